What follows belongs to an exercise in optimizing a design on an open flow for small area; a production flow would make more cautious choices.
Where RTL was checked, it was by simulation tests only, not by an equivalence proof against the original.
Runs are listed by start time; runs that overlapped did not see each other's results, and the first one shown may already differ from the original design.
The series may have gaps, and a smaller design here may also do less where the tests do not look.
The RTL of run 1 was laid out without a check of its function.
Power figures rest on the tool's default switching activity, not on a simulated workload. No driver is modelled on the clock port, so clocking that relies on it looks cheaper here than on a real chip.

## design/flow/design.v

```verilog
module ddr3_cmd_engine #(
  parameter int BA_W    = 3,
  parameter int ROW_W   = 13,
  parameter int COL_W   = 10,
  parameter int MAX_LAT = 24,
  parameter int DEF_CL  = 5,
  parameter int DEF_CWL = 5,
  parameter int DEF_AL  = 0,
  parameter int T_RCD   = 5,
  parameter int T_RP    = 5,
  parameter int T_RAS   = 15
) (
  input  logic                         i_ck,
  input  logic                         i_reset_n,
  input  logic                         i_cke,
  input  logic                         i_cs_n,
  input  logic                         i_ras_n,
  input  logic                         i_cas_n,
  input  logic                         i_we_n,
  input  logic [BA_W-1:0]              i_ba,
  input  logic [15:0]                  i_a,
  output logic                         o_rd_beat,
  output logic [BA_W+ROW_W+COL_W-1:0]  o_rd_addr,
  output logic                         o_rd_last,
  output logic                         o_wr_beat,
  output logic [BA_W+ROW_W+COL_W-1:0]  o_wr_addr,
  output logic                         o_wr_last,
  output logic [4:0]                   o_cl,
  output logic [4:0]                   o_cwl,
  output logic [4:0]                   o_al,
  output logic                         o_err_cmd,
  output logic                         o_err_ovl,
  output logic                         o_err_mrs,
  output logic                         o_err_timing
);
  localparam int NBANK = 2**BA_W;
  localparam int AW = BA_W + ROW_W + COL_W;
  localparam int LW = $clog2(MAX_LAT);
  logic [NBANK-1:0] r_open;
  logic [ROW_W-1:0] r_row [NBANK];
  logic [4:0] r_cl, r_cwl, r_al;
  logic [1:0] r_alm, r_bl;
  logic r_err_cmd, r_err_ovl, r_err_mrs;
  logic [MAX_LAT-1:0][AW+1:0] r_pipe [2];
  logic [1:0] r_cnt [2];
  logic [1:0] r_beat, r_last;
  logic [AW-1:0] r_addr [2];
  logic [2:0] w_cmd;
  logic w_act, w_pre, w_ref, w_mrs, w_rw, w_open, w_len, w_mrs_bad;
  logic [1:0] w_go;
  logic [LW-1:0] w_slot [2];
  logic [NBANK-1:0] w_sel, w_close;
  logic [AW-1:0] w_addr;
  logic [4:0] w_cl_n, w_cwl_n, w_al_n;
  logic [1:0] w_alm_n, w_bl_n;
  logic w_unused;
  assign w_unused = ^i_a[15:13];
  always_comb begin
    w_cmd = i_cke && !i_cs_n ? {i_ras_n, i_cas_n, i_we_n} : 3'b111;
    w_act = w_cmd == 3'b011;
    w_pre = w_cmd == 3'b010;
    w_ref = w_cmd == 3'b001;
    w_mrs = w_cmd == 3'b000;
    w_rw = w_cmd[2:1] == 2'b10;
    w_open = r_open[i_ba];
    w_go = {w_cmd == 3'b100, w_cmd == 3'b101} & {2{w_open}};
    w_sel = NBANK'(1) << i_ba;
    w_close = w_pre ? (i_a[10] ? '1 : w_sel) : (|w_go && i_a[10] ? w_sel : '0);
    w_len = r_bl == 2'b00 || (r_bl == 2'b01 && i_a[12]);
    w_addr = {i_ba, r_row[i_ba], i_a[COL_W-1:0]};
    w_slot[0] = LW'(r_al + r_cl - 5'd1);
    w_slot[1] = LW'(r_al + r_cwl - 5'd1);
    w_cl_n = r_cl;
    w_cwl_n = r_cwl;
    w_alm_n = r_alm;
    w_bl_n = r_bl;
    w_mrs_bad = 1'b0;
    case (i_ba[1:0])
      2'd0: begin
        w_cl_n = 5'(i_a[6:4]) + 5'd4;
        w_bl_n = i_a[1:0];
        w_mrs_bad = i_a[2] || i_a[6:4] == 3'd0 || &i_a[1:0];
      end
      2'd1: begin
        w_alm_n = i_a[4:3];
        w_mrs_bad = &i_a[4:3];
      end
      2'd2: w_cwl_n = 5'(i_a[5:3]) + 5'd5;
      default: ;
    endcase
    w_al_n = w_alm_n == 2'd1 ? w_cl_n - 5'd1 : w_alm_n == 2'd2 ? w_cl_n - 5'd2 : i_ba[1:0] == 2'd1 ? 5'd0 : r_al;
    w_mrs_bad = w_mrs_bad || int'(w_al_n) + int'(w_cl_n) > MAX_LAT || int'(w_al_n) + int'(w_cwl_n) > MAX_LAT;
  end
  always_ff @(posedge i_ck) begin
    if (!i_reset_n) begin
      r_open <= '0;
      r_cl <= 5'(DEF_CL);
      r_cwl <= 5'(DEF_CWL);
      r_al <= 5'(DEF_AL);
      r_alm <= 2'd0;
      r_bl <= 2'd0;
      r_err_cmd <= 1'b0;
      r_err_mrs <= 1'b0;
    end else begin
      r_open <= (r_open & ~w_close) | (w_act ? w_sel : '0);
      if (w_act) r_row[i_ba] <= i_a[ROW_W-1:0];
      if ((w_act && w_open) || (w_rw && !w_open) || (w_ref && |r_open)) r_err_cmd <= 1'b1;
      if (w_mrs && w_mrs_bad) r_err_mrs <= 1'b1;
      if (w_mrs && !w_mrs_bad) begin
        r_cl <= w_cl_n;
        r_cwl <= w_cwl_n;
        r_al <= w_al_n;
        r_alm <= w_alm_n;
        r_bl <= w_bl_n;
      end
    end
  end
  always_ff @(posedge i_ck) begin
    if (!i_reset_n) begin
      r_beat <= '0;
      r_last <= '0;
      r_err_ovl <= 1'b0;
      for (int d = 0; d < 2; d++) begin
        r_pipe[d] <= '0;
        r_cnt[d] <= '0;
        r_addr[d] <= '0;
      end
    end else begin
      for (int d = 0; d < 2; d++) begin
        r_pipe[d] <= r_pipe[d] >> (AW + 2);
        if (w_go[d]) r_pipe[d][w_slot[d]] <= {1'b1, w_len, w_addr};
        if (r_pipe[d][0][AW+1]) begin
          r_beat[d] <= 1'b1;
          r_last[d] <= 1'b0;
          r_addr[d] <= r_pipe[d][0][AW-1:0];
          r_cnt[d] <= r_pipe[d][0][AW] ? 2'd3 : 2'd1;
          if (r_cnt[d] != 2'd0) r_err_ovl <= 1'b1;
        end else if (r_cnt[d] != 2'd0) begin
          r_last[d] <= r_cnt[d] == 2'd1;
          r_addr[d][2:0] <= r_addr[d][2:0] + 3'd2;
          r_cnt[d] <= r_cnt[d] - 2'd1;
        end else begin
          r_beat[d] <= 1'b0;
          r_last[d] <= 1'b0;
        end
      end
    end
  end
  logic [7:0] r_rcd [NBANK];
  logic [7:0] r_rp [NBANK];
  logic [7:0] r_ras [NBANK];
  logic r_err_timing;
  logic w_viol;
  always_comb begin
    w_viol = (w_act && r_rp[i_ba] != 8'd0) || (|w_go && r_rcd[i_ba] != 8'd0);
    for (int b = 0; b < NBANK; b++)
      w_viol = w_viol || (w_pre && w_close[b] && r_open[b] && r_ras[b] != 8'd0);
  end
  always_ff @(posedge i_ck) begin
    if (!i_reset_n) begin
      r_err_timing <= 1'b0;
      for (int b = 0; b < NBANK; b++) begin
        r_rcd[b] <= '0;
        r_rp[b] <= '0;
        r_ras[b] <= '0;
      end
    end else begin
      if (w_viol) r_err_timing <= 1'b1;
      for (int b = 0; b < NBANK; b++) begin
        r_rcd[b] <= w_act && w_sel[b] ? 8'(T_RCD - 1) : r_rcd[b] - 8'(r_rcd[b] != 8'd0);
        r_ras[b] <= w_act && w_sel[b] ? 8'(T_RAS - 1) : r_ras[b] - 8'(r_ras[b] != 8'd0);
        r_rp[b] <= w_close[b] && r_open[b] ? 8'(T_RP - 1) : r_rp[b] - 8'(r_rp[b] != 8'd0);
      end
    end
  end
  assign o_err_timing = r_err_timing;
  assign o_rd_beat = r_beat[0];
  assign o_rd_last = r_last[0];
  assign o_rd_addr = r_addr[0];
  assign o_wr_beat = r_beat[1];
  assign o_wr_last = r_last[1];
  assign o_wr_addr = r_addr[1];
  assign o_cl = r_cl;
  assign o_cwl = r_cwl;
  assign o_al = r_al;
  assign o_err_cmd = r_err_cmd;
  assign o_err_ovl = r_err_ovl;
  assign o_err_mrs = r_err_mrs;
endmodule
```

## design/flow/run.sh

```bash
#!/bin/bash
# synth_recipe.tcl (not shown) runs the flow's synth.tcl, then flattens the netlist and writes it again
# the make line also repeats each setting of config.mk as NAME=value (left out here)
make -C /OpenROAD-flow-scripts/flow DESIGN_CONFIG=/design/flow/config.mk WORK_HOME=/design/flow/orfs CLKGATE_MAP_FILE= SYNTH_SCRIPT=/design/flow/synth_recipe.tcl finish
```

## design/flow/config.mk

```make
export PLATFORM = sky130hd
export DESIGN_NAME = ddr3_cmd_engine
export DESIGN_NICKNAME = ddr3_cmd_engine
export VERILOG_FILES = /design/flow/design.v
export SDC_FILE = /design/flow/constraint.sdc
export NUM_CORES = 4
export LEC_CHECK = 0
export CAP_MARGIN = 40
export CORE_MARGIN = 2
export CORE_UTILIZATION = 40
export SLEW_MARGIN = 30
```

## design/flow/constraint.sdc

```tcl
create_clock -name core_clock -period 10.0 [get_ports {i_ck}]
set_input_delay 2.0000 -clock core_clock [delete_from_list [all_inputs] [get_ports {i_ck}]]
set_output_delay 2.0000 -clock core_clock [all_outputs]
set_load 0.01 [all_outputs]
```

==> impl_results.md, run 1 <==
* Worst path max stage delay at roughly 960 ps
* Reg2reg path depth at 22
* CTS max path bufs at 3
* TritonCTS clock tree: built
* First-pass GRT wire length at 488 mm
* Gr usage total at 37.6%
* Critical Path AT at roughly 9500 ps
* Post-CTS Resized at 0
* Detailed Route Iter0 Violations at approximately 11000
* Root Driver: clkbuf_16
* I/O Buffers at between 90 and 100
* Synth async-reset ratio at 0%
* Mapped Cells at 7919
* Static Leak at approximately 0.029 uW
* DPL Wire Length at 252 mm
* RR Endpoint: r_pipe[1][341]
* Worst Tran Pin Value at between 1000 and 1500 ps
* Worst path most repeated cell: inv_1
* DRC errors left at 0
* Crit start category: flop
* HP Class: reg -> reg
* H-Tree Level Count at 4
* Detail Route Antenna Nets at 0
* Initial Utilization at between 40% and 50%
* Cts bufs inserted at between 150 and 200
* Library cells used by synthesis at between 100 and 150
* Final worst path period need at about 9000 ps
* Pre-CTS WS at between 1500 and 2000 ps
* Drt total wl at between 300 and 400 mm
* CP cell instances: inv_1, ha_1, inv_1, ha_2, fa_2, inv_1, fa_1, inv_1, ha_1, inv_1, fa_1, xor2_1, nor4b_2, o21ai_1, a21oi_1, ha_1, nand2_1, o32a_1, nand2_2, and3_1, a22oi_1, o21ai_0
* First-pass iteration count of the detailed router at 10
* Crit. Startpoint: r_al[1]
* Relative slew margins at 22.2%
* Initial antenna violation count at 24
* Area grow syn2layout at 16.2%
* Fmax at roughly 0.11 GHz
* CP Max Fanout at 24
* Max IR drop VDD at between 0.2 and 0.25 mV
* Gate power share at approximately a quarter
* Cell taking the most area after synthesis: dfxtp_1
* Fin. Hold Viols at 0
* Gr ovfl total at 0
* Most used DFF post-synth: dfxtp_1
* Setup Buffers After CTS at 0
* Power density over the cells at 239 mW/mm^2
* Yosys warning total at 8
* CP Class: reg -> reg
* Setup_tns at 0 ps
* IO Count at a little over 100
* Internal cell power at roughly 13000 uW
* Final setup vio count at 0
* WP data required at 10640 ps
* Outcome: no timing/DRC/antenna violations
* Leading cell types by count after synthesis: dfxtp_1 (1627), nand2_1 (1092), nor2_1 (987)
* Top cells by area, synth: dfxtp_1 (46%), nand2_1 (5.7%), nor2_1 (5.2%)
* Synth Register Bits at between 1500 and 2000
* # nets final at 8187
* WL per Instance at between 30 and 40 um
* Slowest stage cell on the critical path: o21ai_0
* Top-count cell post-synth: dfxtp_1
* Clock Power Share at 35.3%
* Crit share post-route at approximately 89%
* Share of cells above drive strength 1 at around 11%
* Pin count of the biggest net entering global routing at around 170
* Max-cap violations at 0
* Final WS setup at 1090 ps
* Routability cong. at approximately 1.1
* Die Wd at about 430 um
* Die height at ~430 um
* Share of Yosys cell area claimed by the top area cell type at 45.6%
* RSZ-0062 raised after global routing: no
* Post-synth EDFFs at 104
* Avg Inst Size Synth at around 9.0 sq um
* Core Region at about 0.18 sq mm
* Cell Area, Synth at around 0.071 sq mm
* CTS Sinks at between 1500 and 2000
* Vias at 69200
* Seq/Total Area, Yosys at between 40% and 50%
* Switching part of the total at around a third
* Num rows at roughly 160
* Clock slew at reported path FFs at about 60 ps
* Psw at approximately 7000 uW
* Worst Skew at 65.5 ps
* Hold-fix buffers, CTS at 0
* Vias in the first global route at 64000
* Seq pwr share at between 30% and 40%
* Crit path capture: r_pipe[1][341]
* Detailed-route vias per instance at about 6.5
* Slew Viols, Final at 0
* Reg2reg start: r_al[1]
* R2r setup slk at 1090 ps
* Clock latency (worst-skew pair) at 880 ps
* Crit end category: flop
* Area of the die at roughly 0.18 sq mm
[power by group through the flow]
stage | Clock (uW) | Combinational (uW) | Sequential [uW]
finish | 7020 | 5250 | 7620
global route | 7330 | 5410 | 7660
CTS | 7060 | 4960 | 7610
detailed placement | 0 | 4930 | 7760
global placement | 0 | 4770 | 7740
floorplan | 0 | 2890 | 7700
[critical path, delay by kind of cell (launching register included)]
| family | cells | cell delay [ps] |
|---|---|---|
| AOI/OAI and AO/OA | 5 | 2450 |
| buffers and inverters | 5 | 460 |
| and+or+nand+nor | 4 | 1920 |
| xor gates and xnor gates | 1 | 490 |
| DFF | 1 | 410 |
| adders and majority gates | 7 | 2910 |
[logic make-up (layout without fill, tap and decap cells)]
logic type	Yosys count	in the layout	synth area share, %
flip-flops	1731	1731	49.9
AND/OR/NAND/NOR	2944	2944	18.0
adder cells (fa/ha/maj)	106	106	1.96
AO/OA/AOI/OAI	2180	2180	21.5
buffers and inverters	629	912	3.54
XOR/XNOR	180	180	2.41
multiplexers	149	149	2.71
other	0	16	0
[sequential cells by signal (all words and copies together) (netlist names), 8 cells and up]
| signal | cells |
|---|---|
| r_ras | 64 |
| r_rp | 64 |
| r_open | 8 |
| r_rcd | 64 |
| r_row | 104 |
| r_pipe | 1344 |
| r_addr | 52 |
[layer usage]
metal	routed length (um)	global-route usage, %	vias up
met5	153	0	-
met4	31500	28.0	22
met3	43200	11.7	1444
met2	147000	54.6	5199
met1	132000	46.8	33500
li1	-	-	29000
[cell usage in the layout, fill, tap and decap left out, drive strengths merged, types with 96 or more instances in the layout]
master / instances
dfxtp: 1627
nand2: 1098
nor2: 994
o21ai: 516
nand3: 353
buf: 335
a22oi: 324
o22ai: 299
a21oi: 296
clkbuf: 271
nor3: 185
a32o: 160
inv: 157
xnor2: 117
a22o: 109
edfxtp: 104
mux2i: 102
ha: 96
[metrics by stage]
stage | util, % | area, sq um | power (uW) | hold WS (ps) | instances
after floorplan | - | 71500 | 10600 | 392 | 7919
after global placement | 42.5 | 75700 | 12500 | 411 | 10100
after detailed placement | 43.0 | 76500 | 12700 | 414 | 10200
after global routing | 46.6 | 83000 | 20400 | 441 | 10600
final | 46.7 | 83100 | 19900 | 423 | 10600
after CTS | 46.5 | 82800 | 19600 | 423 | 10500
[worst min path at each step]
stage	to	depth (start not counted)	startpoint	slack (ps)
CTS	r_pipe[1][393]	2	r_pipe[1][421]	420
global placement	r_pipe[0][475]	2	r_pipe[0][503]	410
detailed placement	r_pipe[1][521]	2	r_pipe[1][549]	410
finish	r_pipe[1][619]	2	r_pipe[1][647]	420
floorplan	r_pipe[0][16]	2	r_pipe[0][44]	390
global route	r_pipe[1][461]	1	r_pipe[1][489]	440
[final cells by class]
| cell class | count | area [sq um] |
|---|---|---|
| Antenna cell | 16 | 40.0 |
| Clock buffer | 267 | 5480 |
| Clock inverter | 63 | 752 |
| Fill cell | 17100 | 95000 |
| Inverter | 150 | 571 |
| Multi-Input combinational cell | 5559 | 33800 |
| Sequential cell | 1731 | 35700 |
| Tap cell | 2355 | 2950 |
| Timing Repair Buffer | 432 | 3830 |
==> inputs of run 2 (changes only) <==
==> design/flow/design.v (replaced) <==
module ddr3_cmd_engine #(
  parameter int BA_W    = 3,
  parameter int ROW_W   = 13,
  parameter int COL_W   = 10,
  parameter int MAX_LAT = 24,
  parameter int DEF_CL  = 5,
  parameter int DEF_CWL = 5,
  parameter int DEF_AL  = 0,
  parameter int T_RCD   = 5,
  parameter int T_RP    = 5,
  parameter int T_RAS   = 15
) (
  input  logic                         i_ck,
  input  logic                         i_reset_n,
  input  logic                         i_cke,
  input  logic                         i_cs_n,
  input  logic                         i_ras_n,
  input  logic                         i_cas_n,
  input  logic                         i_we_n,
  input  logic [BA_W-1:0]              i_ba,
  input  logic [15:0]                  i_a,
  output logic                         o_rd_beat,
  output logic [BA_W+ROW_W+COL_W-1:0]  o_rd_addr,
  output logic                         o_rd_last,
  output logic                         o_wr_beat,
  output logic [BA_W+ROW_W+COL_W-1:0]  o_wr_addr,
  output logic                         o_wr_last,
  output logic [4:0]                   o_cl,
  output logic [4:0]                   o_cwl,
  output logic [4:0]                   o_al,
  output logic                         o_err_cmd,
  output logic                         o_err_ovl,
  output logic                         o_err_mrs,
  output logic                         o_err_timing
);
  localparam int NBANK = 2**BA_W;
  localparam int AW = BA_W + ROW_W + COL_W;
  localparam int DW = AW + 1;           
  localparam int SMIN = 4;              
  localparam int NQ = 22;               
  logic [NBANK-1:0] r_open;
  logic [ROW_W-1:0] r_row [NBANK];
  logic [2:0] r_clc, r_cwlc;            
  logic [1:0] r_alm, r_bl;
  logic r_err_cmd, r_err_ovl, r_err_mrs;
  logic [4:0] w_cl, w_cwl, w_al;
  logic [2:0] w_cmd;
  logic w_act, w_pre, w_ref, w_mrs, w_rw, w_open, w_len, w_mrs_bad;
  logic [1:0] w_go;
  logic [4:0] w_slot;
  logic [NBANK-1:0] w_sel, w_close;
  logic [AW-1:0] w_addr;
  logic w_unused;
  assign w_unused = ^i_a[15:13];
  assign w_cl = 5'(r_clc) + 5'd4;
  assign w_cwl = 5'(r_cwlc) + 5'd5;
  assign w_al = r_alm == 2'd1 ? w_cl - 5'd1 : r_alm == 2'd2 ? w_cl - 5'd2 : 5'd0;
  always_comb begin
    w_cmd = i_cke && !i_cs_n ? {i_ras_n, i_cas_n, i_we_n} : 3'b111;
    w_act = w_cmd == 3'b011;
    w_pre = w_cmd == 3'b010;
    w_ref = w_cmd == 3'b001;
    w_mrs = w_cmd == 3'b000;
    w_rw = w_cmd[2:1] == 2'b10;
    w_open = r_open[i_ba];
    w_go = {w_cmd == 3'b100, w_cmd == 3'b101} & {2{w_open}};
    w_sel = NBANK'(1) << i_ba;
    w_close = w_pre ? (i_a[10] ? '1 : w_sel) : (|w_go && i_a[10] ? w_sel : '0);
    w_len = r_bl == 2'b00 || (r_bl == 2'b01 && i_a[12]);
    w_addr = {i_ba, r_row[i_ba], i_a[COL_W-1:0]};
    w_slot = w_al + (w_cmd[0] ? w_cl : w_cwl) - 5'd1;
    case (i_ba[1:0])
      2'd0: w_mrs_bad = i_a[2] || i_a[6:4] == 3'd0 || &i_a[1:0];
      2'd1: w_mrs_bad = &i_a[4:3];
      default: w_mrs_bad = 1'b0;
    endcase
  end
  always_ff @(posedge i_ck) begin
    if (!i_reset_n) begin
      r_open <= '0;
      r_clc <= 3'(DEF_CL - 4);
      r_cwlc <= 3'(DEF_CWL - 5);
      r_alm <= 2'd0;
      r_bl <= 2'd0;
      r_err_cmd <= 1'b0;
      r_err_mrs <= 1'b0;
    end else begin
      r_open <= (r_open & ~w_close) | (w_act ? w_sel : '0);
      if (w_act) r_row[i_ba] <= i_a[ROW_W-1:0];
      if ((w_act && w_open) || (w_rw && !w_open) || (w_ref && |r_open)) r_err_cmd <= 1'b1;
      if (w_mrs && w_mrs_bad) r_err_mrs <= 1'b1;
      if (w_mrs && !w_mrs_bad) begin
        case (i_ba[1:0])
          2'd0: begin
            r_clc <= i_a[6:4];
            r_bl <= i_a[1:0];
          end
          2'd1: r_alm <= i_a[4:3];
          2'd2: r_cwlc <= i_a[5:3];
          default: ;
        endcase
      end
    end
  end
  logic [NQ-1:0] q_v, q_wr;
  logic [4:0] q_slot [NQ];
  logic [DW-1:0] q_dat [NQ];
  always_ff @(posedge i_ck) begin
    if (!i_reset_n) q_v <= '0;
    else q_v <= {q_v[NQ-2:0], |w_go};
  end
  always_ff @(posedge i_ck) begin
    q_wr <= {q_wr[NQ-2:0], w_go[1]};
    q_slot[0] <= w_slot;
    q_dat[0] <= {w_len, w_addr};
    for (int k = 1; k < NQ; k++) begin
      q_slot[k] <= q_slot[k-1];
      q_dat[k] <= q_dat[k-1];
    end
  end
  logic [NQ-1:0] w_hit [2];
  logic [NQ-1:0] w_pick [2];
  logic [DW-1:0] w_fdat [2];
  logic [1:0] w_fire;
  always_comb begin
    for (int d = 0; d < 2; d++) begin
      w_hit[d] = '0;
      for (int k = SMIN; k < NQ; k++)
        w_hit[d][k] = q_v[k] && q_wr[k] == d[0] && q_slot[k] == 5'(k);
      w_pick[d] = w_hit[d] & ~(w_hit[d] - 1'b1) ;
      w_fire[d] = |w_hit[d];
      w_fdat[d] = '0;
      for (int k = SMIN; k < NQ; k++)
        w_fdat[d] = w_fdat[d] | (q_dat[k] & {DW{w_pick[d][k]}});
    end
  end
  logic [1:0] r_cnt [2];
  logic [1:0] r_last;
  logic [AW-1:0] r_addr [2];
  always_ff @(posedge i_ck) begin
    if (!i_reset_n) begin
      r_last <= '0;
      r_err_ovl <= 1'b0;
      for (int d = 0; d < 2; d++) begin
        r_cnt[d] <= '0;
        r_addr[d] <= '0;
      end
    end else begin
      for (int d = 0; d < 2; d++) begin
        if (w_fire[d]) begin
          r_last[d] <= 1'b0;
          r_addr[d] <= w_fdat[d][AW-1:0];
          r_cnt[d] <= w_fdat[d][AW] ? 2'd3 : 2'd1;
          if (r_cnt[d] != 2'd0) r_err_ovl <= 1'b1;
        end else if (r_cnt[d] != 2'd0) begin
          r_last[d] <= r_cnt[d] == 2'd1;
          r_addr[d][2:1] <= r_addr[d][2:1] + 2'd1;
          r_cnt[d] <= r_cnt[d] - 2'd1;
        end else begin
          r_last[d] <= 1'b0;
        end
      end
    end
  end
  logic [3:0] r_tc [NBANK];
  logic r_err_timing;
  logic w_viol;
  always_comb begin
    w_viol = (w_act && !w_open && r_tc[i_ba] != 4'd0) ||
             (|w_go && r_tc[i_ba] > 4'(T_RAS - T_RCD));
    for (int b = 0; b < NBANK; b++)
      w_viol = w_viol || (w_pre && w_close[b] && r_open[b] && r_tc[b] != 4'd0);
  end
  always_ff @(posedge i_ck) begin
    if (!i_reset_n) begin
      r_err_timing <= 1'b0;
      for (int b = 0; b < NBANK; b++) r_tc[b] <= '0;
    end else begin
      if (w_viol) r_err_timing <= 1'b1;
      for (int b = 0; b < NBANK; b++)
        r_tc[b] <= w_act && w_sel[b] ? 4'(T_RAS - 1) :
                   w_close[b] && r_open[b] ? 4'(T_RP - 1) : r_tc[b] - 4'(r_tc[b] != 4'd0);
    end
  end
  assign o_err_timing = r_err_timing;
  assign o_rd_beat = r_cnt[0] != 2'd0 || r_last[0];
  assign o_rd_last = r_last[0];
  assign o_rd_addr = r_addr[0];
  assign o_wr_beat = r_cnt[1] != 2'd0 || r_last[1];
  assign o_wr_last = r_last[1];
  assign o_wr_addr = r_addr[1];
  assign o_cl = w_cl;
  assign o_cwl = w_cwl;
  assign o_al = w_al;
  assign o_err_cmd = r_err_cmd;
  assign o_err_ovl = r_err_ovl;
  assign o_err_mrs = r_err_mrs;
endmodule
==> impl_results.md, run 2 <==
* Detail Route Antenna Nets at 0 (unchanged)
* Most frequent cells in the layout: dfxtp_1 (860), nand2_1 (195), o21ai_0 (154)
* Worst path max stage delay at 640 ps (-320 ps)
* HP Class: reg -> reg
* IO Count at 101 (unchanged)
* Antenna cells at 0 (-16)
* Worst path top cell family by delay: flip-flops
* Crit end category: primary output
* WL per Instance at 23.6 um (-30%)
* Pin count of the biggest net entering global routing at 71 (-59%)
* Share of Yosys cell area claimed by the top area cell type at 54.4% (+8.8 points)
* Routability cong. at 0.920 (-16%)
* Top-count cell post-synth: dfxtp_1
* Max reg flops at 594 (-56%)
* Fmax at 0.219 GHz (+95%)
* Worst path depth at 6 (-73%)
* Area of the die at 0.0815 sq mm (-55%)
* Cell Area, Synth at 0.0317 sq mm (-56%)
* CP cell instances: ha_1, nand2_1, nand2_1, xnor2_1, o22ai_1, clkdlybuf4s50_1
* Crit path buffers/inverters at 1 (-4)
* Power density over the cells at 226 mW/mm^2 (-5.5%)
* CP Max Fanout at 9 (-63%)
* Yosys warning total at 9 (+1)
* I/O Buffers at 94 (-3.1%)
* Max IR drop VDD at 0.120 mV (-42%)
* Fin. Hold Viols at 0 (unchanged)
* Most common cell after layout, fill and taps aside: dfxtp_1
* Final worst path period need at 4570 ps (-4330 ps)
* Crit share post-route at 45.7% (-43 points)
* Top reg by flops: q_dat
* Mapped Cells at 2707 (-66%)
* Post-synth EDFFs at 104 (unchanged)
* Root Driver: clkbuf_16
* Detailed Route Iter0 Violations at 2992 (-72%)
* Detailed-route vias per instance at 5.84 (-11%)
* First-pass iteration count of the detailed router at 9 (-1)
* Setup Buffers After CTS at 0 (unchanged)
* Share of cells above drive strength 1 at 11.0% (-0.044 points)
* Crit start category: flop
* TritonCTS clock tree: built
* # nets final at 2871 (-65%)
* Post-CTS Resized at 0 (unchanged)
* Gr usage total at 22.3% (-15 points)
* Worst Tran Pin Value at 947 ps (-219 ps)
* CTS Sinks at 964 (-44%)
* Most used DFF post-synth: dfxtp_1
* Final WS setup at 5430 ps (+4330 ps)
* H-Tree Level Count at 3 (-1)
* Initial Utilization at 40.2% (+0.082 points)
* Synth Register Bits at 964 (-44%)
* Worst path most repeated cell: nand2_1
* Reg2reg path depth at 11 (-50%)
* Num rows at 103 (-34%)
* Cell taking the most area after synthesis: dfxtp_1
* Max-cap violations at 0 (unchanged)
* Die height at 285 um (-33%)
* Final setup vio count at 0 (unchanged)
* Synth async-reset ratio at 0% (unchanged)
* Clock latency (worst-skew pair) at 650 ps (-230 ps)
* Core Region at 0.0787 sq mm (-56%)
* Slew Viols, Final at 0 (unchanged)
* Clock slew at reported path FFs at 60 ps (about the same)
* Die Wd at 285 um (-33%)
* Vias at 23000 (-67%)
* Library cells used by synthesis at 83 (-28%)
* Critical Path AT at 2570 ps (-6970 ps)
* DRC errors left at 0 (unchanged)
* Vias in the first global route at 22600 (-65%)
* Area grow syn2layout at 17.4%
* Outcome: no timing/DRC/antenna violations
* Initial antenna violation count at 0 (-100%)
* Seq/Total Area, Yosys at 64.2% (+14 points)
* WP data required at 8000 ps (-2640 ps)
* Hold Crit Depth at 0 (-2)
* Static Leak at 0.0141 uW (-52%)
* Setup_tns at 0 ps (unchanged)
* Gr ovfl total at 0 (unchanged)
* Hold-fix buffers, CTS at 0 (unchanged)
* RSZ-0062 raised after global routing: no
* First-pass GRT wire length at 140 mm (-71%)
* Avg Inst Size Synth at 11.7 sq um (+30%)
* Cts bufs inserted at 91 (-50%)
* Leading cell types by count after synthesis: dfxtp_1 (860), nand2_1 (196), o21ai_0 (154)
* Worst Skew at 23.5 ps (-42.1 ps)
* Top cells by area, synth: dfxtp_1 (54%), edfxtp_1 (9.9%), a22oi_1 (2.6%)
* Slowest stage cell on the critical path: dfxtp_1
* Relative slew margins at 36.7% (+14 points)
* DPL Wire Length at 60.6 mm (-76%)
* Pre-CTS WS at 4900 ps (+3250 ps)
* Drt total wl at 92.7 mm (-74%)
* CP Class: reg -> out
* CTS max path bufs at 3 (unchanged)
==> run 2: cell count changes after synthesis, moves of 227 or more <==
cell      before  now
clkbuf_1     351  124
dfxtp_1     1627  860
nand2_1     1092  196
nand3_1      353   53
nor2_1       987  125
o21ai_0      436  154
o22ai_1      289   10
==> run 2: cell families (layout without fill, tap and decap cells) <==
kind of cell    after synthesis  after routing  share of synthesized area, %
other cells                   1              3                        0.0118
fa+ha+maj                    33             33                          1.33
xor+xnor                     27             27                         0.747
flops                       964            964                          64.2
simple gates                664            664                          11.0
mux                          62             62                          3.16
compound gates              743            743                          16.8
buf+inv                     213            389                          2.68
==> run 2: worst paths after layout <==
| check | slack (ps) | end | start |
|---|---|---|---|
| max | 5430 | o_al[3] | r_clc[2] |
| min reg2reg | 320 | q_dat[3][5] | q_dat[2][5] |
| max reg2reg | 5930 | r_addr[1][4] | q_slot[5][2] |
| min | 320 | q_dat[3][5] | q_dat[2][5] |
==> run 2: layer usage <==
| metal | GRT usage (%) | routed length (um) | vias up |
|---|---|---|---|
| met5 | 0 | 0 | - |
| met4 | 9.29 | 3590 | 0 |
| met3 | 5.26 | 8880 | 253 |
| met2 | 35.5 | 42200 | 1198 |
| met1 | 29.3 | 38000 | 11200 |
| li1 | - | - | 10400 |
==> run 2: area by class of cell <==
cell class / instances / area, sq um
Sequential cell: 964 / 20300
Tap cell: 1050 / 1310
Clock buffer: 135 / 2700
Multi-Input combinational cell: 1532 / 10700
Fill cell: 7046 / 41600
Timing Repair Buffer: 168 / 1510
Inverter: 55 / 206
Clock inverter: 31 / 448
==> run 2: through the flow <==
stage / hold WS, ps / instance area, sq um / power [uW] / util [%] / instances
global placement: 310 / 33900 / 4850 / 43.1 / 3764
finish: 316 / 37200 / 8410 / 47.2 / 3935
CTS: 307 / 37200 / 8470 / 47.2 / 3935
floorplan: 310 / 31700 / 4700 / - / 2709
global route: 308 / 37200 / 8720 / 47.2 / 3935
detailed placement: 312 / 34000 / 4900 / 43.2 / 3769
==> run 2: power by group <==
group | internal, uW | leakage (uW) | switching [uW]
Clock | 2130 | 0.00155 | 1460
Sequential | 4160 | 0.00811 | 183
Combinational | 223 | 0.00440 | 257
==> inputs of run 3 (changes only) <==
--- a/design/flow/design.v
+++ b/design/flow/design.v
@@ -49,7 +49,6 @@
   logic [1:0] w_go;
   logic [4:0] w_slot;
   logic [NBANK-1:0] w_sel, w_close;
-  logic [AW-1:0] w_addr;
   logic w_unused;
   assign w_unused = ^i_a[15:13];
   assign w_cl = 5'(r_clc) + 5'd4;
@@ -67,7 +66,6 @@
     w_sel = NBANK'(1) << i_ba;
     w_close = w_pre ? (i_a[10] ? '1 : w_sel) : (|w_go && i_a[10] ? w_sel : '0);
     w_len = r_bl == 2'b00 || (r_bl == 2'b01 && i_a[12]);
-    w_addr = {i_ba, r_row[i_ba], i_a[COL_W-1:0]};
     w_slot = w_al + (w_cmd[0] ? w_cl : w_cwl) - 5'd1;
     case (i_ba[1:0])
       2'd0: w_mrs_bad = i_a[2] || i_a[6:4] == 3'd0 || &i_a[1:0];
@@ -86,7 +84,6 @@
       r_err_mrs <= 1'b0;
     end else begin
       r_open <= (r_open & ~w_close) | (w_act ? w_sel : '0);
-      if (w_act) r_row[i_ba] <= i_a[ROW_W-1:0];
       if ((w_act && w_open) || (w_rw && !w_open) || (w_ref && |r_open)) r_err_cmd <= 1'b1;
       if (w_mrs && w_mrs_bad) r_err_mrs <= 1'b1;
       if (w_mrs && !w_mrs_bad) begin
@@ -102,21 +99,45 @@
       end
     end
   end
+  localparam int D = SMIN;
   logic [NQ-1:0] q_v, q_wr;
-  logic [4:0] q_slot [NQ];
-  logic [DW-1:0] q_dat [NQ];
+  logic [D:0] q_act;
+  logic [4:0] q_slot [NQ];              
+  logic [NQ-1:0] w_due;
+  logic [NQ-1:0] q_len;
+  logic [BA_W-1:0] q_ba [NQ];
+  logic [COL_W-1:0] q_col [NQ];         
+  logic [ROW_W-1:0] q_row [NQ];         
+  logic [ROW_W-1:0] w_row [NQ];
   always_ff @(posedge i_ck) begin
     if (!i_reset_n) q_v <= '0;
-    else q_v <= {q_v[NQ-2:0], |w_go};
-  end
-  always_ff @(posedge i_ck) begin
+    else q_v <= {q_v[NQ-2:0] & ~w_due[NQ-2:0], |w_go};
+  end
+  always_ff @(posedge i_ck) begin
+    q_act <= {q_act[D-1:0], w_act && i_reset_n};
     q_wr <= {q_wr[NQ-2:0], w_go[1]};
-    q_slot[0] <= w_slot;
-    q_dat[0] <= {w_len, w_addr};
+    q_len <= {q_len[NQ-2:0], w_len};
+    q_slot[0] <= w_act ? {2'b00, i_a[12:10]} : 5'(NQ - 1) - w_slot;
+    q_ba[0] <= i_ba;
+    q_col[0] <= i_a[COL_W-1:0];
     for (int k = 1; k < NQ; k++) begin
       q_slot[k] <= q_slot[k-1];
-      q_dat[k] <= q_dat[k-1];
-    end
+      q_ba[k] <= q_ba[k-1];
+      q_col[k] <= q_col[k-1];
+    end
+    if (q_act[D]) r_row[q_ba[D]] <= {q_slot[D][2:0], q_col[D]};
+    q_row[D+1] <= w_row[D];
+    for (int k = D + 2; k < NQ; k++) q_row[k] <= q_row[k-1];
+  end
+  always_comb begin
+    for (int k = 0; k < NQ; k++) w_row[k] = k == D ? r_row[q_ba[D]] : q_row[k];
+  end
+  always_comb begin
+    w_due = '0;
+    for (int k = SMIN; k < NQ; k++)
+      w_due[k] = ((q_slot[k] ^ 5'(NQ - 1 - k)) &
+                  (NQ - 1 - k >= 16 ? 5'h1f : NQ - 1 - k >= 8 ? 5'h0f : NQ - 1 - k >= 4 ? 5'h07 :
+                   NQ - 1 - k >= 2 ? 5'h03 : NQ - 1 - k >= 1 ? 5'h01 : 5'h00)) == 5'd0;
   end
   logic [NQ-1:0] w_hit [2];
   logic [NQ-1:0] w_pick [2];
@@ -126,12 +147,12 @@
     for (int d = 0; d < 2; d++) begin
       w_hit[d] = '0;
       for (int k = SMIN; k < NQ; k++)
-        w_hit[d][k] = q_v[k] && q_wr[k] == d[0] && q_slot[k] == 5'(k);
-      w_pick[d] = w_hit[d] & ~(w_hit[d] - 1'b1) ;
+        w_hit[d][k] = q_v[k] && w_due[k] && (k == NQ - 1 ? d == 1 : q_wr[k] == d[0]);
+      w_pick[d] = w_hit[d] & ~(w_hit[d] - 1'b1);
       w_fire[d] = |w_hit[d];
       w_fdat[d] = '0;
       for (int k = SMIN; k < NQ; k++)
-        w_fdat[d] = w_fdat[d] | (q_dat[k] & {DW{w_pick[d][k]}});
+        w_fdat[d] = w_fdat[d] | ({q_len[k], q_ba[k], w_row[k], q_col[k]} & {DW{w_pick[d][k]}});
     end
   end
   logic [1:0] r_cnt [2];
@@ -162,14 +183,22 @@
       end
     end
   end
+  localparam logic [3:0] TC_LAST = 4'd15;
+  localparam logic [3:0] TC_RAS = 4'd13;    
+  localparam logic [3:0] TC_RP = 4'd1;     
+  logic w_unused_t;
+  assign w_unused_t = ^(T_RCD ^ T_RP ^ T_RAS);
   logic [3:0] r_tc [NBANK];
   logic r_err_timing;
   logic w_viol;
-  always_comb begin
-    w_viol = (w_act && !w_open && r_tc[i_ba] != 4'd0) ||
-             (|w_go && r_tc[i_ba] > 4'(T_RAS - T_RCD));
-    for (int b = 0; b < NBANK; b++)
-      w_viol = w_viol || (w_pre && w_close[b] && r_open[b] && r_tc[b] != 4'd0);
+  logic [NBANK-1:0] w_nz, w_rcd;
+  always_comb begin
+    for (int b = 0; b < NBANK; b++) begin
+      w_nz[b] = r_tc[b] != 4'd0;
+      w_rcd[b] = r_tc[b] == 4'd13 || r_tc[b] == 4'd10 || r_tc[b] == 4'd5 || r_tc[b] == 4'd11;
+    end
+    w_viol = (w_act && |(w_sel & ~r_open & w_nz)) || (|w_go && |(w_sel & w_rcd)) ||
+             (w_pre && |(w_close & r_open & w_nz));
   end
   always_ff @(posedge i_ck) begin
     if (!i_reset_n) begin
@@ -178,8 +207,9 @@
     end else begin
       if (w_viol) r_err_timing <= 1'b1;
       for (int b = 0; b < NBANK; b++)
-        r_tc[b] <= w_act && w_sel[b] ? 4'(T_RAS - 1) :
-                   w_close[b] && r_open[b] ? 4'(T_RP - 1) : r_tc[b] - 4'(r_tc[b] != 4'd0);
+        r_tc[b] <= w_act && w_sel[b] ? TC_RAS :
+                   w_close[b] && r_open[b] ? TC_RP :
+                   r_tc[b] == TC_LAST ? 4'd0 : {r_tc[b][2:0], r_tc[b][3] ^ r_tc[b][0]};
     end
   end
   assign o_err_timing = r_err_timing;
--- a/design/flow/config.mk
+++ b/design/flow/config.mk
@@ -5,7 +5,10 @@
 export SDC_FILE = /design/flow/constraint.sdc
 export NUM_CORES = 4
 export LEC_CHECK = 0
-export CAP_MARGIN = 40
+export CAP_MARGIN = 0
 export CORE_MARGIN = 2
 export CORE_UTILIZATION = 40
-export SLEW_MARGIN = 30
+export CTS_BUF_LIST = sky130_fd_sc_hd__clkbuf_16
+export CTS_CLUSTER_DIAMETER = 100
+export CTS_CLUSTER_SIZE = 30
+export SLEW_MARGIN = 0
==> impl_results.md, run 3 <==
* Outcome: no timing/DRC/antenna violations
* Post-CTS Resized at 0 (unchanged)
* Power density over the cells at 179 mW/mm^2 (-21%)
* Crit end category: flop
* Static Leak at 0.0118 uW (-16%)
* Synth async-reset ratio at 0% (unchanged)
* First-pass GRT wire length at 128 mm (-8.6%)
* Library cells used by synthesis at 94 (+13%)
* Detail Route Antenna Nets at 0 (unchanged)
* Cell taking the most area after synthesis: dfxtp_1
* Top-count cell post-synth: dfxtp_1
* Crit start category: input pin
* Worst path max stage delay at 1190 ps (+550 ps)
* First-pass iteration count of the detailed router at 9 (unchanged)
* Clock latency (worst-skew pair) at 620 ps (-30 ps)
* Mapped Cells at 2506 (-7.4%)
* WP data required at 10490 ps (+2490 ps)
* Leading cell types by count after synthesis: dfxtp_1 (768), nand2_1 (192), nor2_1 (125)
* Slowest stage cell on the critical path: clkdlybuf4s50_1
* Worst Skew at 48.9 ps (+25.4 ps)
* Vias in the first global route at 20400 (-9.9%)
* H-Tree Level Count at 2 (-1)
* Share of cells above drive strength 1 at 7.35% (-3.6 points)
* Fin. Hold Viols at 0 (unchanged)
* Antenna cells at 0 (unchanged)
* Worst Tran Pin Value at 1230 ps (+281 ps)
* Top reg by flops: q_row
* Setup_tns at 0 ps (unchanged)
* Die height at 275 um (-3.5%)
* Critical Path AT at 5320 ps (+2750 ps)
* Share of Yosys cell area claimed by the top area cell type at 52.2% (-2.2 points)
* Pre-CTS WS at 4610 ps (-290 ps)
* Max IR drop VDD at 0.150 mV (+24%)
* Initial Utilization at 40.4% (+0.18 points)
* Seq pwr share at 65.7% (+14 points)
* IO Count at 101 (unchanged)
* Synth Register Bits at 872 (-9.5%)
* Vias at 21100 (-8.0%)
* Avg Inst Size Synth at 11.8 sq um (+0.54%)
* Slew Viols, Final at 0 (unchanged)
* Num rows at 99 (-3.9%)
* RSZ-0062 raised after global routing: no
* Hold-fix buffers, CTS at 0 (unchanged)
* CTS Sinks at 872 (-9.5%)
* Area of the die at 0.0759 sq mm (-6.8%)
* DRC errors left at 0 (unchanged)
* Cell Area, Synth at 0.0295 sq mm (-6.9%)
* Setup Buffers After CTS at 0 (unchanged)
* HP Class: reg -> reg
* Root Driver: clkbuf_16
* Max reg flops at 221 (-63%)
* Die Wd at 275 um (-3.5%)
* Gr usage total at 22.0% (-0.38 points)
* Post-synth EDFFs at 104 (unchanged)
* Met1 GRT Util at 30.3% (+0.99 points)
* GR Util met2 at 35.7% (+0.18 points)
* Clock slew at reported path FFs at 100 ps (+40 ps)
* DPL Wire Length at 57.9 mm (-4.6%)
* # nets final at 2585 (-10%)
* Top cells by area, synth: dfxtp_1 (52%), edfxtp_1 (11%), a22oi_1 (2.6%)
* Fmax at 0.207 GHz (-5.4%)
* Yosys warning total at 12 (+3)
* Final setup vio count at 0 (unchanged)
* CP Max Fanout at 28 (+19)
* Final worst path period need at 4830 ps (+261 ps)
* Most common cell after layout, fill and taps aside: dfxtp_1
* CP Class: in -> reg
* CTS max path bufs at 3 (unchanged)
* Drt total wl at 85.2 mm (-8.0%)
* Crit share post-route at 48.3% (+2.6 points)
* Most frequent cells in the layout: dfxtp_1 (767), nand2_1 (192), nor2_1 (118)
* Seq/Total Area, Yosys at 62.7% (-1.5 points)
* Final WS setup at 5170 ps (-261 ps)
* Initial antenna violation count at 1 (+1)
* CP cell instances: clkdlybuf4s50_1, nor2b_1, a221oi_1, o21ai_1, o22ai_2, and3_1, o21ai_1, and3_1, a2bb2o_1
* Psw at 1320 uW (-30%)
* Relative slew margins at 17.5% (-19 points)
* Worst path top cell family by delay: compound AO/OA/AOI/OAI gates
* Final hold slack at 321 ps (+5.56 ps)
* Gate power share at 3.4% (-2.3 points)
* Max-cap violations at 0 (unchanged)
* Pin count of the biggest net entering global routing at 52 (-27%)
* M3 GR Usage at 3.95% (-1.3 points)
* Core Region at 0.0730 sq mm (-7.3%)
* Most used DFF post-synth: dfxtp_1
* Detailed Route Iter0 Violations at 2850 (-4.7%)
* Gr ovfl total at 0 (unchanged)
* WL per Instance at 24.2 um (+2.9%)
* Internal cell power at 4500 uW (-31%)
* I/O Buffers at 94 (unchanged)
* Routability cong. at 0.890 (-3.2%)
* Clock Power Share at 30.8% (-12 points)
* Area grow syn2layout at 10.2%
* Detailed-route vias per instance at 6.01 (+2.9%)
* Cts bufs inserted at 36 (-60%)
* Crit path buffers/inverters at 1 (unchanged)
* Switching part of the total at 22.8% (+0.17 points)
* Busiest grt layer: met2
* TritonCTS clock tree: built
-- run 3: worst paths after layout --
| kind | from | endpoint | slack [ps] | cells past startpoint |
|---|---|---|---|---|
| worst max-delay path | i_ba[0] | r_tc[1][3] | 5170 | 9 |
| worst min-delay path | q_col[0][9] | q_col[1][9] | 320 | 0 |
| worst max register to register | q_slot[4][0] | r_addr[1][22] | 6050 | 9 |
| worst min register to register | q_col[0][9] | q_col[1][9] | 320 | 0 |
-- run 3: cells by family (layout without fill, tap and decap cells) --
group | Yosys count | in the layout | share of synthesized area [%]
compound gates | 761 | 761 | 19.3
buf+inv | 179 | 228 | 2.69
xor+xnor | 18 | 18 | 0.535
other cells | 1 | 3 | 0.0127
flops | 872 | 872 | 62.7
fa+ha+maj | 17 | 17 | 0.747
simple gates | 608 | 608 | 11.1
mux | 50 | 50 | 2.87
-- run 3: final cells by class --
type | instances | area [sq um]
sequential | 872 | 18500
clock buffer | 37 | 926
clock inverter | 16 | 123
multi-input combinational | 1457 | 10300
tap | 959 | 1200
fill | 6663 | 40500
timing repair buffer | 142 | 1300
inverter | 33 | 124
-- run 3: metal layers --
| metal | wire length, um | share of wire [%] | vias up |
|---|---|---|---|
| li1 | - | - | 9668 |
| met5 | 7 | 0.0082 | - |
| met3 | 7080 | 8.3 | 124 |
| met4 | 1780 | 2.1 | 2 |
| met1 | 36900 | 43 | 10400 |
| met2 | 39400 | 46 | 970 |
-- run 3: through the flow --
stage          cell area [sq um]  instances  util [%]  total power (uW)
3_5_place_dp               31400       3463      43.1              4100
2_1_floorplan              29500       2508         -              3990
4_1_cts                    32500       3516      44.5              5850
3_3_place_gp               31400       3463      43.1              4090
6_report                   32500       3516      44.5              5820
5_1_grt                    32500       3516      44.5              6010
-- run 3: power by group through the flow --
stage,clock [uW],combinational (uW),sequential [uW]
after floorplan,0,125,3860
after global placement,0,196,3890
after detailed placement,0,199,3900
after CTS,1830,201,3820
after global routing,1950,219,3840
final,1790,199,3830
==> inputs of run 4 (changes only) <==
==> design/flow/flow/run.sh (new file) <==
#!/bin/bash
# Own layout flow: the standard flow (standard synthesis, floorplan, power grid,
# placement, CTS, routing) with three changes:
#  - CTS: no dummy loads, clkbuf_16 sink clusters of up to 30 flip-flops within 100 um;
#  - port buffers are sky130_fd_sc_hd__buf_1 instead of the default buffer.
# Every tool's output goes to the ORFS logs under orfs/logs and to standard.log here.
set -e
cat >> config.mk <<'EOT'
export CTS_ARGS = -sink_clustering_enable -repair_clock_nets -sink_clustering_size 30 -sink_clustering_max_diameter 100 -buf_list sky130_fd_sc_hd__clkbuf_16 -dont_use_dummy_load
export BUFFER_PORTS_ARGS = -buffer_cell sky130_fd_sc_hd__buf_1
EOT
export CTS_ARGS="-sink_clustering_enable -repair_clock_nets -sink_clustering_size 30 -sink_clustering_max_diameter 100 -buf_list sky130_fd_sc_hd__clkbuf_16 -dont_use_dummy_load"
export BUFFER_PORTS_ARGS="-buffer_cell sky130_fd_sc_hd__buf_1"
cp config.mk config_used.log
bash standard.sh > standard.log 2>&1
==> design/flow/standard.sh (new file) <==
#!/bin/bash
# synth_recipe.tcl (not shown) runs the flow's synth.tcl, then flattens the netlist and writes it again
# the make line also repeats each setting of config.mk as NAME=value (left out here)
make -C /OpenROAD-flow-scripts/flow DESIGN_CONFIG=/design/flow/config.mk WORK_HOME=/design/flow/orfs CLKGATE_MAP_FILE= SYNTH_SCRIPT=/design/flow/synth_recipe.tcl "${@:-finish}"
--- a/design/flow/config.mk
+++ b/design/flow/config.mk
@@ -12,3 +12,5 @@
 export CTS_CLUSTER_DIAMETER = 100
 export CTS_CLUSTER_SIZE = 30
 export SLEW_MARGIN = 0
+export CTS_ARGS = -sink_clustering_enable -repair_clock_nets -sink_clustering_size 30 -sink_clustering_max_diameter 100 -buf_list sky130_fd_sc_hd__clkbuf_16 -dont_use_dummy_load
+export BUFFER_PORTS_ARGS = -buffer_cell sky130_fd_sc_hd__buf_1
removed: design/flow/run.sh
==> impl_results.md, run 4 <==
* Gr usage total at 21.9% (-0.056 points)
* Psw at 1270 uW (-4.4%)
* # nets final at 2588 (+0.12%)
* Avg Inst Size Synth at 11.8 sq um (unchanged)
* Clock slew at reported path FFs at 70 ps (-30 ps)
* Vias in the first global route at 20200 (-0.67%)
* Placed Cells at 3466 (+0.087%)
* Power density over the cells at 179 mW/mm^2 (+0.13%)
* WP data required at 10450 ps (-40 ps)
* Static Leak at 0.0115 uW (-2.6%)
* Detailed-route vias per instance at 6.07 (+0.90%)
* WL per Instance at 24.4 um (+0.69%)
* Yosys warning total at 12 (unchanged)
* Post-place instance area at 0.0309 sq mm (-1.8%)
* Gr ovfl total at 0 (unchanged)
* Post-CTS Resized at 0 (unchanged)
* Crit end category: flop
* Worst Skew at 81.2 ps (+32.3 ps)
* RSZ-0062 raised after global routing: no
* Pin count of the biggest net entering global routing at 58 (+12%)
* Relative slew margins at 18.1% (+0.63 points)
* Top-count cell post-synth: dfxtp_1
* Routability cong. at 0.920 (+3.4%)
* Overall power at 5700 uW (-2.1%)
* Top cells by area, synth: dfxtp_1 (52%), edfxtp_1 (11%), a22oi_1 (2.6%)
* Fin. Hold Viols at 0 (unchanged)
* Clock Power Share at 29.7% (-1.1 points)
* Synth Register Bits at 872 (unchanged)
* Leading cell types by count after synthesis: dfxtp_1 (768), nand2_1 (192), nor2_1 (125)
* Pre-CTS WS at 5210 ps (+604 ps)
* HP Class: reg -> reg
* Detailed Route Iter0 Violations at 2771 (-2.8%)
* Most frequent cells in the layout: dfxtp_1 (767), nand2_1 (192), nor2_1 (123)
* Antenna cells at 0 (unchanged)
* Root Driver: clkbuf_16
* Setup_tns at 0 ps (unchanged)
* Setup Buffers After CTS at 0 (unchanged)
* Internal cell power at 4430 uW (-1.4%)
* Gate power share at 3.1% (-0.3 points)
* Final Cell Area at 0.0318 sq mm (-2.2%)
* Fmax at 0.233 GHz (+13%)
* Drt total wl at 85.5 mm (+0.29%)
* Die Wd at 275 um (unchanged)
* Vias at 21200 (+0.50%)
* CP cell instances: buf_1, inv_1, a221oi_1, o21ai_1, o22ai_2, and3_1, o21ai_0, o211a_1, a2bb2o_1
* Seq pwr share at 67.2% (+1.5 points)
* Most common cell after layout, fill and taps aside: dfxtp_1
* CP Class: in -> reg
* Detail Route Antenna Nets at 0 (unchanged)
* Synth async-reset ratio at 0% (unchanged)
* H-Tree Level Count at 2 (unchanged)
* DRC errors left at 0 (unchanged)
* CP Max Fanout at 18 (-36%)
* Library cells used by synthesis at 94 (unchanged)
* Critical Path AT at 4730 ps (-590 ps)
* Crit start category: input pin
* Post-synth EDFFs at 104 (unchanged)
* Slowest stage cell on the critical path: buf_1
* Max-cap violations at 0 (unchanged)
* IO Count at 101 (unchanged)
* Mapped Cells at 2506 (unchanged)
* Cts bufs inserted at 36 (unchanged)
* DPL Wire Length at 57.6 mm (-0.43%)
* Area grow syn2layout at 7.71%
* Hold-fix buffers, CTS at 0 (unchanged)
* Max IR drop VDD at 0.113 mV (-25%)
* Outcome: no timing/DRC/antenna violations
* Worst path top cell family by delay: compound AO/OA/AOI/OAI gates
* Core Region at 0.0730 sq mm (unchanged)
* Max reg flops at 221 (unchanged)
* I/O Buffers at 94 (unchanged)
* Initial Utilization at 40.4% (unchanged)
* Share of cells above drive strength 1 at 7.00% (-0.35 points)
* Area of the die at 0.0759 sq mm (unchanged)
* Cell Area, Synth at 0.0295 sq mm (unchanged)
* Final setup vio count at 0 (unchanged)
* CTS Sinks at 872 (unchanged)
* CTS max path bufs at 3 (unchanged)
* Clock latency (worst-skew pair) at 600 ps (-20 ps)
* Num rows at 99 (unchanged)
* Initial antenna violation count at 0 (-1)
* Crit path buffers/inverters at 2 (+1)
* Cell taking the most area after synthesis: dfxtp_1
* TritonCTS clock tree: built
* Worst Tran Pin Value at 1220 ps (-4.73 ps)
* Seq/Total Area, Yosys at 62.7% (unchanged)
* Worst path max stage delay at 670 ps (-520 ps)
* Final worst path period need at 4290 ps (-546 ps)
* Die height at 275 um (unchanged)
* First-pass GRT wire length at 128 mm (-0.12%)
* Most used DFF post-synth: dfxtp_1
* First-pass iteration count of the detailed router at 8 (-1)
* Crit share post-route at 42.9% (-5.5 points)
* Share of Yosys cell area claimed by the top area cell type at 52.2% (unchanged)
* Final WS setup at 5710 ps (+546 ps)
* Top reg by flops: q_row
* Fin cells at 3502 (-0.40%)
* Slew Viols, Final at 0 (unchanged)
* Switching part of the total at 22.2% (-0.53 points)
## run 4: cell counts after synthesis
Identical to the previous run, type by type.
## run 4: power groups by stage
stage,clock network (uW),registers (uW),logic (uW)
2_1_floorplan,0,3860,125
3_3_place_gp,0,3890,174
3_5_place_dp,0,3900,178
4_1_cts,1740,3820,179
5_1_grt,1850,3840,197
6_report,1690,3830,177
## run 4: logic make-up after synthesis
logic type	after synthesis	share of synthesized area, %
adders and majority gates	17	0.747
and+or+nand+nor	608	11.1
xor gates and xnor gates	18	0.535
muxes	50	2.87
buffers and inverters	179	2.69
DFF	872	62.7
other	1	0.0127
AOI/OAI and AO/OA	761	19.3
## run 4: routing by layer
metal / vias to the layer above / track usage, % / wire length, um
met2: 956 / 35.1 / 39500
met5: - / 0 / 0
met3: 121 / 3.53 / 6930
met1: 10500 / 30.7 / 37100
met4: 0 / 5.99 / 1970
li1: 9647 / - / -
## run 4: final cells by class
class / instances / area [sq um]
Sequential cell: 872 / 18500
Tap cell: 959 / 1200
Inverter: 33 / 124
Timing Repair Buffer: 145 / 739
Clock buffer: 36 / 901
Multi-Input combinational cell: 1457 / 10300
Fill cell: 6716 / 41200
## run 4: path summary, 6_finish.rpt
check / cells past startpoint / to / slack, ps / start
setup / recovery: 9 / r_tc[2][2] / 5710 / i_ba[1]
hold / removal: 0 / q_col[1][8] / 300 / q_col[0][8]
setup reg to reg: 9 / r_addr[1][22] / 6120 / q_slot[4][0]
hold reg to reg: 0 / q_col[1][8] / 300 / q_col[0][8]
## run 4: per-stage QoR
stage	hold slack [ps]	utilization (%)
6_report	297	43.5
5_1_grt	292	43.5
4_1_cts	293	43.5
3_5_place_dp	312	42.3
3_3_place_gp	311	42.3
2_1_floorplan	310	-
## run 4: worst reg2reg max path, cell delays in order, from the launching register on
cell      delay, ps
dfxtp_1         550
nand4_1         230
or4_1           670
nand4b_2        200
buf_4           380
nor2_1          270
and3_2          590
a222oi_1        530
and3_1          280
a31oi_1         100
==> inputs of run 5 (changes only) <==
--- a/design/flow/design.v
+++ b/design/flow/design.v
@@ -183,9 +183,9 @@
       end
     end
   end
-  localparam logic [3:0] TC_LAST = 4'd15;
-  localparam logic [3:0] TC_RAS = 4'd13;    
-  localparam logic [3:0] TC_RP = 4'd1;     
+  localparam logic [3:0] TC_LAST = 4'd4;
+  localparam logic [3:0] TC_RAS = 4'd1;    
+  localparam logic [3:0] TC_RP = 4'd12;     
   logic w_unused_t;
   assign w_unused_t = ^(T_RCD ^ T_RP ^ T_RAS);
   logic [3:0] r_tc [NBANK];
@@ -195,7 +195,7 @@
   always_comb begin
     for (int b = 0; b < NBANK; b++) begin
       w_nz[b] = r_tc[b] != 4'd0;
-      w_rcd[b] = r_tc[b] == 4'd13 || r_tc[b] == 4'd10 || r_tc[b] == 4'd5 || r_tc[b] == 4'd11;
+      w_rcd[b] = r_tc[b] == 4'd1 || r_tc[b] == 4'd3 || r_tc[b] == 4'd7 || r_tc[b] == 4'd15;
     end
     w_viol = (w_act && |(w_sel & ~r_open & w_nz)) || (|w_go && |(w_sel & w_rcd)) ||
              (w_pre && |(w_close & r_open & w_nz));
==> impl_results.md, run 5 <==
* R2r setup slk at 5940 ps (-180 ps)
* Max-cap violations at 0 (unchanged)
* Static Leak at 0.0114 uW (-0.60%)
* Hold-fix buffers, CTS at 0 (unchanged)
* CP Class: in -> reg
* Detailed Route Iter0 Violations at 2126 (-23%)
* Adder-Cell Fraction of Synth Area at 0.763% (+0.016 points)
* Avg Inst Size Synth at 11.7 sq um (-0.65%)
* Die height at 273 um (-1.1%)
* Top-count cell post-synth: dfxtp_1
* Crit share post-route at 40.8% (-2.0 points)
* Vias at 20000 (-5.8%)
* TritonCTS clock tree: built
* Post-synthesis mux area share at 3.23% (+0.36 points)
* CP Max Fanout at 22 (+4)
* Final worst path period need at 4080 ps (-202 ps)
* Relative slew margins at 8.38% (-9.7 points)
* Fin util at 43.6% (+0.093 points)
* Share of cells above drive strength 1 at 6.32% (-0.68 points)
* Critical Path AT at 4550 ps (-180 ps)
* # nets final at 2544 (-1.7%)
* Drt total wl at 75.6 mm (-12%)
* Power density over the cells at 182 mW/mm^2 (+1.4%)
* HP Class: reg -> reg
* Cts bufs inserted at 35 (-2.8%)
* CP cell instances: buf_1, mux2i_1, mux4_2, nor3b_1, a21oi_1, o21ai_0, a21oi_1
* Vias in the first global route at 18800 (-6.9%)
* Worst path most repeated cell: a21oi_1
* CTS max path bufs at 3 (unchanged)
* Setup_tns at 0 ps (unchanged)
* Library cells used by synthesis at 84 (-11%)
* Xor/xnor share of the synthesized area at 0.547% (+0.012 points)
* First-pass iteration count of the detailed router at 7 (-1)
* H-Tree Level Count at 2 (unchanged)
* Post-synthesis simple-gate area fraction at 11.6% (+0.48 points)
* DPL Wire Length at 51.4 mm (-11%)
* Clock slew at reported path FFs at 120 ps (+50 ps)
* Yosys warning total at 12 (unchanged)
* Setup Buffers After CTS at 0 (unchanged)
* Most used DFF post-synth: dfxtp_1
* Cell Area, Synth at 0.0288 sq mm (-2.2%)
* Cell taking the most area after synthesis: dfxtp_1
* Most common cell after layout, fill and taps aside: dfxtp_1
* Detailed-route vias per instance at 5.80 (-4.4%)
* Worst Tran Pin Value at 1370 ps (+145 ps)
* Die Wd at 273 um (-1.1%)
* Slowest stage cell on the critical path: buf_1
* RSZ-0062 raised after global routing: no
* Final Cell Area at 0.0312 sq mm (-1.8%)
* Compound-cell area share of the yosys netlist at 16.6% (-2.8 points)
* Mapped Cells at 2468 (-1.5%)
* Num rows at 98 (-1.0%)
* Max reg flops at 221 (unchanged)
* Worst Skew at 62.6 ps (-18.6 ps)
* IO Count at 101 (unchanged)
* Pin count of the biggest net entering global routing at 54 (-6.9%)
* Post-synth EDFFs at 104 (unchanged)
* CTS Sinks at 872 (unchanged)
* Post-CTS Resized at 0 (unchanged)
* Root Driver: clkbuf_16
* Max IR drop VDD at 0.123 mV (+9.1%)
* Synth async-reset ratio at 0% (unchanged)
* Top reg by flops: q_row
* Worst path max stage delay at 690 ps (+20 ps)
* Detail Route Antenna Nets at 0 (unchanged)
* Seq/Total Area, Yosys at 64.1% (+1.4 points)
* Gr ovfl total at 0 (unchanged)
* Synth Register Bits at 872 (unchanged)
* Final setup vio count at 0 (unchanged)
* Top cells by area, synth: dfxtp_1 (53%), edfxtp_1 (11%), a222oi_1 (3.1%)
* Share of Yosys cell area claimed by the top area cell type at 53.3% (+1.2 points)
* Post-place instance area at 0.0303 sq mm (-1.8%)
* Crit end category: flop
* First-pass GRT wire length at 115 mm (-10%)
* Clock latency (worst-skew pair) at 590 ps (about the same)
* Leading cell types by count after synthesis: dfxtp_1 (768), nand2_1 (191), clkbuf_1 (136)
* WL per Instance at 21.9 um (-10%)
* Most frequent cells in the layout: dfxtp_1 (767), nand2_1 (191), nor2_1 (119)
* WP data required at 10460 ps (about the same)
* Area of the die at 0.0743 sq mm (-2.1%)
* I/O Buffers at 94 (unchanged)
* Combinational family with the most area after synthesis: compound AO/OA/AOI/OAI gates
* Core Region at 0.0715 sq mm (-2.0%)
* Crit start category: input pin
* DRC errors left at 0 (unchanged)
* Area grow syn2layout at 8.09%
* Routability cong. at 0.871 (-5.4%)
* Initial Utilization at 40.3% (-0.058 points)
* Slew Viols, Final at 0 (unchanged)
* Gr usage total at 19.7% (-2.2 points)
* Fin. Hold Viols at 0 (unchanged)
* Initial antenna violation count at 1 (+1)
* Outcome: no timing/DRC/antenna violations
* Fmax at 0.245 GHz (+4.9%)
run 5: changes by cell type after synthesis, moves of 13 or more:
cell	previous run	this run
inv_1	33	86
clkbuf_1	86	136
a22oi_1	103	54
o21ai_0	114	66
buf_2	38	4
and4_1	8	39
a222oi_1	67	88
a2bb2oi_1	22	1
a31oi_1	46	66
o22ai_1	18	36
a211oi_1	27	10
a22o_1	41	28
mux2i_1	17	30
run 5: path summary, 6_finish.rpt:
kind | startpoint | to | depth (start not counted)
worst min-delay path | q_wr[0] | q_wr[1] | 0
worst max-delay path | i_ba[0] | r_tc[2][0] | 7
worst max register to register | q_slot[4][0] | r_addr[0][20] | 7
worst min register to register | q_wr[0] | q_wr[1] | 0
run 5: layout make-up:
class | count | area [sq um]
Sequential cell | 872 | 18500
Clock buffer | 35 | 876
Fill cell | 6634 | 40300
Antenna cell | 2 | 5.00
Timing Repair Buffer | 144 | 729
Tap cell | 950 | 1190
Inverter | 86 | 323
Multi-Input combinational cell | 1362 | 9560
run 5: routing by layer:
layer  GRT usage [%]  part of all wire [%]
met1            28.1                    46
met2            31.2                    45
met3            3.18                   7.2
met4            5.10                   2.2
met5               0                     0
run 5: worst max-delay path: cells and delay by family:
kind | cells | cell delay [ps]
AND/OR/NAND/NOR | 1 | 370
AO/OA/AOI/OAI | 3 | 780
buffers and inverters | 1 | 690
multiplexers | 2 | 680
run 5: logic make-up after synthesis:
| logic type | after synthesis |
|---|---|
| flops | 872 |
| simple gates | 633 |
| compound gates | 632 |
| buf+inv | 236 |
| mux | 59 |
| xor+xnor | 18 |
| fa+ha+maj | 17 |
| other cells | 1 |
run 5: through the flow:
| step | setup slack (ps) | instances | power, uW | hold WS [ps] |
|---|---|---|---|---|
| 6_report | 5920 | 3451 | 5670 | 270 |
| 5_1_grt | 5620 | 3449 | 5880 | 271 |
| 3_3_place_gp | 5420 | 3414 | 4070 | 310 |
| 2_1_floorplan | 6040 | 2470 | 3990 | 310 |
| 3_5_place_dp | 5380 | 3414 | 4080 | 312 |
| 4_1_cts | 5930 | 3449 | 5710 | 267 |
run 5: power breakdown:
| group | internal, uW | total (uW) | switching [uW] |
|---|---|---|---|
| combinational | 75.2 | 181 | 105 |
| sequential | 3700 | 3820 | 122 |
| clock | 637 | 1670 | 1030 |
| total | 4420 | 5670 | 1260 |
==> inputs of run 6 (changes only) <==
--- a/design/flow/design.v
+++ b/design/flow/design.v
@@ -140,19 +140,29 @@
                    NQ - 1 - k >= 2 ? 5'h03 : NQ - 1 - k >= 1 ? 5'h01 : 5'h00)) == 5'd0;
   end
   logic [NQ-1:0] w_hit [2];
-  logic [NQ-1:0] w_pick [2];
+  logic [NQ-1:0] w_nxt [2];
+  logic [NQ-1:0] r_pick [2];
   logic [DW-1:0] w_fdat [2];
   logic [1:0] w_fire;
   always_comb begin
     for (int d = 0; d < 2; d++) begin
       w_hit[d] = '0;
       for (int k = SMIN; k < NQ; k++)
-        w_hit[d][k] = q_v[k] && w_due[k] && (k == NQ - 1 ? d == 1 : q_wr[k] == d[0]);
-      w_pick[d] = w_hit[d] & ~(w_hit[d] - 1'b1);
-      w_fire[d] = |w_hit[d];
+        w_hit[d][k] = q_v[k-1] && (k == NQ - 1 ? d == 1 : q_wr[k-1] == d[0]) &&
+                      ((q_slot[k-1] ^ 5'(NQ - 1 - k)) &
+                       (NQ - k >= 16 ? 5'h1f : NQ - k >= 8 ? 5'h0f : NQ - k >= 4 ? 5'h07 :
+                        NQ - k >= 2 ? 5'h03 : 5'h01)) == 5'd0;
+      w_nxt[d] = w_hit[d] & ~(w_hit[d] - 1'b1);
+      w_fire[d] = |r_pick[d];
       w_fdat[d] = '0;
       for (int k = SMIN; k < NQ; k++)
-        w_fdat[d] = w_fdat[d] | ({q_len[k], q_ba[k], w_row[k], q_col[k]} & {DW{w_pick[d][k]}});
+        w_fdat[d] = w_fdat[d] | ({q_len[k], q_ba[k], w_row[k], q_col[k]} & {DW{r_pick[d][k]}});
+    end
+  end
+  always_ff @(posedge i_ck) begin
+    for (int d = 0; d < 2; d++) begin
+      if (!i_reset_n) r_pick[d] <= '0;
+      else r_pick[d] <= w_nxt[d];
     end
   end
   logic [1:0] r_cnt [2];
==> impl_results.md, run 6 <==
* Vias in the first global route at 20100 (+6.7%)
* Critical Path AT at 1980 ps (-2570 ps)
* Drt total wl at 85.0 mm (+12%)
* Detailed-route vias per instance at 6.12 (+5.6%)
* TritonCTS clock tree: built
* DPL Wire Length at 48.0 mm (-6.6%)
* Fin util at 43.5% (-0.15 points)
* Worst Tran Pin Value at 1140 ps (-228 ps)
* IO Count at 101 (unchanged)
* Psw at 1290 uW (+2.9%)
* Power density over the cells at 188 mW/mm^2 (+3.5%)
* Die height at 273 um (about the same)
* Most frequent cells in the layout: dfxtp_1 (800), a22oi_1 (223), nor2_1 (125)
* # nets final at 2420 (-4.9%)
* Post-CTS Resized at 0 (unchanged)
* Gate power share at 3.1% (about the same)
* Initial Utilization at 40.4% (+0.044 points)
* Detail Route Antenna Nets at 0 (unchanged)
* Core Region at 0.0715 sq mm (unchanged)
* Max reg flops at 221 (unchanged)
* Vias at 20400 (+1.8%)
* RSZ-0062 raised after global routing: no
* CTS max path bufs at 3 (unchanged)
* Cts bufs inserted at 36 (+2.9%)
* Cell taking the most area after synthesis: dfxtp_1
* Fin cells at 3326 (-3.6%)
* Internal cell power at 4560 uW (+3.2%)
* Clock latency (worst-skew pair) at 600 ps (about the same)
* Initial antenna violation count at 3 (+2)
* Clock slew at reported path FFs at 110 ps (about the same)
* Num rows at 98 (unchanged)
* Root Driver: clkbuf_16
* Seq pwr share at 67.8% (+0.4 points)
* CP Class: reg -> out
* Max-cap violations at 0 (unchanged)
* Top cells by area, synth: dfxtp_1 (56%), edfxtp_1 (11%), a22oi_1 (5.8%)
* Top-count cell post-synth: dfxtp_1
* Max IR drop VDD at 0.107 mV (-13%)
* Share of cells above drive strength 1 at 6.61% (+0.29 points)
* WP data required at 8000 ps (-2460 ps)
* Top reg by flops: q_row
* Synth Register Bits at 905 (+3.8%)
* Die Wd at 273 um (about the same)
* Final hold slack at 293 ps (+23.2 ps)
* H-Tree Level Count at 2 (unchanged)
* Most used DFF post-synth: dfxtp_1
* Synth async-reset ratio at 0% (unchanged)
* Setup_tns at 0 ps (unchanged)
* Area of the die at 0.0744 sq mm (+0.11%)
* Detailed Route Iter0 Violations at 2863 (+35%)
* Pin count of the biggest net entering global routing at 76 (+41%)
* Gr usage total at 22.2% (+2.4 points)
* Setup Buffers After CTS at 0 (unchanged)
* Yosys warning total at 13 (+1)
* Leading cell types by count after synthesis: dfxtp_1 (801), a22oi_1 (223), nor2_1 (127)
* Reg2reg start: r_pick[0][17]
* Switching part of the total at 22.1% (-0.062 points)
* Cell Area, Synth at 0.0289 sq mm (+0.11%)
* Most common cell after layout, fill and taps aside: dfxtp_1
* Seq/Total Area, Yosys at 66.3% (+2.2 points)
* I/O Buffers at 94 (unchanged)
* Final worst path period need at 3980 ps (-100 ps)
* Gr ovfl total at 0 (unchanged)
* Fmax at 0.251 GHz (+2.5%)
* Final setup vio count at 0 (unchanged)
* Crit end category: primary output
* Crit start category: flop
* Fin. Hold Viols at 0 (unchanged)
* WL per Instance at 25.6 um (+17%)
* Crit. Startpoint: r_clc[1]
* RR Endpoint: r_addr[0][1]
* Post-synth EDFFs at 104 (unchanged)
* Reg2reg path depth at 6 (-1)
* First-pass GRT wire length at 125 mm (+9.2%)
* Hold-fix buffers, CTS at 0 (unchanged)
* Placed Cells at 3289 (-3.7%)
* Library cells used by synthesis at 84 (unchanged)
* Overall power at 5850 uW (+3.2%)
* Relative slew margins at 23.9% (+16 points)
* Clock Power Share at 29.1% (-0.3 points)
* Outcome: no timing/DRC/antenna violations
* Area grow syn2layout at 7.62%
* Crit share post-route at 39.8% (-1.0 points)
* CP Max Fanout at 6 (-73%)
* Routability cong. at 0.898 (+3.1%)
* Crit path capture: o_al[3]
* Static Leak at 0.0113 uW (-0.88%)
* DRC errors left at 0 (unchanged)
* First-pass iteration count of the detailed router at 9 (+2)
* Worst Skew at 42.1 ps (-20.4 ps)
* CTS Sinks at 905 (+3.8%)
* Share of Yosys cell area claimed by the top area cell type at 55.5% (+2.2 points)
* Slew Viols, Final at 0 (unchanged)
* HP Class: reg -> reg
* Mapped Cells at 2344 (-5.0%)
* R2r setup slk at 7070 ps (+1130 ps)
* Avg Inst Size Synth at 12.3 sq um (+5.4%)
## run 6: changes by cell type after synthesis, sizes merged, moves of 34 or more
cell,before,now
a22oi,54,223
a31oi,66,7
inv,86,37
buf,14,48
a22o,28,98
o21ai,76,35
nand4,17,62
nand2,191,87
a211oi,10,47
a222oi,88,27
and3,44,6
and4,40,1
## run 6: worst max-delay path, stage by stage (launching register included)
cell and delay [ps]:
dfxtp_1 440, inv_1 120, ha_1 210, nand2_1 60, nand2_1 60, xnor2_1 120, o22ai_1 200, buf_1 180
## run 6: metal layers
layer	vias to the layer above	GRT usage, %	share of wire [%]
met2	1280	34.6	44
met3	300	5.71	11
met5	-	0	0
li1	8927	-	-
met4	0	11.2	4.7
met1	9861	28.5	40
## run 6: metrics by stage
stage,worst slack [ps],instance area [sq um]
2_1_floorplan,6090,28900
3_3_place_gp,5540,30200
3_5_place_dp,5500,30200
4_1_cts,5990,31100
5_1_grt,5870,31100
6_report,6020,31100
## run 6: cells by family (layout without fill, tap and decap cells)
| family | after synthesis | count (layout) | share of synthesized area [%] |
|---|---|---|---|
| xor gates and xnor gates | 18 | 18 | 0.546 |
| and+or+nand+nor | 511 | 511 | 9.29 |
| muxes | 53 | 53 | 3.02 |
| DFF | 905 | 905 | 66.3 |
| adders and majority gates | 17 | 17 | 0.763 |
| AOI/OAI and AO/OA | 649 | 649 | 17.2 |
| other | 1 | 4 | 0.0130 |
| buffers and inverters | 190 | 219 | 2.81 |
## run 6: area by class of cell
cell class / instances / area, sq um
repair buffers: 146 / 744
clock buffers: 36 / 901
diodes: 1 / 2.50
fillers: 6525 / 40400
well taps: 950 / 1190
inverters: 37 / 139
multi-input cells: 1251 / 8940
flip-flops and latches: 905 / 19200
## run 6: worst min-delay path by stage
stage / start / endpoint / slack, ps / cells after the start
floorplan: q_act[0] / q_act[1] / 310 / 0
global placement: q_col[1][1] / q_col[2][1] / 310 / 0
detailed placement: q_ba[3][2] / q_ba[4][2] / 310 / 0
CTS: q_col[2][0] / q_col[3][0] / 300 / 0
global route: q_col[1][4] / q_col[2][4] / 300 / 0
finish: q_col[1][4] / q_col[2][4] / 290 / 0
## run 6: power groups by stage
stage          sequential [uW]  clock [uW]  combinational, uW
5_1_grt                   3980        1850                201
2_1_floorplan             4000           0                118
3_5_place_dp              4040           0                181
3_3_place_gp              4040           0                179
4_1_cts                   3960        1740                182
6_report                  3970        1700                182
==> inputs of run 7 (changes only) <==
==> design/flow/flow/run.sh (replaced) <==
#!/bin/bash
# Own layout flow: the standard flow (standard synthesis, floorplan, power grid,
# placement, CTS, routing) with three changes:
#  - CTS: no dummy loads, clkbuf_8 sink clusters of up to 18 flip-flops within 100 um;
#  - port buffers are sky130_fd_sc_hd__buf_1 instead of the default buffer.
# Every tool's output goes to the ORFS logs under orfs/logs and to standard.log here.
set -e
cat >> config.mk <<'EOT'
export CTS_ARGS = -sink_clustering_enable -repair_clock_nets -sink_clustering_size 18 -sink_clustering_max_diameter 100 -buf_list sky130_fd_sc_hd__clkbuf_8 -dont_use_dummy_load
export BUFFER_PORTS_ARGS = -buffer_cell sky130_fd_sc_hd__buf_1
EOT
export CTS_ARGS="-sink_clustering_enable -repair_clock_nets -sink_clustering_size 18 -sink_clustering_max_diameter 100 -buf_list sky130_fd_sc_hd__clkbuf_8 -dont_use_dummy_load"
export BUFFER_PORTS_ARGS="-buffer_cell sky130_fd_sc_hd__buf_1"
cp config.mk config_used.log
bash standard.sh > standard.log 2>&1
==> design/flow/config.mk (replaced) <==
export PLATFORM = sky130hd
export DESIGN_NAME = ddr3_cmd_engine
export DESIGN_NICKNAME = ddr3_cmd_engine
export VERILOG_FILES = /design/flow/design.v
export SDC_FILE = /design/flow/constraint.sdc
export NUM_CORES = 4
export LEC_CHECK = 0
export CAP_MARGIN = 0
export CORE_MARGIN = 2
export CORE_UTILIZATION = 40
export CTS_BUF_LIST = sky130_fd_sc_hd__clkbuf_8
export CTS_CLUSTER_DIAMETER = 100
export CTS_CLUSTER_SIZE = 18
export SLEW_MARGIN = 0
export CTS_ARGS = -sink_clustering_enable -repair_clock_nets -sink_clustering_size 18 -sink_clustering_max_diameter 100 -buf_list sky130_fd_sc_hd__clkbuf_8 -dont_use_dummy_load
export BUFFER_PORTS_ARGS = -buffer_cell sky130_fd_sc_hd__buf_1
==> impl_results.md, run 7 <==
* Cell taking the most area after synthesis: dfxtp_1
* Crit path buffers/inverters at 2 (unchanged)
* Pin count of the biggest net entering global routing at 76 (unchanged)
* Yosys warning total at 13 (unchanged)
* Clock latency (worst-skew pair) at 730 ps (+130 ps)
* Core Region at 0.0715 sq mm (unchanged)
* Relative slew margins at 23.8% (-0.070 points)
* Cell Area, Synth at 0.0289 sq mm (unchanged)
* CP Max Fanout at 6 (unchanged)
* Detailed Route Iter0 Violations at 2551 (-11%)
* Fin util at 43.3% (-0.18 points)
* Vias in the first global route at 20300 (+0.83%)
* Crit end category: primary output
* CTS max path bufs at 3 (unchanged)
* Max IR drop VDD at 0.106 mV (-0.64%)
* HP Class: reg -> reg
* Hold Crit Depth at 0 (unchanged)
* DRC errors left at 0 (unchanged)
* IO Count at 101 (unchanged)
* Crit start category: flop
* CP cell instances: inv_1, ha_1, nand2_1, nand2_1, xnor2_1, o22ai_1, buf_1
* First-pass iteration count of the detailed router at 8 (-1)
* Worst path max stage delay at 440 ps (about the same)
* Num rows at 98 (unchanged)
* DPL Wire Length at 48.0 mm (unchanged)
* Worst path depth at 7 (unchanged)
* Max-cap violations at 0 (unchanged)
* Most used DFF post-synth: dfxtp_1
* Avg Inst Size Synth at 12.3 sq um (unchanged)
* Synth async-reset ratio at 0% (unchanged)
* Overall power at 5710 uW (-2.5%)
* Top-count cell post-synth: dfxtp_1
* Top cells by area, synth: dfxtp_1 (56%), edfxtp_1 (11%), a22oi_1 (5.8%)
* CTS Sinks at 905 (unchanged)
* Static Leak at 0.0113 uW (-0.36%)
* Leading cell types by count after synthesis: dfxtp_1 (801), a22oi_1 (223), nor2_1 (127)
* Gr ovfl total at 0 (unchanged)
* First-pass GRT wire length at 127 mm (+1.2%)
* Post-CTS Resized at 0 (unchanged)
* Setup Buffers After CTS at 0 (unchanged)
* Slowest stage cell on the critical path: dfxtp_1
* Top reg by flops: q_row
* WP data required at 8000 ps (about the same)
* Die Wd at 273 um (unchanged)
* Worst Skew at 97.6 ps (+55.5 ps)
* Most common cell after layout, fill and taps aside: dfxtp_1
* Crit share post-route at 40.7% (+0.89 points)
* Critical Path AT at 2070 ps (+90 ps)
* Seq/Total Area, Yosys at 66.3% (unchanged)
* Root Driver: clkbuf_8
* Library cells used by synthesis at 84 (unchanged)
* Most frequent cells in the layout: dfxtp_1 (800), a22oi_1 (223), nor2_1 (125)
* Initial antenna violation count at 5 (+2)
* TritonCTS clock tree: built
* Cts bufs inserted at 56 (+56%)
* Outcome: no timing/DRC/antenna violations
* Fmax at 0.245 GHz (-2.2%)
* Setup_tns at 0 ps (unchanged)
* Detailed-route vias per instance at 6.11 (-0.30%)
* Mapped Cells at 2344 (unchanged)
* Fin. Hold Viols at 0 (unchanged)
* Power density over the cells at 184 mW/mm^2 (-2.1%)
* Worst Tran Pin Value at 1140 ps (+1.05 ps)
* Max reg flops at 221 (unchanged)
* Final worst path period need at 4070 ps (+89.4 ps)
* Hold-fix buffers, CTS at 0 (unchanged)
* Area grow syn2layout at 7.18%
* CP Class: reg -> out
* Clock slew at reported path FFs at 100 ps (about the same)
* Area of the die at 0.0744 sq mm (unchanged)
* Final setup vio count at 0 (unchanged)
* Synth Register Bits at 905 (unchanged)
* Detail Route Antenna Nets at 0 (unchanged)
* Die height at 273 um (unchanged)
* Worst path most repeated cell: nand2_1
* Share of cells above drive strength 1 at 7.39% (+0.78 points)
* Drt total wl at 85.6 mm (+0.69%)
* H-Tree Level Count at 2 (unchanged)
* Routability cong. at 0.898 (unchanged)
* Initial Utilization at 40.4% (unchanged)
* # nets final at 2440 (+0.83%)
* Worst path top cell family by delay: flip-flops
* Slew Viols, Final at 0 (unchanged)
* RSZ-0062 raised after global routing: no
* I/O Buffers at 94 (unchanged)
* WL per Instance at 25.6 um (about the same)
* Share of Yosys cell area claimed by the top area cell type at 55.5% (unchanged)
* Post-synth EDFFs at 104 (unchanged)
* Gr usage total at 22.4% (+0.22 points)
* Vias at 20400 (+0.33%)
* Reg2reg path depth at 6 (unchanged)
## run 7: cell families (layout without fill, tap and decap cells)
kind of cell | Yosys count | count (layout) | synth area share (%)
flip-flops | 905 | 905 | 66.3
adder cells (fa/ha/maj) | 17 | 17 | 0.763
other | 1 | 5 | 0.0130
AO/OA/AOI/OAI | 649 | 649 | 17.2
multiplexers | 53 | 53 | 3.02
AND/OR/NAND/NOR | 511 | 511 | 9.29
buffers and inverters | 190 | 239 | 2.81
XOR/XNOR | 18 | 18 | 0.546
## run 7: through the flow
| stage | cells | hold slack [ps] | instance area, sq um | worst slack (ps) |
|---|---|---|---|---|
| final | 3347 | 293 | 30900 | 5930 |
| after global routing | 3346 | 328 | 30900 | 5790 |
| after CTS | 3345 | 301 | 30900 | 5870 |
| after detailed placement | 3289 | 312 | 30200 | 5500 |
| after global placement | 3289 | 311 | 30200 | 5540 |
| after floorplan | 2346 | 310 | 28900 | 6090 |
## run 7: path summary, 6_finish.rpt
check	end	slack [ps]	start
worst max-delay path	o_al[3]	5930	r_clc[1]
worst min-delay path	q_slot[13][1]	290	q_slot[12][1]
worst max register to register	r_addr[0][1]	7000	r_pick[0][17]
worst min register to register	q_slot[13][1]	290	q_slot[12][1]
## run 7: layer usage
| metal | routed length, um | share of wire, % | global-route usage [%] | vias to the layer above |
|---|---|---|---|---|
| li1 | - | - | - | 8972 |
| met1 | 34500 | 40 | 28.8 | 9877 |
| met2 | 37700 | 44 | 34.7 | 1284 |
| met3 | 9560 | 11 | 6.43 | 303 |
| met4 | 3830 | 4.5 | 10.8 | 0 |
| met5 | 0 | 0 | 0 | - |
## run 7: power by group
part	internal, uW	switching [uW]	total, uW
combinational	67.7	115	183
sequential	3840	130	3970
clock	502	1060	1560
total	4410	1300	5710
## run 7: area by class of cell
cell class,count,area (sq um)
Fill cell,6555,40500
Sequential cell,905,19200
Multi-Input combinational cell,1251,8940
Tap cell,950,1190
Clock buffer,56,771
Timing Repair Buffer,146,744
Inverter,37,139
Antenna cell,2,5.00

[port drivers added, routing unchanged]
Ports are ideal in the flow. The routed layouts listed here were re-timed in OpenROAD. Step 1 (the two cells are an assumption about what drives the block):
set clk [get_ports {i_ck}]
set_driving_cell -lib_cell sky130_fd_sc_hd__clkbuf_16 $clk
set_driving_cell -lib_cell sky130_fd_sc_hd__buf_2 [delete_from_list [all_inputs] $clk]
Step 2, shift: input delay + t, output delay - t, t = (earliest + latest rising clock arrival at the registers) / 2. This alone moves slack from input paths to output paths. Slacks: ideal ports / drivers / drivers and shift; pairs: ideal ports / drivers.
run | t (ns) | setup WS [ns] | worst slew at a driven data input, ns
run 1 | 0.953 | 1.095 / 1.095 / 1.095 | 0.10
run 2 | 0.695 | 5.428 / 5.366 / 4.825 | 0.06
run 3 | 0.661 | 5.168 / 5.211 / 4.550 | 0.03
run 4 | 0.629 | 5.713 / 5.738 / 5.109 | 0.04
run 5 | 0.629 | 5.915 / 5.888 / 5.320 | 0.03
run 6 | 0.637 | 6.015 / 5.954 / 5.475 | 0.03
run 7 | 0.745 | 5.926 / 5.866 / 5.473 | 0.03
After both steps setup and hold are still met in every run listed. The setup slack of run 3, which loses most, moves by +0.043 ns with the drivers and by -0.618 ns with both steps.
